Source: an optimization exercise on an open RTL-to-GDS flow (aim: a short achievable clock period and few clock cycles). Production flows keep margins and buffers that such runs may drop.
At most, simulation tests tie the RTL to the original design; equivalence was not proved.
Runs are listed by start time; runs that overlapped did not see each other's results, and the first one shown may already differ from the original design.
Not every run is shown, and edits may drop behaviour that the tests do not exercise.
No functional check of the RTL was part of runs 2 and 3.
Power figures rest on the tool's default switching activity, not on a simulated workload.

$ cat flow/design.v
module cache_nway #(
  parameter int WAYS      = 4,
  parameter int SETS      = 4,
  parameter int CNT_WIDTH = 16
) (
  input  logic                 clk,
  input  logic                 reset,
  input  logic                 mem_read,
  input  logic                 mem_write,
  input  logic [1:0]           mem_byte_enable,
  input  logic [15:0]          mem_address,
  input  logic [15:0]          mem_wdata,
  output logic [15:0]          mem_rdata,
  output logic                 mem_resp,
  output logic                 pmem_read,
  output logic                 pmem_write,
  output logic [15:0]          pmem_address,
  output logic [127:0]         pmem_wdata,
  input  logic [127:0]         pmem_rdata,
  input  logic                 pmem_resp,
  output logic [CNT_WIDTH-1:0] hit_count,
  output logic [CNT_WIDTH-1:0] miss_count
);
  localparam int WB = $clog2(WAYS);
  localparam int IB = $clog2(SETS);
  localparam int TB = 12 - IB;
  typedef enum logic [1:0] {S_IDLE, S_RESP, S_WRITEBACK, S_ALLOCATE} state_t;
  state_t               r_state;
  logic                 r_valid [WAYS][SETS];
  logic                 r_dirty [WAYS][SETS];
  logic [TB-1:0]        r_tag   [WAYS][SETS];
  logic [127:0]         r_data  [WAYS][SETS];
  logic [WAYS-2:0]      r_plru  [SETS];
  logic [WB-1:0]        r_way;
  logic [IB-1:0]        r_index;
  logic [15:0]          r_mem_rdata;
  logic                 r_mem_resp;
  logic                 r_pmem_read;
  logic                 r_pmem_write;
  logic [15:0]          r_pmem_address;
  logic [CNT_WIDTH-1:0] r_hit_count;
  logic [CNT_WIDTH-1:0] r_miss_count;
  logic [IB-1:0]   w_index;
  logic [TB-1:0]   w_tag;
  logic [2:0]      w_word;
  logic            w_req;
  logic            w_unused;
  logic [WAYS-1:0] w_way_hit;
  logic [WAYS-1:0] w_way_valid;
  logic            w_hit;
  logic [WB-1:0]   w_hit_way;
  logic [WB-1:0]   w_inv_way;
  logic            w_has_inv;
  logic [WB-1:0]   w_plru_way;
  logic [WB-1:0]   w_victim;
  logic [WAYS-2:0] w_plru_next;
  logic [127:0]    w_line;
  logic [15:0]     w_old_word;
  logic [15:0]     w_new_word;
  logic [127:0]    w_merged;
  assign w_index  = mem_address[4 +: IB];
  assign w_tag    = mem_address[15 -: TB];
  assign w_word   = mem_address[3:1];
  assign w_req    = mem_read | mem_write;
  assign w_unused = mem_address[0];
  for (genvar g = 0; g < WAYS; g++) begin : g_way
    assign w_way_valid[g] = r_valid[g][w_index];
    assign w_way_hit[g]   = r_valid[g][w_index] && (r_tag[g][w_index] == w_tag);
  end
  assign w_hit = |w_way_hit;
  always_comb begin
    w_hit_way = '0;
    w_inv_way = '0;
    w_has_inv = 1'b0;
    for (int w = WAYS - 1; w >= 0; w--) begin
      if (w_way_hit[w[WB-1:0]]) w_hit_way = w[WB-1:0];
      if (!w_way_valid[w[WB-1:0]]) begin
        w_has_inv = 1'b1;
        w_inv_way = w[WB-1:0];
      end
    end
  end
  always_comb begin
    logic [WB-1:0] node;
    node       = '0;
    w_plru_way = '0;
    for (int l = 0; l < WB; l++) begin
      w_plru_way = WB'({w_plru_way, r_plru[w_index][node]});
      node       = WB'(2 * node + 1 + r_plru[w_index][node]);
    end
  end
  always_comb begin
    logic [WB-1:0] node;
    logic [WB-1:0] way;
    node        = '0;
    way         = r_way;
    w_plru_next = r_plru[r_index];
    for (int l = 0; l < WB; l++) begin
      w_plru_next[node] = ~way[WB-1];
      node              = WB'(2 * node + 1 + way[WB-1]);
      way               = way << 1;
    end
  end
  assign w_victim = w_has_inv ? w_inv_way : w_plru_way;
  always_comb begin
    w_line     = r_data[w_hit_way][w_index];
    w_old_word = w_line[{w_word, 4'b0} +: 16];
    w_new_word = {mem_byte_enable[1] ? mem_wdata[15:8] : w_old_word[15:8],
                  mem_byte_enable[0] ? mem_wdata[7:0]  : w_old_word[7:0]};
    w_merged   = w_line;
    w_merged[{w_word, 4'b0} +: 16] = w_new_word;
  end
  always_ff @(posedge clk or negedge reset) begin
    if (!reset) begin
      r_state        <= S_IDLE;
      r_way          <= '0;
      r_index        <= '0;
      r_mem_rdata    <= '0;
      r_mem_resp     <= 1'b0;
      r_pmem_read    <= 1'b0;
      r_pmem_write   <= 1'b0;
      r_pmem_address <= '0;
      r_hit_count    <= '0;
      r_miss_count   <= '0;
      for (int s = 0; s < SETS; s++) begin
        r_plru[s[IB-1:0]] <= '0;
        for (int w = 0; w < WAYS; w++) begin
          r_valid[w[WB-1:0]][s[IB-1:0]] <= 1'b0;
          r_dirty[w[WB-1:0]][s[IB-1:0]] <= 1'b0;
        end
      end
    end else begin
      case (r_state)
        S_IDLE: begin
          if (w_req) begin
            r_index <= w_index;
            if (w_hit) begin
              r_way       <= w_hit_way;
              r_mem_rdata <= w_old_word;
              r_mem_resp  <= 1'b1;
              r_state     <= S_RESP;
              if (mem_write) r_dirty[w_hit_way][w_index] <= 1'b1;
            end else begin
              r_way <= w_victim;
              if (r_miss_count != '1) r_miss_count <= r_miss_count + 1'b1;
              if (w_way_valid[w_victim] && r_dirty[w_victim][w_index]) begin
                r_pmem_write   <= 1'b1;
                r_pmem_address <= {r_tag[w_victim][w_index], w_index, 4'b0};
                r_state        <= S_WRITEBACK;
              end else begin
                r_pmem_read    <= 1'b1;
                r_pmem_address <= {mem_address[15:4], 4'b0};
                r_state        <= S_ALLOCATE;
              end
            end
          end
        end
        S_RESP: begin
          r_mem_resp      <= 1'b0;
          r_plru[r_index] <= w_plru_next;
          if (r_hit_count != '1) r_hit_count <= r_hit_count + 1'b1;
          r_state         <= S_IDLE;
        end
        S_WRITEBACK: begin
          if (pmem_resp) begin
            r_pmem_write   <= 1'b0;
            r_pmem_read    <= 1'b1;
            r_pmem_address <= {mem_address[15:4], 4'b0};
            r_state        <= S_ALLOCATE;
          end
        end
        S_ALLOCATE: begin
          if (pmem_resp) begin
            r_pmem_read             <= 1'b0;
            r_valid[r_way][r_index] <= 1'b1;
            r_dirty[r_way][r_index] <= 1'b0;
            r_state                 <= S_IDLE;
          end
        end
        default: r_state <= S_IDLE;
      endcase
    end
  end
  always_ff @(posedge clk) begin
    if (r_state == S_ALLOCATE && pmem_resp) begin
      r_data[r_way][r_index] <= pmem_rdata;
      r_tag[r_way][r_index]  <= w_tag;
    end else if (r_state == S_IDLE && w_req && w_hit && mem_write) begin
      r_data[w_hit_way][w_index] <= w_merged;
    end
  end
  assign mem_rdata    = r_mem_rdata;
  assign mem_resp     = r_mem_resp;
  assign pmem_read    = r_pmem_read;
  assign pmem_write   = r_pmem_write;
  assign pmem_address = r_pmem_address;
  assign pmem_wdata   = r_data[r_way][r_index];
  assign hit_count    = r_hit_count;
  assign miss_count   = r_miss_count;
endmodule
$ cat flow/run.sh
#!/bin/bash
# synth_recipe.tcl (not shown) runs the flow's synth.tcl, then flattens the netlist and writes it again
# the make line also repeats each setting of config.mk as NAME=value (left out here)
make -C /OpenROAD-flow-scripts/flow DESIGN_CONFIG=/design/flow/config.mk WORK_HOME=/design/flow/orfs CLKGATE_MAP_FILE= SYNTH_SCRIPT=/design/flow/synth_recipe.tcl finish
$ cat flow/config.mk
export PLATFORM = sky130hd
export DESIGN_NAME = cache_nway
export DESIGN_NICKNAME = cache_nway
export VERILOG_FILES = /design/flow/design.v
export SDC_FILE = /design/flow/constraint.sdc
export NUM_CORES = 4
export LEC_CHECK = 0
export CAP_MARGIN = 20
export CORE_MARGIN = 2
export CORE_UTILIZATION = 45
export PLACE_DENSITY = 0.6
export SLEW_MARGIN = 20
$ cat flow/constraint.sdc
create_clock -name core_clock -period 6.0 [get_ports {clk}]
set_input_delay 1.2000 -clock core_clock [delete_from_list [all_inputs] [get_ports {clk}]]
set_output_delay 1.2000 -clock core_clock [all_outputs]
set_load 0.01 [all_outputs]
==> results of run 1 <==
-- power by group through the flow --
stage	clock, W	combinational [W]	sequential, W
after detailed placement	0	0.0148	0.0192
after CTS	0.0152	0.0148	0.0189
final	0.0150	0.0148	0.0189
after floorplan	0	0.00849	0.0189
after global placement	0	0.0147	0.0192
after global routing	0.0158	0.0154	0.0190
-- layout make-up --
cell class	count	share of cell area, %
Sequential cell	2321	51.2
Clock inverter	157	1.22
Multi-Input combinational cell	3170	29.4
Tap cell	3220	2.98
Timing Repair Buffer	1292	10.4
Antenna cell	17	0.0315
Inverter	35	0.0972
Clock buffer	293	4.64
-- layer usage --
layer | vias to the layer above | track usage, % | part of all wire, %
met5 | - | 0 | 0.034
met4 | 22 | 19.3 | 7.0
met3 | 936 | 8.59 | 11
met2 | 5030 | 48.5 | 45
met1 | 38800 | 44.6 | 37
li1 | 27900 | - | -
-- path summary, 6_finish.rpt --
check / start / end / depth (start not counted)
setup / recovery: mem_address[13] / r_data[1][106] / 16
hold / removal: reset / r_mem_rdata[8] / 1
setup reg to reg: r_tag[9][7] / r_data[1][106] / 15
hold reg to reg: r_valid[1] / r_valid[1] / 1
max in group asynchronous: reset / r_plru[2][2] / 2
min in group core_clock: r_valid[1] / r_valid[1] / 1
-- layout by cell type (no fill, tap or decap), drive strengths merged, types with 17 or more instances in the layout --
cell type      count
a21o              71
xnor2             54
a31oi             37
nand2            233
nand2b            23
o21a              23
nor2             214
a21oi            178
inv               40
nand4             31
o22a              43
o221ai            31
nor3              79
o2bb2ai           23
xor2              17
o311ai            19
a211oi            20
o21ai            241
mux4            1203
o22ai             42
nor4              51
edfxtp          2208
or2               20
mux2i             62
and2              20
o211ai            45
diode             17
clkinv           118
nand3             60
o31ai             33
clkdlybuf4s50    352
dfrtp            113
and3              20
buf              939
bufinv            23
clkbuf           294
or3               45
-- flip-flops by register name (all words and copies together), names as in the netlist, 2 cells and up --
register,cells
r_dirty,16
r_pmem_address,12
r_index,2
r_hit_count,16
r_way,2
r_miss_count,16
r_mem_rdata,16
r_tag,160
r_data,2048
r_plru,12
r_valid,16
r_state,2
-- worst reg2reg max path: cells and delay by family (launching register included) --
family | cells | cell delay, ns
simple gates | 2 | 1.06
mux | 1 | 0.52
compound gates | 7 | 2.33
buf+inv | 4 | 0.85
xor+xnor | 1 | 0.17
flops | 1 | 0.42
-- logic make-up after synthesis --
family	after synthesis
AO/OA/AOI/OAI	961
XOR/XNOR	71
adder cells (fa/ha/maj)	13
buffers and inverters	504
flip-flops	2321
multiplexers	1272
other	1
AND/OR/NAND/NOR	849
-- metrics by stage --
step	setup WS, ns	std cells	hold WS [ns]	util [%]
floorplan	-0.359	5995	0.429	-
global placement	-0.411	10000	0.444	51.8
detailed placement	-0.475	10000	0.448	51.8
CTS	0.388	10500	0.316	55.1
global route	0.284	10500	0.329	55.1
finish	0.208	10500	0.333	55.1
==> flow_summary.yaml, run 1 <==
setup_path:
  cp.arrival_ns: 6.57
  cp_slowest_cell: "nor3b_1"
  critPathRequiredTime_ns: 6.78
  path_cells: "clkdlybuf4s50_1 > buf_4 > xnor2_1 > buf_4 > and4_1 > o211ai_1 > o221ai_4 > buf_12 > a21o_1 > a31oi_1 > a211oi_1 > a31oi_2 > buf_12 > nor3b_1 > o22a_1 > buf_12"
  crit_path_start_kind: "input pin"
  endpoint_kind: "flop"
  worstSetupPathType: "input pin to flop"
  path_max_fanout: 20
  critPathMaxStageDelay_ns: 0.77
  crit_top_cell: "buf_12"
  path_buf_inv: 6
  path_delay_family: "compound AO/OA/AOI/OAI gates"
  regToRegSetupSlack_ns: 0.54
sta:
  rsz0062_at_grt: "false"
  tightest_slew_ns: 1.14
  setup_viol: 0
  fmax_mhz: 173
  maxSlewHeadroom_pct: 23.9
  finalCriticalPeriod_ns: 5.79
  final.setup_skew_ns: 0.105
  hold_violations: 0
  finalSetupTns_ns: 0
  drv_slew: 0
  fin_crit_sh_pct: 96.5
floorplanning:
  core_area_um2: 245000
  core.rowCount: 182
  dieWidth_um: 500
  die_area_um2: 250000
  dieHeight_um: 500
  ios: 362
  initial_core_util_pct: 45.1
logic_synthesis:
  synth-adder-area-share_pct: 0.147
  synth_compound_area_share_pct: 5.89
  synth.distinct_cells: 95
  async_flop_share_pct: 4.87
  synth_area_leaders: "edfxtp_1 60%, mux4_2 24%, dfrtp_1 2.6%, o21ai_0 1.0%, clkbuf_1 0.80%"
  yosys.area_share.simple_pct: 3.75
  synth-xor-area-share_pct: 0.562
  yosysMostFrequentCell: "edfxtp_1"
  synth-edff-count: 2208
  yosysTopAreaCell: "edfxtp_1"
  synth_flop_cell: "edfxtp_1"
  synth_top_area_share_pct: 59.9
  yosys_warnings: 4
  synth_comb_area_leader: "multiplexers"
  synth_area_um2: 111000
  synthMuxAreaShare_pct: 25.1
  syn_inst: 5992
  syn_area_per_cell_um2: 18.5
  ys_top_cells_by_count: "2208 x edfxtp_1, 1203 x mux4_2, 237 x clkbuf_1, 232 x nand2_1, 223 x o21ai_0"
  ys_ff_latch: 2321
  seq_area_frac_synth_pct: 62.4
pwr:
  power.share.clock_pct: 30.8
  p_leak_nw: 44.3
  p_comb_share_pct: 30.4
  internal_power_w: 0.0341
  ir_drop_mv: 0.399
  seq_power_share_pct: 38.8
  switching_share_pct: 30.1
  total_power_w: 0.0488
  p_switching_w: 0.0147
  pwr_density_cell_nw_per_um2: 361
cts:
  cts-htree-levels: 4
  cts_tree: "done"
  clockRootBuffer: "clkbuf_16"
  clk_pin_slew_ns: 0.06
  cts_buffers: 241
  post_cts_buffers: 0
  insertion_delay_ns: 0.94
  clock_sinks: 2321
  hold_buffers: 0
  postCtsResizedCells: 0
  cts_max_path_buffers: 3
min_path:
  min_path_type: "input pin to async pin"
placement:
  gp_congestion: 0.997
  portBuffers: 356
  dpl_cell_area_um2: 127000
  place_hpwl_um: 282000
layout:
  nFillCells: 18800
  fin_nets: 7241
  multi_input_area_um2: 39800
  syn2layout_area_growth_pct: 22.1
  regArea_um2: 69100
  stdcell_area_um2: 135000
  drive_gt1_share_pct: 36.0
routing:
  vias: 72700
  wl_per_cell_um: 39.5
  route.detailed.drc: 0
  antenna_left: 0
  dr.pass1.iters: 6
  drt_wl_total_um: 415000
  avgViaCountPerCell: 6.92
  drt_iter0_drc: 10100
run:
  cap_violations: 0
global_route:
  grt_pass1_wl_um: 569000
  antenna_found_initial: 30
  gr-total-overflow: 0
  groute.usage.overall_pct: 33.0
  grt_pass1_vias: 70600
  grt_max_degree: 97
outcome:
  status: "complete, no violations"
Testbench counts, summed over its fixed seeds: cycles 106,480.
==> inputs of run 2 (changes only) <==
==> flow/design.v (replaced) <==
module cache_nway #(
  parameter int WAYS      = 4,
  parameter int SETS      = 4,
  parameter int CNT_WIDTH = 16
) (
  input  logic                 clk,
  input  logic                 reset,
  input  logic                 mem_read,
  input  logic                 mem_write,
  input  logic [1:0]           mem_byte_enable,
  input  logic [15:0]          mem_address,
  input  logic [15:0]          mem_wdata,
  output logic [15:0]          mem_rdata,
  output logic                 mem_resp,
  output logic                 pmem_read,
  output logic                 pmem_write,
  output logic [15:0]          pmem_address,
  output logic [127:0]         pmem_wdata,
  input  logic [127:0]         pmem_rdata,
  input  logic                 pmem_resp,
  output logic [CNT_WIDTH-1:0] hit_count,
  output logic [CNT_WIDTH-1:0] miss_count
);
  localparam int WB = $clog2(WAYS);
  localparam int IB = $clog2(SETS);
  localparam int TB = 12 - IB;
  logic                 r_wb;       
  logic                 r_rd;       
  logic                 r_valid [SETS][WAYS];
  logic                 r_dirty [SETS][WAYS];
  logic [TB-1:0]        r_tag   [SETS][WAYS];
  logic [127:0]         r_data  [SETS][WAYS];
  logic [WAYS-2:0]      r_plru  [SETS];
  logic [CNT_WIDTH-1:0] r_hit_count;
  logic [CNT_WIDTH-1:0] r_miss_count;
  logic [IB-1:0]   w_index;
  logic [TB-1:0]   w_tag;
  logic [2:0]      w_word;
  logic            w_req;
  logic            w_unused;
  logic            w_idle;
  logic [SETS-1:0] w_set_sel;
  logic            w_match [SETS][WAYS];   
  logic [WAYS-1:0] w_way_hit;
  logic            w_hit;
  logic            w_hit_done;
  logic            w_fill;
  logic            w_done;
  logic [WB-1:0]   w_victim_s [SETS];      
  logic            w_vdirty_s [SETS];      
  logic [WB-1:0]   w_victim;
  logic            w_vdirty;
  logic [WB-1:0]   w_hit_way;
  logic [WB-1:0]   w_done_way;
  logic [15:0]     w_hit_word;
  logic [15:0]     w_fill_word;
  assign w_index  = mem_address[4 +: IB];
  assign w_tag    = mem_address[15 -: TB];
  assign w_word   = mem_address[3:1];
  assign w_req    = mem_read | mem_write;
  assign w_unused = mem_address[0];
  assign w_idle   = !r_wb && !r_rd;
  for (genvar s = 0; s < SETS; s++) begin : g_set
    assign w_set_sel[s] = (w_index == IB'(s));
    for (genvar w = 0; w < WAYS; w++) begin : g_way
      assign w_match[s][w] = w_set_sel[s] && r_valid[s][w] && (r_tag[s][w] == w_tag);
    end
    always_comb begin
      logic [WB-1:0] node;
      logic [WB-1:0] pl;
      logic          inv;
      node = '0;
      pl   = '0;
      for (int l = 0; l < WB; l++) begin
        pl   = WB'({pl, r_plru[s][node]});
        node = WB'(2 * node + 1 + r_plru[s][node]);
      end
      inv           = 1'b0;
      w_victim_s[s] = pl;
      for (int w = WAYS - 1; w >= 0; w--) begin
        if (!r_valid[s][w]) begin
          inv           = 1'b1;
          w_victim_s[s] = WB'(w);
        end
      end
      w_vdirty_s[s] = !inv && r_dirty[s][w_victim_s[s]];
    end
  end
  always_comb begin
    w_way_hit = '0;
    for (int s = 0; s < SETS; s++)
      for (int w = 0; w < WAYS; w++)
        w_way_hit[w] = w_way_hit[w] | w_match[s][w];
  end
  assign w_hit      = |w_way_hit;
  assign w_hit_done = w_req && w_hit;
  assign w_fill     = r_rd && pmem_resp;
  assign w_done     = w_hit_done || w_fill;
  assign w_victim   = w_victim_s[w_index];
  assign w_vdirty   = w_vdirty_s[w_index];
  always_comb begin
    w_hit_way = '0;
    for (int w = 0; w < WAYS; w++)
      if (w_way_hit[w]) w_hit_way = w_hit_way | WB'(w);
  end
  assign w_done_way = w_fill ? w_victim : w_hit_way;
  always_comb begin
    w_hit_word = '0;
    for (int s = 0; s < SETS; s++)
      for (int w = 0; w < WAYS; w++)
        w_hit_word = w_hit_word | (r_data[s][w][{w_word, 4'b0} +: 16] & {16{w_match[s][w]}});
  end
  assign w_fill_word = pmem_rdata[{w_word, 4'b0} +: 16];
  always_ff @(posedge clk or negedge reset) begin
    if (!reset) begin
      r_wb         <= 1'b0;
      r_rd         <= 1'b0;
      r_hit_count  <= '0;
      r_miss_count <= '0;
      for (int s = 0; s < SETS; s++) begin
        r_plru[s] <= '0;
        for (int w = 0; w < WAYS; w++) begin
          r_valid[s][w] <= 1'b0;
          r_dirty[s][w] <= 1'b0;
        end
      end
    end else begin
      if (w_idle) begin
        if (w_req && !w_hit) begin
          r_wb <= w_vdirty;
          r_rd <= !w_vdirty;
        end
      end else if (r_wb) begin
        if (pmem_resp) begin
          r_wb <= 1'b0;
          r_rd <= 1'b1;
        end
      end else if (pmem_resp) begin
        r_rd <= 1'b0;
      end
      if (w_fill) begin
        r_valid[w_index][w_victim] <= 1'b1;
        r_dirty[w_index][w_victim] <= mem_write;
        if (r_miss_count != '1) r_miss_count <= r_miss_count + 1'b1;
      end else if (w_hit_done && mem_write) begin
        r_dirty[w_index][w_hit_way] <= 1'b1;
      end
      if (w_done) begin
        r_plru[w_index][0] <= ~w_done_way[1];
        if (w_done_way[1]) r_plru[w_index][2] <= ~w_done_way[0];
        else               r_plru[w_index][1] <= ~w_done_way[0];
        if (r_hit_count != '1) r_hit_count <= r_hit_count + 1'b1;
      end
    end
  end
  always_ff @(posedge clk) begin
    for (int s = 0; s < SETS; s++) begin
      for (int w = 0; w < WAYS; w++) begin
        if (w_fill && w_index == IB'(s) && w_victim == WB'(w)) begin
          r_tag[s][w] <= w_tag;
          r_data[s][w] <= pmem_rdata;
          for (int k = 0; k < 8; k++) begin
            if (mem_write && w_word == 3'(k)) begin
              if (mem_byte_enable[1]) r_data[s][w][16*k+8 +: 8] <= mem_wdata[15:8];
              if (mem_byte_enable[0]) r_data[s][w][16*k   +: 8] <= mem_wdata[7:0];
            end
          end
        end else if (w_idle && w_req && mem_write && w_match[s][w]) begin
          for (int k = 0; k < 8; k++) begin
            if (w_word == 3'(k)) begin
              if (mem_byte_enable[1]) r_data[s][w][16*k+8 +: 8] <= mem_wdata[15:8];
              if (mem_byte_enable[0]) r_data[s][w][16*k   +: 8] <= mem_wdata[7:0];
            end
          end
        end
      end
    end
  end
  assign mem_resp     = w_hit_done || w_fill;
  assign mem_rdata    = r_rd ? w_fill_word : w_hit_word;
  assign pmem_read    = r_rd || (w_idle && w_req && !w_hit && !w_vdirty);
  assign pmem_write   = r_wb || (w_idle && w_req && !w_hit && w_vdirty);
  assign pmem_address = (w_vdirty && !r_rd) ? {r_tag[w_index][w_victim], w_index, 4'b0}
                                            : {mem_address[15:4], 4'b0};
  assign pmem_wdata   = r_data[w_index][w_victim];
  assign hit_count    = r_hit_count;
  assign miss_count   = r_miss_count;
endmodule
--- a/flow/config.mk
+++ b/flow/config.mk
@@ -5,8 +5,10 @@
 export SDC_FILE = /design/flow/constraint.sdc
 export NUM_CORES = 4
 export LEC_CHECK = 0
+export ABC_CLOCK_PERIOD_IN_PS = 3000
 export CAP_MARGIN = 20
 export CORE_MARGIN = 2
 export CORE_UTILIZATION = 45
 export PLACE_DENSITY = 0.6
+export SETUP_SLACK_MARGIN = 2.5
 export SLEW_MARGIN = 20
==> run 2 against run 1 <==
  * Routed wire length increased by 110%
  * Sequential power increased by 4%
  * Largest power group is now combinational logic
  * Die area increased by 10%
  * Via count rose by 71%
  * Still clean
  * Global-route usage increased by 26 points
  * Sequential cell count is 35 lower
==> flow_summary.yaml, run 2 <==
cts:
  cts_buffers: 271
  clock_sinks: 2286
  insertion_delay_ns: 0.98
  cts_tree: "done"
  clockRootBuffer: "clkbuf_16"
  cts-htree-levels: 5
  hold_buffers: 0
  cts_max_path_buffers: 4
  clk_pin_slew_ns: 0.06
floorplanning:
  ios: 362
  core.rowCount: 191
  core_area_um2: 270000
  die_area_um2: 275000
  dieWidth_um: 525
  dieHeight_um: 525
  initial_core_util_pct: 45.1
routing:
  route.detailed.drc: 0
  drt_wl_total_um: 864000
  dr.pass1.iters: 14
  avgViaCountPerCell: 8.06
  wl_per_cell_um: 56.0
  antenna_left: 0
  vias: 124000
  drt_iter0_drc: 29200
logic_synthesis:
  synth_flop_cell: "edfxtp_1"
  synth_area_um2: 122000
  syn_area_per_cell_um2: 12.2
  yosysMostFrequentCell: "a21oi_1"
  synth_area_leaders: "edfxtp_1 54%, mux4_2 10%, a21oi_1 9.7%, mux2i_1 4.8%, nand2_1 2.1%"
  ys_top_cells_by_count: "2361 x a21oi_1, 2208 x edfxtp_1, 671 x nand2_1, 584 x mux2i_1, 549 x mux4_2"
  ys_ff_latch: 2286
  synth.distinct_cells: 84
  synth-edff-count: 2208
  syn_inst: 10000
  seq_area_frac_synth_pct: 55.9
  yosysTopAreaCell: "edfxtp_1"
  synth_top_area_share_pct: 54.3
  yosys_warnings: 9
  async_flop_share_pct: 3.41
pwr:
  ir_drop_mv: 0.513
  pwr_density_cell_nw_per_um2: 437
  p_leak_nw: 57.5
layout:
  nFillCells: 21300
  syn2layout_area_growth_pct: 34.9
  drive_gt1_share_pct: 37.3
  largest_register_ffs: 2048
  fin_nets: 11700
  final_util_pct: 60.9
  final_cells: 15400
  largest_register: "r_data"
  reg_top3: "r_data (2048), r_tag (160)"
  final_common_cell: "a21oi_1"
  final_cell_mix: "2249 x a21oi_1, 2208 x edfxtp_1, 1282 x buf_4"
sta:
  fmax_mhz: 175
  finalSetupTns_ns: 0
  maxSlewHeadroom_pct: 20.2
  fin_ws_ns: 0.297
  setup_viol: 0
  hold_violations: 0
  finalCriticalPeriod_ns: 5.70
  final.setup_skew_ns: 0.0817
  rsz0062_at_grt: "true"
  tightest_slew_ns: 1.19
  fin_crit_sh_pct: 95.0
  drv_slew: 0
global_route:
  grt_pass1_vias: 108000
  grt_max_degree: 81
  groute.usage.overall_pct: 59.2
  gr-total-overflow: 0
  grt_pass1_wl_um: 1060000
  antenna_found_initial: 73
setup_path:
  cp_slowest_cell: "dfrtp_1"
  critPathRequiredTime_ns: 4.80
  path_cells: "mux2i_4 > a311o_2 > buf_12 > buf_16 > buf_12 > buf_4 > mux2_2 > a22oi_2 > nand4_1 > a2111oi_2 > a31oi_1 > buf_4 > buf_4"
  worstSetupPathType: "flop to output port"
  critPathMaxStageDelay_ns: 0.42
  cp.arrival_ns: 4.50
  endpoint_kind: "output port"
  path_max_fanout: 10
  crit_path_start_kind: "flop"
  crit_top_cell: "buf_4"
placement:
  dp.cells: 14200
  dpl_worst_slack_ns: -0.136
  gp_congestion: 1.11
  portBuffers: 356
  place_hpwl_um: 588000
min_path:
  min_path_type: "input pin to async pin"
outcome:
  status: "complete, no violations"
run:
  cap_violations: 0
run 2: worst max-delay path: cells and delay by family, from the launching register on:
kind / cells / cell delay, ns
flip-flops: 1 / 0.42
AO/OA/AOI/OAI: 4 / 0.95
multiplexers: 2 / 0.69
buffers and inverters: 6 / 1.14
AND/OR/NAND/NOR: 1 / 0.28
run 2: where the power goes:
| group | total (W) | internal (W) | switching, W |
|---|---|---|---|
| registers | 0.0196 | 0.0189 | 0.000753 |
| clock network | 0.0164 | 0.00909 | 0.00729 |
| logic | 0.0359 | 0.0135 | 0.0224 |
| total | 0.0719 | 0.0415 | 0.0304 |
run 2: logic make-up after synthesis:
logic type / count (synthesis) / share of synthesized area (%)
AO/OA/AOI/OAI: 3585 / 16.9
flip-flops: 2286 / 55.9
AND/OR/NAND/NOR: 1682 / 6.24
multiplexers: 1242 / 15.9
buffers and inverters: 1024 / 3.63
XOR/XNOR: 189 / 1.36
adder cells (fa/ha/maj): 2 / 0.0205
other: 1 / 0.00307
run 2: timing repair:
item | 4_1_cts | 5_1_grt
setup buffers | 114 | 449
setup endpoints to repair | 3761 | 4231
gates resized for setup | 685 | 1416
gates cloned | 21 | 44
pin swaps | 149 | 381
run 2: per-layer routing:
metal / track usage, % / routed length, µm / up-vias
met1: 65.9 / 260000 / 61000
met3: 34.1 / 161000 / 4574
met4: 59.4 / 117000 / 49
li1: - / - / 43100
met5: 1.78 / 1580 / -
met2: 76.6 / 325000 / 15600
run 2: per-stage QoR:
step / power [W] / cell area, µm² / hold WS [ns]
after floorplan: 0.0300 / 126000 / 0.450
after global placement: 0.0452 / 141000 / 0.475
after detailed placement: 0.0452 / 141000 / 0.484
after CTS: 0.0638 / 153000 / 0.194
after global routing: 0.0711 / 164000 / 0.243
final: 0.0719 / 165000 / 0.181
run 2: worst paths after layout:
kind / depth (start not counted) / slack, ns / end / from
min in group core_clock: 1 / 0.50 / r_hit_count[15] / r_hit_count[15]
max in group asynchronous: 2 / 4.66 / r_valid[3] / reset
hold reg to reg: 1 / 0.50 / r_hit_count[15] / r_hit_count[15]
setup / recovery: 13 / 0.30 / pmem_wdata[96] / r_plru[0][0]
hold / removal: 1 / 0.18 / r_miss_count[0] / reset
setup reg to reg: 11 / 2.35 / r_data[14][80] / r_valid[14]
run 2: layout make-up:
cell class              instances  area, µm²  share of cell area (%)
diodes                        103        258                   0.157
clock buffers                 344       7320                    4.45
clock inverters               129        963                   0.586
inverters                      38        372                   0.226
multi-input cells            6704      58200                    35.4
flip-flops and latches       2286      68300                    41.5
well taps                    3570       4470                    2.71
repair buffers               2250      24700                    15.0
repair inverters                1       8.76                 0.00532
==> inputs of run 3 (changes only) <==
==> flow/design.v (replaced) <==
module cache_nway #(
  parameter int WAYS      = 4,
  parameter int SETS      = 4,
  parameter int CNT_WIDTH = 16
) (
  input  logic                 clk,
  input  logic                 reset,
  input  logic                 mem_read,
  input  logic                 mem_write,
  input  logic [1:0]           mem_byte_enable,
  input  logic [15:0]          mem_address,
  input  logic [15:0]          mem_wdata,
  output logic [15:0]          mem_rdata,
  output logic                 mem_resp,
  output logic                 pmem_read,
  output logic                 pmem_write,
  output logic [15:0]          pmem_address,
  output logic [127:0]         pmem_wdata,
  input  logic [127:0]         pmem_rdata,
  input  logic                 pmem_resp,
  output logic [CNT_WIDTH-1:0] hit_count,
  output logic [CNT_WIDTH-1:0] miss_count
);
  localparam int WB = $clog2(WAYS);
  localparam int IB = $clog2(SETS);
  localparam int TB = 12 - IB;
  typedef enum logic [1:0] {S_IDLE, S_RESP, S_WRITEBACK, S_ALLOCATE} state_t;
  state_t               r_state;
  logic                 r_valid [SETS][WAYS];
  logic                 r_dirty [SETS][WAYS];
  logic [TB-1:0]        r_tag   [SETS][WAYS];
  logic [127:0]         r_data  [SETS][WAYS];
  logic [WAYS-2:0]      r_plru  [SETS];
  logic [WAYS-1:0]      r_vsel  [SETS];    
  logic                 r_hit_resp;        
  logic                 r_hit_wr;          
  logic [IB-1:0]        r_index;
  logic [WB-1:0]        r_way;
  logic                 r_sel   [SETS][WAYS];   
  logic [15:0]          r_mem_rdata;
  logic                 r_mem_resp;
  logic                 r_alloc_wr;        
  logic                 r_pmem_read;
  logic                 r_pmem_write;
  logic [15:0]          r_pmem_address;
  logic [127:0]         r_pmem_wdata;
  logic [CNT_WIDTH-1:0] r_hit_count;
  logic [CNT_WIDTH-1:0] r_miss_count;
  logic [IB-1:0]   w_index;
  logic [TB-1:0]   w_tag;
  logic [2:0]      w_word;
  logic            w_req;
  logic            w_unused;
  logic            w_idle;
  logic [SETS-1:0] w_set_sel;
  logic            w_match [SETS][WAYS];
  logic            w_vline [SETS][WAYS];   
  logic            w_lsel  [SETS][WAYS];   
  logic [127:0]    w_line;
  logic [WAYS-1:0] w_way_hit;
  logic            w_hit;
  logic [WB-1:0]   w_hit_way;
  logic [WB-1:0]   w_victim;
  logic            w_vdirty;
  logic [TB-1:0]   w_vtag;
  logic            w_fill;
  logic            w_done;
  logic [15:0]     w_hit_word;
  logic [WAYS-2:0] w_plru_next [SETS];
  logic            w_valid_next [SETS][WAYS];
  assign w_index  = mem_address[4 +: IB];
  assign w_tag    = mem_address[15 -: TB];
  assign w_word   = mem_address[3:1];
  assign w_req    = mem_read | mem_write;
  assign w_unused = mem_address[0];
  assign w_idle   = (r_state == S_IDLE);
  assign w_fill   = (r_state == S_ALLOCATE) && pmem_resp;
  assign w_done   = r_hit_resp || w_fill;
  for (genvar s = 0; s < SETS; s++) begin : g_set
    assign w_set_sel[s] = (w_index == IB'(s));
    for (genvar w = 0; w < WAYS; w++) begin : g_way
      assign w_match[s][w] = w_set_sel[s] && r_valid[s][w] && (r_tag[s][w] == w_tag);
      assign w_vline[s][w] = w_set_sel[s] && r_vsel[s][w];
    end
  end
  always_comb begin
    w_way_hit  = '0;
    w_victim   = '0;
    w_vdirty   = 1'b0;
    w_vtag     = '0;
    for (int s = 0; s < SETS; s++) begin
      for (int w = 0; w < WAYS; w++) begin
        w_way_hit[w] = w_way_hit[w] | w_match[s][w];
        w_vdirty     = w_vdirty | (w_vline[s][w] & r_dirty[s][w]);
        w_vtag       = w_vtag | (r_tag[s][w] & {TB{w_vline[s][w]}});
        if (w_vline[s][w]) w_victim = w_victim | WB'(w);
      end
    end
  end
  assign w_hit = |w_way_hit;
  always_comb begin
    w_line = '0;
    for (int s = 0; s < SETS; s++) begin
      for (int w = 0; w < WAYS; w++) begin
        w_lsel[s][w] = w_match[s][w] | (w_vline[s][w] & !w_hit);
        w_line       = w_line | (r_data[s][w] & {128{w_lsel[s][w]}});
      end
    end
  end
  assign w_hit_word = w_line[{w_word, 4'b0} +: 16];
  always_comb begin
    w_hit_way = '0;
    for (int w = 0; w < WAYS; w++)
      if (w_way_hit[w]) w_hit_way = w_hit_way | WB'(w);
  end
  always_comb begin
    for (int s = 0; s < SETS; s++) begin
      w_plru_next[s] = r_plru[s];
      for (int w = 0; w < WAYS; w++) w_valid_next[s][w] = r_valid[s][w];
    end
    if (w_done) begin
      w_plru_next[r_index][0] = ~r_way[1];
      if (r_way[1]) w_plru_next[r_index][2] = ~r_way[0];
      else          w_plru_next[r_index][1] = ~r_way[0];
    end
    if (w_fill) w_valid_next[r_index][r_way] = 1'b1;
  end
  always_ff @(posedge clk or negedge reset) begin
    if (!reset) begin
      r_state        <= S_IDLE;
      r_hit_resp     <= 1'b0;
      r_hit_wr       <= 1'b0;
      r_index        <= '0;
      r_way          <= '0;
      r_mem_rdata    <= '0;
      r_mem_resp     <= 1'b0;
      r_alloc_wr     <= 1'b0;
      r_pmem_read    <= 1'b0;
      r_pmem_write   <= 1'b0;
      r_pmem_address <= '0;
      r_hit_count    <= '0;
      r_miss_count   <= '0;
      for (int s = 0; s < SETS; s++) begin
        r_plru[s] <= '0;
        r_vsel[s] <= WAYS'(1);
        for (int w = 0; w < WAYS; w++) begin
          r_valid[s][w] <= 1'b0;
          r_dirty[s][w] <= 1'b0;
          r_sel[s][w]   <= 1'b0;
        end
      end
    end else begin
      r_hit_resp <= 1'b0;
      case (r_state)
        S_IDLE: begin
          r_index        <= w_index;
          r_hit_wr       <= mem_write;
          r_mem_rdata    <= w_hit_word;
          r_pmem_address <= w_vdirty ? {w_vtag, w_index, 4'b0} : {mem_address[15:4], 4'b0};
          r_way <= w_hit ? w_hit_way : w_victim;
          for (int s = 0; s < SETS; s++)
            for (int w = 0; w < WAYS; w++) r_sel[s][w] <= w_lsel[s][w];
          if (w_req) begin
            if (w_hit) begin
              r_hit_resp <= 1'b1;
              r_mem_resp <= 1'b1;
              r_state    <= S_RESP;
            end else if (w_vdirty) begin
              r_pmem_write <= 1'b1;
              r_state      <= S_WRITEBACK;
            end else begin
              r_pmem_read <= 1'b1;
              r_alloc_wr  <= mem_write;
              r_state     <= S_ALLOCATE;
            end
          end
        end
        S_RESP: begin
          r_mem_resp <= 1'b0;
          r_state    <= S_IDLE;
        end
        S_WRITEBACK: begin
          if (pmem_resp) begin
            r_pmem_write   <= 1'b0;
            r_pmem_read    <= 1'b1;
            r_pmem_address <= {mem_address[15:4], 4'b0};
            r_alloc_wr     <= mem_write;
            r_state        <= S_ALLOCATE;
          end
        end
        S_ALLOCATE: begin
          if (pmem_resp) begin
            r_pmem_read <= 1'b0;
            r_alloc_wr  <= 1'b0;
            r_mem_rdata <= pmem_rdata[{w_word, 4'b0} +: 16];
            r_mem_resp  <= !r_alloc_wr;
            r_state     <= r_alloc_wr ? S_IDLE : S_RESP;
            if (r_miss_count != '1) r_miss_count <= r_miss_count + 1'b1;
          end
        end
        default: r_state <= S_IDLE;
      endcase
      for (int s = 0; s < SETS; s++) begin
        r_plru[s] <= w_plru_next[s];
        for (int w = 0; w < WAYS; w++) r_valid[s][w] <= w_valid_next[s][w];
        r_vsel[s] <= WAYS'(1) << {w_plru_next[s][0], w_plru_next[s][1 + w_plru_next[s][0]]};
        for (int w = WAYS - 1; w >= 0; w--)
          if (!w_valid_next[s][w]) r_vsel[s] <= WAYS'(1) << w;
      end
      if (w_fill) r_dirty[r_index][r_way] <= mem_write;
      else if (r_hit_resp && r_hit_wr) r_dirty[r_index][r_way] <= 1'b1;
      if (w_done && r_hit_count != '1) r_hit_count <= r_hit_count + 1'b1;
    end
  end
  always_ff @(posedge clk) begin
    for (int s = 0; s < SETS; s++) begin
      for (int w = 0; w < WAYS; w++) begin
        if (w_fill && r_sel[s][w]) begin
          r_tag[s][w]  <= w_tag;
          r_data[s][w] <= pmem_rdata;
          for (int k = 0; k < 8; k++) begin
            if (mem_write && w_word == 3'(k)) begin
              if (mem_byte_enable[1]) r_data[s][w][16*k+8 +: 8] <= mem_wdata[15:8];
              if (mem_byte_enable[0]) r_data[s][w][16*k   +: 8] <= mem_wdata[7:0];
            end
          end
        end else if (r_hit_resp && r_hit_wr && r_sel[s][w]) begin
          for (int k = 0; k < 8; k++) begin
            if (w_word == 3'(k)) begin
              if (mem_byte_enable[1]) r_data[s][w][16*k+8 +: 8] <= mem_wdata[15:8];
              if (mem_byte_enable[0]) r_data[s][w][16*k   +: 8] <= mem_wdata[7:0];
            end
          end
        end
      end
    end
  end
  always_ff @(posedge clk) begin
    if (w_idle) r_pmem_wdata <= w_line;
  end
  assign mem_rdata    = r_mem_rdata;
  assign mem_resp     = r_mem_resp || (r_alloc_wr && pmem_resp);
  assign pmem_read    = r_pmem_read;
  assign pmem_write   = r_pmem_write;
  assign pmem_address = r_pmem_address;
  assign pmem_wdata   = r_pmem_wdata;
  assign hit_count    = r_hit_count;
  assign miss_count   = r_miss_count;
endmodule
==> flow/config.mk (replaced) <==
export PLATFORM = sky130hd
export DESIGN_NAME = cache_nway
export DESIGN_NICKNAME = cache_nway
export VERILOG_FILES = /design/flow/design.v
export SDC_FILE = /design/flow/constraint.sdc
export NUM_CORES = 4
export LEC_CHECK = 0
export ABC_CLOCK_PERIOD_IN_PS = 2000
export CAP_MARGIN = 20
export CORE_MARGIN = 2
export CORE_UTILIZATION = 45
export PLACE_DENSITY = 0.6
export SETUP_SLACK_MARGIN = 3.3
export SLEW_MARGIN = 20
==> run 3 against run 2 <==
  * The flow now stops in global routing (5_1_grt)
  * Synthesized area shrank 1.5%
  * Synthesized cell count grew 2.7%
==> flow_summary.yaml, run 3 <==
outcome:
  error: "[ERROR GRT-0232] Routing congestion too high. Check the congestion heatmap in the GUI."
  status: "aborted with a tool error"
  haltStage: "global routing (5_1_grt)"
floorplanning:
  dieHeight_um: 521
  dieWidth_um: 521
  core.rowCount: 189
  ios: 362
  initial_core_util_pct: 45.3
placement:
  place_hpwl_um: 612000
  portBuffers: 356
  gp_congestion: 1.19
  dpl_worst_slack_ns: -0.177
logic_synthesis:
  synth_area_leaders: "edfxtp_1 58%, a21oi_1 9.2%, a22oi_1 4.7%, a221oi_1 3.8%, a22o_1 3.6%"
  synth-edff-count: 2336
  seq_area_frac_synth_pct: 61.4
  synth.distinct_cells: 88
  async_flop_share_pct: 5.96
  ys_top_cells_by_count: "2336 x edfxtp_1, 2208 x a21oi_1, 787 x clkbuf_1, 748 x a22oi_1, 708 x nor2_1"
  yosysTopAreaCell: "edfxtp_1"
  synth_flop_cell: "edfxtp_1"
  syn_inst: 10300
  yosysMostFrequentCell: "edfxtp_1"
  syn_area_per_cell_um2: 11.7
  ys_ff_latch: 2484
  synth_top_area_share_pct: 58.3
  synth_area_um2: 120000
  yosys_warnings: 13
cts:
  hold_buffers: 0
  cts-htree-levels: 5
  clockRootBuffer: "clkbuf_16"
  cts_max_path_buffers: 4
  clock_sinks: 2484
  cts_buffers: 287
global_route:
  groute.usage.overall_pct: 78.0
  grt_max_degree: 77
  gr-total-overflow: 6
-- run 3: cell types whose count changed after synthesis, moves of 242 or more --
cell	delta
a22o_1	+470
mux2i_1	-430
a221oi_1	+420
clkbuf_1	+276
a22oi_1	+572
buf_2	-242
nand2_1	-339
nor2_1	+277
mux4_2	-546
-- run 3: per-stage QoR --
step                      area, µm²  instances  TNS, ns  utilization (%)
after floorplan              132000      10300        0                -
after global placement       143000      14100   -0.157             53.8
after detailed placement     143000      14100   -0.177             53.8
after CTS                    180000      16100        0             67.7
-- run 3: layer usage --
layer / GRT overflow / track usage, %
met5: 0 / 56.7
met4: 1 / 71.7
met3: 5 / 71.7
met2: 0 / 86.3
met1: 0 / 79.4
-- run 3: cell families after synthesis --
family                   count (synthesis)  share of synthesized area [%]
AO/OA/AOI/OAI                         4467                           24.4
XOR/XNOR                               189                           1.38
adder cells (fa/ha/maj)                  7                         0.0728
buffers and inverters                 1040                           3.39
flip-flops                            2484                           61.4
multiplexers                           173                           1.49
other                                    1                        0.00312
AND/OR/NAND/NOR                       1923                           7.80
-- run 3: timing repair --
item / 4_1_cts
gates resized for setup: 2718
endpoints found under the setup margin: 4722
pin swaps: 607
cloned: 139
setup buffers: 1403
-- run 3: worst min path at each step --
stage	startpoint	to	slack, ns	cells after the start
2_1_floorplan	r_valid[7]	r_valid[7]	0.45	2
3_3_place_gp	r_pmem_address[11]	r_pmem_address[11]	0.47	2
3_5_place_dp	r_pmem_address[11]	r_pmem_address[11]	0.47	2
4_1_cts	reset	r_pmem_address[6]	0.31	1
-- run 3: power groups by stage --
stage / sequential, W / clock (W) / combinational (W)
after floorplan: 0.0220 / 0 / 0.00733
after global placement: 0.0221 / 0 / 0.0168
after detailed placement: 0.0221 / 0 / 0.0169
after CTS: 0.0219 / 0.0177 / 0.0218
==> inputs of run 4 (changes only) <==
==> flow/design.v (replaced) <==
module cache_nway #(
  parameter int WAYS      = 4,
  parameter int SETS      = 4,
  parameter int CNT_WIDTH = 16
) (
  input  logic                 clk,
  input  logic                 reset,
  input  logic                 mem_read,
  input  logic                 mem_write,
  input  logic [1:0]           mem_byte_enable,
  input  logic [15:0]          mem_address,
  input  logic [15:0]          mem_wdata,
  output logic [15:0]          mem_rdata,
  output logic                 mem_resp,
  output logic                 pmem_read,
  output logic                 pmem_write,
  output logic [15:0]          pmem_address,
  output logic [127:0]         pmem_wdata,
  input  logic [127:0]         pmem_rdata,
  input  logic                 pmem_resp,
  output logic [CNT_WIDTH-1:0] hit_count,
  output logic [CNT_WIDTH-1:0] miss_count
);
  localparam int WB = $clog2(WAYS);
  localparam int IB = $clog2(SETS);
  localparam int TB = 12 - IB;
  typedef enum logic [1:0] {S_IDLE, S_RESP, S_WRITEBACK, S_ALLOCATE} state_t;
  state_t               r_state;
  logic                 r_valid  [SETS][WAYS];
  logic                 r_dirty  [SETS][WAYS];
  logic [TB-1:0]        r_tag    [SETS][WAYS];
  logic [127:0]         r_data   [SETS][WAYS];
  logic [WAYS-2:0]      r_plru   [SETS];
  logic [WAYS-1:0]      r_vsel   [SETS];         
  logic [127:0]         r_vdata  [SETS];         
  logic [TB-1:0]        r_vtag   [SETS];         
  logic                 r_vdirty [SETS];         
  logic                 r_hit_resp;              
  logic                 r_hit_wr;                
  logic [IB-1:0]        r_index;
  logic [WB-1:0]        r_hit_way;
  logic [WB-1:0]        r_victim;
  logic                 r_hsel   [SETS][WAYS];   
  logic                 r_vline  [SETS][WAYS];   
  logic [15:0]          r_mem_rdata;
  logic                 r_mem_resp;
  logic                 r_pmem_read;
  logic                 r_pmem_write;
  logic [15:0]          r_pmem_address;
  logic [127:0]         r_pmem_wdata;
  logic [CNT_WIDTH-1:0] r_hit_count;
  logic [CNT_WIDTH-1:0] r_miss_count;
  logic [IB-1:0]   w_index;
  logic [TB-1:0]   w_tag;
  logic [2:0]      w_word;
  logic            w_req;
  logic            w_unused;
  logic            w_idle;
  logic [SETS-1:0] w_set_sel;
  logic            w_match [SETS][WAYS];
  logic [WAYS-1:0] w_way_hit;
  logic            w_hit;
  logic [WB-1:0]   w_hit_way;
  logic [WB-1:0]   w_victim;
  logic            w_fill;
  logic            w_done;
  logic [WB-1:0]   w_done_way;
  logic [15:0]     w_hit_word;
  logic [WAYS-2:0] w_plru_next  [SETS];
  logic            w_valid_next [SETS][WAYS];
  logic [WAYS-1:0] w_vsel_next  [SETS];
  assign w_index  = mem_address[4 +: IB];
  assign w_tag    = mem_address[15 -: TB];
  assign w_word   = mem_address[3:1];
  assign w_req    = mem_read | mem_write;
  assign w_unused = mem_address[0];
  assign w_idle   = (r_state == S_IDLE);
  assign w_fill   = (r_state == S_ALLOCATE) && pmem_resp;
  assign w_done   = r_hit_resp || w_fill;
  for (genvar s = 0; s < SETS; s++) begin : g_set
    assign w_set_sel[s] = (w_index == IB'(s));
    for (genvar w = 0; w < WAYS; w++) begin : g_way
      assign w_match[s][w] = w_set_sel[s] && r_valid[s][w] && (r_tag[s][w] == w_tag);
    end
  end
  always_comb begin
    w_way_hit  = '0;
    w_hit_word = '0;
    for (int s = 0; s < SETS; s++) begin
      for (int w = 0; w < WAYS; w++) begin
        w_way_hit[w] = w_way_hit[w] | w_match[s][w];
        w_hit_word   = w_hit_word | (r_data[s][w][{w_word, 4'b0} +: 16] & {16{w_match[s][w]}});
      end
    end
  end
  assign w_hit = |w_way_hit;
  always_comb begin
    w_hit_way = '0;
    w_victim  = '0;
    for (int w = 0; w < WAYS; w++) begin
      if (w_way_hit[w])              w_hit_way = w_hit_way | WB'(w);
      if (r_vsel[w_index][w])        w_victim  = w_victim | WB'(w);
    end
  end
  assign w_done_way = r_hit_resp ? r_hit_way : r_victim;
  always_comb begin
    for (int s = 0; s < SETS; s++) begin
      w_plru_next[s] = r_plru[s];
      for (int w = 0; w < WAYS; w++) w_valid_next[s][w] = r_valid[s][w];
    end
    if (w_done) begin
      w_plru_next[r_index][0] = ~w_done_way[1];
      if (w_done_way[1]) w_plru_next[r_index][2] = ~w_done_way[0];
      else               w_plru_next[r_index][1] = ~w_done_way[0];
    end
    if (w_fill) w_valid_next[r_index][r_victim] = 1'b1;
    for (int s = 0; s < SETS; s++) begin
      w_vsel_next[s] = WAYS'(1) << {w_plru_next[s][0], w_plru_next[s][1 + w_plru_next[s][0]]};
      for (int w = WAYS - 1; w >= 0; w--)
        if (!w_valid_next[s][w]) w_vsel_next[s] = WAYS'(1) << w;
    end
  end
  always_ff @(posedge clk or negedge reset) begin
    if (!reset) begin
      r_state      <= S_IDLE;
      r_hit_resp   <= 1'b0;
      r_hit_wr     <= 1'b0;
      r_index      <= '0;
      r_hit_way    <= '0;
      r_victim     <= '0;
      r_mem_resp   <= 1'b0;
      r_pmem_read  <= 1'b0;
      r_pmem_write <= 1'b0;
      r_hit_count  <= '0;
      r_miss_count <= '0;
      for (int s = 0; s < SETS; s++) begin
        r_plru[s]   <= '0;
        r_vsel[s]   <= WAYS'(1);
        r_vdirty[s] <= 1'b0;
        for (int w = 0; w < WAYS; w++) begin
          r_valid[s][w] <= 1'b0;
          r_dirty[s][w] <= 1'b0;
          r_hsel[s][w]  <= 1'b0;
          r_vline[s][w] <= 1'b0;
        end
      end
    end else begin
      r_hit_resp <= 1'b0;
      case (r_state)
        S_IDLE: begin
          r_index   <= w_index;
          r_hit_wr  <= mem_write;
          r_hit_way <= w_hit_way;
          r_victim  <= w_victim;
          for (int s = 0; s < SETS; s++) begin
            for (int w = 0; w < WAYS; w++) begin
              r_hsel[s][w]  <= w_match[s][w];
              r_vline[s][w] <= w_set_sel[s] && r_vsel[s][w];
            end
          end
          if (w_req) begin
            if (w_hit) begin
              r_hit_resp <= 1'b1;
              r_mem_resp <= 1'b1;
              r_state    <= S_RESP;
            end else if (r_vdirty[w_index]) begin
              r_pmem_write <= 1'b1;
              r_state      <= S_WRITEBACK;
            end else begin
              r_pmem_read <= 1'b1;
              r_state     <= S_ALLOCATE;
            end
          end
        end
        S_RESP: begin
          r_mem_resp <= 1'b0;
          r_state    <= S_IDLE;
        end
        S_WRITEBACK: begin
          if (pmem_resp) begin
            r_pmem_write <= 1'b0;
            r_pmem_read  <= 1'b1;
            r_state      <= S_ALLOCATE;
          end
        end
        S_ALLOCATE: begin
          if (pmem_resp) begin
            r_pmem_read <= 1'b0;
            r_mem_resp  <= 1'b1;
            r_state     <= S_RESP;
            if (r_miss_count != '1) r_miss_count <= r_miss_count + 1'b1;
          end
        end
        default: r_state <= S_IDLE;
      endcase
      for (int s = 0; s < SETS; s++) begin
        r_plru[s] <= w_plru_next[s];
        r_vsel[s] <= w_vsel_next[s];
        for (int w = 0; w < WAYS; w++) r_valid[s][w] <= w_valid_next[s][w];
      end
      if (w_fill) r_dirty[r_index][r_victim] <= mem_write;
      else if (r_hit_resp && r_hit_wr) r_dirty[r_index][r_hit_way] <= 1'b1;
      for (int s = 0; s < SETS; s++) begin
        r_vdirty[s] <= 1'b0;
        for (int w = 0; w < WAYS; w++)
          if (w_vsel_next[s][w] && r_dirty[s][w]) r_vdirty[s] <= 1'b1;
      end
      if (w_done && r_hit_count != '1) r_hit_count <= r_hit_count + 1'b1;
    end
  end
  always_ff @(posedge clk) begin
    for (int s = 0; s < SETS; s++) begin
      for (int w = 0; w < WAYS; w++) begin
        if (w_fill && r_vline[s][w]) begin
          r_tag[s][w]  <= w_tag;
          r_data[s][w] <= pmem_rdata;
          for (int k = 0; k < 8; k++) begin
            if (mem_write && w_word == 3'(k)) begin
              if (mem_byte_enable[1]) r_data[s][w][16*k+8 +: 8] <= mem_wdata[15:8];
              if (mem_byte_enable[0]) r_data[s][w][16*k   +: 8] <= mem_wdata[7:0];
            end
          end
        end else if (r_hit_resp && r_hit_wr && r_hsel[s][w]) begin
          for (int k = 0; k < 8; k++) begin
            if (w_word == 3'(k)) begin
              if (mem_byte_enable[1]) r_data[s][w][16*k+8 +: 8] <= mem_wdata[15:8];
              if (mem_byte_enable[0]) r_data[s][w][16*k   +: 8] <= mem_wdata[7:0];
            end
          end
        end
      end
    end
  end
  always_ff @(posedge clk) begin
    for (int s = 0; s < SETS; s++) begin
      r_vdata[s] <= '0;
      r_vtag[s]  <= '0;
      for (int w = 0; w < WAYS; w++) begin
        if (w_vsel_next[s][w]) begin
          r_vdata[s] <= r_data[s][w];
          r_vtag[s]  <= r_tag[s][w];
        end
      end
    end
    r_pmem_wdata   <= r_vdata[w_index];
    r_pmem_address <= (r_vdirty[w_index] && (w_idle || (r_state == S_WRITEBACK && !pmem_resp)))
                    ? {r_vtag[w_index], w_index, 4'b0} : {mem_address[15:4], 4'b0};
    r_mem_rdata    <= (r_state == S_ALLOCATE) ? pmem_rdata[{w_word, 4'b0} +: 16] : w_hit_word;
  end
  assign mem_rdata    = r_mem_rdata;
  assign mem_resp     = r_mem_resp;
  assign pmem_read    = r_pmem_read;
  assign pmem_write   = r_pmem_write;
  assign pmem_address = r_pmem_address;
  assign pmem_wdata   = r_pmem_wdata;
  assign hit_count    = r_hit_count;
  assign miss_count   = r_miss_count;
endmodule
==> flow/config.mk (replaced) <==
export PLATFORM = sky130hd
export DESIGN_NAME = cache_nway
export DESIGN_NICKNAME = cache_nway
export VERILOG_FILES = /design/flow/design.v
export SDC_FILE = /design/flow/constraint.sdc
export NUM_CORES = 4
export LEC_CHECK = 0
export ABC_CLOCK_PERIOD_IN_PS = 2500
export CAP_MARGIN = 20
export CORE_MARGIN = 2
export CORE_UTILIZATION = 45
export PLACE_DENSITY = 0.6
export SETUP_SLACK_MARGIN = 3.5
export SLEW_MARGIN = 20
==> run 4 against run 3 <==
  * Now clean on timing, DRC and antenna
  * Synthesized area rose by 14%
  * Synthesized cell count barely moved
==> flow_summary.yaml, run 4 <==
floorplanning:
  dieHeight_um: 557
  die_area_um2: 310000
  initial_core_util_pct: 45.3
  dieWidth_um: 557
  ios: 362
  core.rowCount: 202
  core_area_um2: 303000
cts:
  cts_tree: "done"
  cts_buffers: 333
  hold_buffers: 0
  insertion_delay_ns: 1.02
  clk_pin_slew_ns: 0.06
  clockRootBuffer: "clkbuf_16"
  cts_max_path_buffers: 4
  cts-htree-levels: 5
  clock_sinks: 3057
setup_path:
  path_buf_inv: 7
  path_delay_family: "multiplexers"
  r2r-start: "r_state[0]"
  endpoint_kind: "flop"
  crit_path_start_kind: "input pin"
  cp_slowest_cell: "mux4_2"
  critPathRequiredTime_ns: 6.87
  crit_start: "mem_address[1]"
  path_cells: "buf_16 > buf_16 > buf_6 > buf_16 > buf_6 > buf_12 > mux4_2 > mux2i_4 > o221ai_4 > nor3_4 > a31oi_1 > buf_4"
  cp.arrival_ns: 4.01
  critPathMaxStageDelay_ns: 0.57
  worstSetupPathType: "input pin to flop"
  crit_top_cell: "buf_16"
  path_max_fanout: 7
placement:
  dpl_worst_slack_ns: 0.823
  dpl_cell_area_um2: 155000
  gp_congestion: 1.06
  dp.cells: 14100
  place_hpwl_um: 514000
  portBuffers: 356
routing:
  drt_wl_total_um: 839000
  dr.pass1.iters: 11
  drt_iter0_drc: 26600
  wl_per_cell_um: 51.9
  antenna_left: 0
  route.detailed.drc: 0
  avgViaCountPerCell: 7.66
  vias: 124000
logic_synthesis:
  seq_area_frac_synth_pct: 61.1
  ys_ff_latch: 3057
  yosysMostFrequentCell: "edfxtp_1"
  synth.distinct_cells: 84
  synth_flop_cell: "edfxtp_1"
  syn_inst: 10300
  synth_top_area_share_pct: 48.2
  async_flop_share_pct: 4.61
  synth_area_um2: 137000
  synth-edff-count: 2208
  yosysTopAreaCell: "edfxtp_1"
  yosys_warnings: 16
  syn_area_per_cell_um2: 13.4
  synth_area_leaders: "edfxtp_1 48%, mux4_2 11%, dfxtp_1 10%, a21oi_1 7.6%, mux2i_1 2.8%"
  ys_top_cells_by_count: "2208 x edfxtp_1, 2090 x a21oi_1, 744 x nor2_1, 708 x dfxtp_1, 685 x mux4_2"
layout:
  nFillCells: 20900
  fin_nets: 12000
  largest_register: "r_data"
  largest_register_ffs: 2048
  final_common_cell: "edfxtp_1"
  final_cell_mix: "2208 x edfxtp_1, 1501 x a21oi_1, 722 x buf_4"
  stdcell_area_um2: 200000
  reg_top3: "r_data (2048), r_vdata (512), r_tag (160)"
  final_cells: 16100
  drive_gt1_share_pct: 48.4
  syn2layout_area_growth_pct: 45.7
run:
  cap_violations: 0
pwr:
  pwr_density_cell_nw_per_um2: 442
  ir_drop_mv: 0.340
  p_leak_nw: 69.0
  total_power_w: 0.0884
sta:
  fmax_mhz: 318
  final.setup_skew_ns: 0.0534
  tightest_slew_ns: 1.18
  maxSlewHeadroom_pct: 21.3
  drv_slew: 0
  hold_violations: 0
  finalSetupTns_ns: 0
  setup_viol: 0
  rsz0062_at_grt: "true"
  finalCriticalPeriod_ns: 3.14
  fin_ws_ns: 2.86
  fin_crit_sh_pct: 52.3
outcome:
  status: "complete, no violations"
global_route:
  gr-total-overflow: 0
  grt_max_degree: 102
  grt_pass1_wl_um: 1020000
  antenna_found_initial: 92
  groute.usage.overall_pct: 50.1
  grt_pass1_vias: 110000
min_path:
  min_path_type: "input pin to async pin"
[run 4: stage by stage]
stage | util, % | hold slack [ns]
detailed placement | 51.2 | 0.459
global route | 66.0 | 0.300
finish | 66.0 | 0.254
global placement | 51.2 | 0.469
floorplan | - | 0.438
CTS | 62.2 | 0.311
[run 4: cells by family (layout without fill, tap and decap cells)]
kind of cell	after synthesis	count (layout)	synth area share, %
mux	1102	1102	14.3
xor+xnor	190	190	1.21
other cells	1	59	0.00273
compound gates	3687	3689	16.4
simple gates	1203	1214	3.69
fa+ha+maj	2	2	0.0182
flops	3057	3057	61.1
buf+inv	1035	2853	3.27
[run 4: what timing repair did]
item,in CTS,in global routing
hold endpoints to repair,0,0
pin swaps,661,361
setup endpoints to repair,5155,3296
resized for setup,2664,1094
cloned,194,85
setup buffers,752,342
[run 4: path summary, 6_finish.rpt]
kind	endpoint	slack, ns	cells past startpoint
max	r_mem_rdata[12]	2.86	12
min	r_miss_count[5]	0.25	1
max reg2reg	r_vdata[3][38]	2.88	14
min reg2reg	r_vline[14]	0.47	1
max in group asynchronous	r_hsel[10]	4.49	2
min in group core_clock	r_vline[14]	0.47	1
[run 4: layout make-up]
cell class	count	area, µm²	area share (%)
Clock buffer	488	10000	5.00
Multi-Input combinational cell	6201	67900	33.9
Inverter	42	529	0.264
Timing Repair inverter	36	519	0.259
Tap cell	3978	4980	2.49
Sequential cell	3057	84300	42.1
Timing Repair Buffer	2160	30800	15.4
Clock inverter	127	1160	0.581
Antenna cell	55	138	0.0687
[run 4: report_power, final]
group	leakage, nW	internal, W	switching, W
Combinational	35.9	0.0152	0.0212
Clock	5.50	0.0123	0.00916
Sequential	27.6	0.0264	0.00415
Total	69.0	0.0540	0.0345
[run 4: per-layer routing]
metal	GRT usage (%)	routed length (µm)
met5	0.0617	692
met4	45.2	111000
met3	22.6	148000
met2	67.8	321000
met1	59.4	258000
Testbench counts for the RTL of run 4, summed over its fixed seeds: cycles 100,836.
==> inputs of run 5 (changes only) <==
--- a/flow/design.v
+++ b/flow/design.v
@@ -37,6 +37,9 @@
   logic                 r_vdirty [SETS];         
   logic                 r_hit_resp;              
   logic                 r_hit_wr;                
+  logic [7:0]           r_wr_word;               
+  logic [1:0]           r_wr_be;                 
+  logic [15:0]          r_wr_data;               
   logic [IB-1:0]        r_index;
   logic [WB-1:0]        r_hit_way;
   logic [WB-1:0]        r_victim;
@@ -125,6 +128,9 @@
       r_state      <= S_IDLE;
       r_hit_resp   <= 1'b0;
       r_hit_wr     <= 1'b0;
+      r_wr_word    <= '0;
+      r_wr_be      <= '0;
+      r_wr_data    <= '0;
       r_index      <= '0;
       r_hit_way    <= '0;
       r_victim     <= '0;
@@ -150,6 +156,9 @@
         S_IDLE: begin
           r_index   <= w_index;
           r_hit_wr  <= mem_write;
+          r_wr_word <= 8'(1) << w_word;
+          r_wr_be   <= mem_write ? mem_byte_enable : 2'b00;
+          r_wr_data <= mem_wdata;
           r_hit_way <= w_hit_way;
           r_victim  <= w_victim;
           for (int s = 0; s < SETS; s++) begin
@@ -215,16 +224,16 @@
           r_tag[s][w]  <= w_tag;
           r_data[s][w] <= pmem_rdata;
           for (int k = 0; k < 8; k++) begin
-            if (mem_write && w_word == 3'(k)) begin
-              if (mem_byte_enable[1]) r_data[s][w][16*k+8 +: 8] <= mem_wdata[15:8];
-              if (mem_byte_enable[0]) r_data[s][w][16*k   +: 8] <= mem_wdata[7:0];
-            end
-          end
-        end else if (r_hit_resp && r_hit_wr && r_hsel[s][w]) begin
+            if (r_wr_word[k]) begin
+              if (r_wr_be[1]) r_data[s][w][16*k+8 +: 8] <= r_wr_data[15:8];
+              if (r_wr_be[0]) r_data[s][w][16*k   +: 8] <= r_wr_data[7:0];
+            end
+          end
+        end else if (r_hit_resp && r_hsel[s][w]) begin
           for (int k = 0; k < 8; k++) begin
-            if (w_word == 3'(k)) begin
-              if (mem_byte_enable[1]) r_data[s][w][16*k+8 +: 8] <= mem_wdata[15:8];
-              if (mem_byte_enable[0]) r_data[s][w][16*k   +: 8] <= mem_wdata[7:0];
+            if (r_wr_word[k]) begin
+              if (r_wr_be[1]) r_data[s][w][16*k+8 +: 8] <= r_wr_data[15:8];
+              if (r_wr_be[0]) r_data[s][w][16*k   +: 8] <= r_wr_data[7:0];
             end
           end
         end
@@ -245,7 +254,7 @@
     r_pmem_wdata   <= r_vdata[w_index];
     r_pmem_address <= (r_vdirty[w_index] && (w_idle || (r_state == S_WRITEBACK && !pmem_resp)))
                     ? {r_vtag[w_index], w_index, 4'b0} : {mem_address[15:4], 4'b0};
-    r_mem_rdata    <= (r_state == S_ALLOCATE) ? pmem_rdata[{w_word, 4'b0} +: 16] : w_hit_word;
+    r_mem_rdata    <= w_hit_word | ((r_state == S_ALLOCATE) ? pmem_rdata[{w_word, 4'b0} +: 16] : 16'b0);
   end
   assign mem_rdata    = r_mem_rdata;
   assign mem_resp     = r_mem_resp;
--- a/flow/config.mk
+++ b/flow/config.mk
@@ -8,7 +8,7 @@
 export ABC_CLOCK_PERIOD_IN_PS = 2500
 export CAP_MARGIN = 20
 export CORE_MARGIN = 2
-export CORE_UTILIZATION = 45
-export PLACE_DENSITY = 0.6
-export SETUP_SLACK_MARGIN = 3.5
+export CORE_UTILIZATION = 38
+export PLACE_DENSITY = 0.55
+export SETUP_SLACK_MARGIN = 3.2
 export SLEW_MARGIN = 20
==> run 5 against run 4 <==
  * Register-to-register slack got worse by 0.39 ns
  * Cell count rose by 7.9%
  * Synthesized cell count is 9.2% higher
  * Die area rose by 21%
  * Sequential cell count increased by 26
  * Largest cell class unchanged
  * Sequential share of layout area increased by 2.7 points
  * Global-route usage down 8.9 points
  * Critical path depth shrank 5
  * Maximum frequency decreased by 11%
  * Clock power grew 6%
==> flow_summary.yaml, run 5 <==
outcome:
  status: "complete, no violations"
logic_synthesis:
  yosysTopAreaCell: "edfxtp_1"
  syn_inst: 11200
  synth-edff-count: 2208
  syn_area_per_cell_um2: 12.6
  async_flop_share_pct: 5.42
  ys_ff_latch: 3083
  synth_area_leaders: "edfxtp_1 47%, mux4_2 11%, dfxtp_1 10%, a21oi_1 7.5%, o22ai_1 3.3%"
  synth_flop_cell: "edfxtp_1"
  yosys_warnings: 16
  yosysMostFrequentCell: "edfxtp_1"
  seq_area_frac_synth_pct: 60.0
  synth_area_um2: 141000
  synth.distinct_cells: 86
  synth_top_area_share_pct: 47.0
  ys_top_cells_by_count: "2208 x edfxtp_1, 2115 x a21oi_1, 755 x o22ai_1, 708 x dfxtp_1, 688 x nand2_1"
layout:
  reg_top3: "r_data (2048), r_vdata (512), r_tag (160)"
  largest_register_ffs: 2048
  multi_input_area_um2: 65600
  nFillCells: 31200
  regArea_um2: 84800
  syn2layout_area_growth_pct: 34.3
  fin_nets: 12200
  final_common_cell: "edfxtp_1"
  largest_register: "r_data"
  final_cell_mix: "2208 x edfxtp_1, 2100 x a21oi_1, 686 x mux4_2"
  final_cells: 17400
  drive_gt1_share_pct: 36.2
routing:
  drt_wl_total_um: 843000
  avgViaCountPerCell: 7.22
  vias: 126000
  dr.pass1.iters: 8
  drt_iter0_drc: 25200
  wl_per_cell_um: 48.4
  antenna_left: 0
  route.detailed.drc: 0
sta:
  finalCriticalPeriod_ns: 3.51
  setup_viol: 0
  tightest_slew_ns: 1.29
  fin_crit_sh_pct: 58.6
  rsz0062_at_grt: "true"
  finalSetupTns_ns: 0
  final.setup_skew_ns: 0.0636
  hold_violations: 0
  maxSlewHeadroom_pct: 13.6
  fmax_mhz: 285
  drv_slew: 0
global_route:
  grt_max_degree: 140
  gr-total-overflow: 0
  antenna_found_initial: 112
  grt_pass1_wl_um: 1030000
  groute.usage.overall_pct: 41.2
  grt_pass1_vias: 110000
pwr:
  p_switching_w: 0.0431
  internal_power_w: 0.0582
  power.share.clock_pct: 22.3
  p_comb_share_pct: 44.5
  seq_power_share_pct: 33.2
  switching_share_pct: 42.6
  ir_drop_mv: 0.375
  pwr_density_cell_nw_per_um2: 535
  p_leak_nw: 67.0
cts:
  cts_tree: "done"
  clk_pin_slew_ns: 0.06
  cts_buffers: 344
  insertion_delay_ns: 1.01
  clockRootBuffer: "clkbuf_16"
  hold_buffers: 0
  cts_max_path_buffers: 4
  clock_sinks: 3083
  cts-htree-levels: 5
floorplanning:
  dieWidth_um: 613
  core.rowCount: 223
  initial_core_util_pct: 38.2
  dieHeight_um: 613
  die_area_um2: 376000
  ios: 362
  core_area_um2: 369000
setup_path:
  endpoint_kind: "flop"
  worstSetupPathType: "flop to flop"
  crit_path_start_kind: "flop"
  cp.arrival_ns: 4.30
  critPathRequiredTime_ns: 6.78
  path_max_fanout: 10
placement:
  gp_congestion: 1.14
  portBuffers: 356
  dp.cells: 15900
  place_hpwl_um: 551000
run:
  cap_violations: 0
min_path:
  min_path_type: "input pin to async pin"
run 5: cell types whose count changed in the layout (fill, tap and decap cells not counted), moves of 164 or more:
cell      change
a21o_4      +201
a21oi_1     +599
a21oi_2     -565
a221oi_4    -183
buf_12      -349
buf_6       -166
nand2_1     +498
o21ai_4     -168
o22ai_1     +164
run 5: kinds of logic (layout without fill, tap and decap cells):
family / after synthesis / in the layout / share of synthesized area (%)
AOI/OAI and AO/OA: 4125 / 4132 / 17.2
xor gates and xnor gates: 187 / 187 / 1.16
adders and majority gates: 2 / 2 / 0.0177
buffers and inverters: 1311 / 2418 / 3.89
DFF: 3083 / 3083 / 60.0
muxes: 1032 / 1032 / 13.4
other: 1 / 112 / 0.00266
and+or+nand+nor: 1485 / 1510 / 4.32
run 5: metrics by stage:
step / total power, W / hold WS (ns) / util (%) / cell area [µm²] / setup WS [ns]
after detailed placement: 0.0633 / 0.478 / 42.2 / 156000 / 0.810
final: 0.101 / 0.221 / 51.3 / 190000 / 2.49
after floorplan: 0.0470 / 0.446 / - / 146000 / 3.06
after global placement: 0.0627 / 0.473 / 42.2 / 156000 / 0.802
after global routing: 0.101 / 0.285 / 51.3 / 189000 / 2.68
after CTS: 0.0900 / 0.238 / 47.9 / 177000 / 2.93
run 5: final cells by class:
type / count / area share [%]
diodes: 108 / 0.143
repair inverters: 1 / 0.00462
well taps: 4950 / 3.27
repair buffers: 1598 / 10.7
clock buffers: 491 / 5.31
clock inverters: 150 / 0.878
multi-input cells: 6867 / 34.6
flip-flops and latches: 3083 / 44.7
inverters: 178 / 0.387
run 5: routing by layer:
layer / part of all wire [%] / track usage (%) / routed length (µm)
met5: 0.053 / 0.594 / 444
met2: 39 / 56.4 / 329000
met3: 17 / 16.8 / 140000
met4: 12 / 36.7 / 97800
met1: 33 / 49.4 / 276000
run 5: worst max-delay path, stage by stage, from the launching register on:
cell and delay [ns]:
dfrtp_4 0.57, buf_12 0.17, nand2_2 0.67, buf_4 0.44, o22a_1 0.19, o211ai_1 0.50
a211oi_2 0.42, nand3_2 0.27
run 5: repair_timing:
item / CTS / global route
resized for setup: 1570 / 1400
setup buffers: 275 / 271
endpoints found under the setup margin: 5106 / 1110
cloned: 91 / 117
pin swaps: 115 / 547
run 5: power by group through the flow:
| stage | Clock, W | Combinational, W | Sequential, W |
|---|---|---|---|
| floorplan | 0 | 0.0168 | 0.0303 |
| global placement | 0 | 0.0295 | 0.0331 |
| detailed placement | 0 | 0.0301 | 0.0332 |
| CTS | 0.0224 | 0.0346 | 0.0330 |
| global route | 0.0232 | 0.0451 | 0.0332 |
| finish | 0.0226 | 0.0451 | 0.0337 |
run 5: path summary, 6_finish.rpt:
check                             endpoint  depth (start not counted)          from  slack (ns)
setup / recovery           r_mem_rdata[13]                          7    r_state[1]        2.49
max in group asynchronous    r_wr_data[11]                          2         reset        4.54
setup reg to reg           r_mem_rdata[13]                          7    r_state[1]        2.49
hold / removal             r_miss_count[6]                          1         reset        0.22
hold reg to reg                r_vline[13]                          1  r_vsel[3][1]        0.49
min in group core_clock        r_vline[13]                          1  r_vsel[3][1]        0.49
Testbench counts for the RTL of run 5, summed over its fixed seeds: cycles 100,836.
==> inputs of run 6 (changes only) <==
--- a/flow/design.v
+++ b/flow/design.v
@@ -47,6 +47,7 @@
   logic                 r_vline  [SETS][WAYS];   
   logic [15:0]          r_mem_rdata;
   logic                 r_mem_resp;
+  logic                 r_alloc_wr;              
   logic                 r_pmem_read;
   logic                 r_pmem_write;
   logic [15:0]          r_pmem_address;
@@ -72,6 +73,9 @@
   logic [WAYS-2:0] w_plru_next  [SETS];
   logic            w_valid_next [SETS][WAYS];
   logic [WAYS-1:0] w_vsel_next  [SETS];
+  logic            w_alloc;
+  logic [WAYS-1:0] w_vsel_copy  [SETS];     
+  logic [7:0]      r_fill_sel;              
   assign w_index  = mem_address[4 +: IB];
   assign w_tag    = mem_address[15 -: TB];
   assign w_word   = mem_address[3:1];
@@ -80,6 +84,25 @@
   assign w_idle   = (r_state == S_IDLE);
   assign w_fill   = (r_state == S_ALLOCATE) && pmem_resp;
   assign w_done   = r_hit_resp || w_fill;
+  assign w_alloc  = (r_state == S_ALLOCATE);
+  function automatic logic [WAYS-1:0] f_next_victim(input logic [WAYS-2:0] plru,
+                                                    input logic [WAYS-1:0] valid,
+                                                    input logic done, input logic fill,
+                                                    input logic [WB-1:0] way);
+    logic [WAYS-1:0] v;
+    logic [WAYS-2:0] p;
+    p = plru;
+    v = valid;
+    if (done) begin
+      p[0] = ~way[1];
+      if (way[1]) p[2] = ~way[0];
+      else        p[1] = ~way[0];
+    end
+    if (fill) v[way] = 1'b1;
+    f_next_victim = WAYS'(1) << {p[0], p[1 + p[0]]};
+    for (int w = WAYS - 1; w >= 0; w--)
+      if (!v[w]) f_next_victim = WAYS'(1) << w;
+  endfunction
   for (genvar s = 0; s < SETS; s++) begin : g_set
     assign w_set_sel[s] = (w_index == IB'(s));
     for (genvar w = 0; w < WAYS; w++) begin : g_way
@@ -118,9 +141,13 @@
     end
     if (w_fill) w_valid_next[r_index][r_victim] = 1'b1;
     for (int s = 0; s < SETS; s++) begin
-      w_vsel_next[s] = WAYS'(1) << {w_plru_next[s][0], w_plru_next[s][1 + w_plru_next[s][0]]};
-      for (int w = WAYS - 1; w >= 0; w--)
-        if (!w_valid_next[s][w]) w_vsel_next[s] = WAYS'(1) << w;
+      logic [WAYS-1:0] v;
+      for (int w = 0; w < WAYS; w++) v[w] = r_valid[s][w];
+      w_vsel_next[s] = f_next_victim(r_plru[s], v, w_done && r_index == IB'(s),
+                                     w_fill && r_index == IB'(s), w_done_way);
+      w_vsel_copy[s] = f_next_victim(r_plru[s], v,
+                                     (r_hit_resp || w_alloc) && r_index == IB'(s),
+                                     w_alloc && r_index == IB'(s), w_done_way);
     end
   end
   always_ff @(posedge clk or negedge reset) begin
@@ -135,6 +162,8 @@
       r_hit_way    <= '0;
       r_victim     <= '0;
       r_mem_resp   <= 1'b0;
+      r_alloc_wr   <= 1'b0;
+      r_fill_sel   <= '0;
       r_pmem_read  <= 1'b0;
       r_pmem_write <= 1'b0;
       r_hit_count  <= '0;
@@ -152,6 +181,10 @@
       end
     end else begin
       r_hit_resp <= 1'b0;
+      r_fill_sel <= '0;
+      if ((w_idle && w_req && !w_hit) || r_state == S_WRITEBACK ||
+          (w_alloc && !pmem_resp))
+        r_fill_sel <= 8'(1) << w_word;
       case (r_state)
         S_IDLE: begin
           r_index   <= w_index;
@@ -177,6 +210,7 @@
               r_state      <= S_WRITEBACK;
             end else begin
               r_pmem_read <= 1'b1;
+              r_alloc_wr  <= mem_write;
               r_state     <= S_ALLOCATE;
             end
           end
@@ -189,14 +223,16 @@
           if (pmem_resp) begin
             r_pmem_write <= 1'b0;
             r_pmem_read  <= 1'b1;
+            r_alloc_wr   <= mem_write;
             r_state      <= S_ALLOCATE;
           end
         end
         S_ALLOCATE: begin
           if (pmem_resp) begin
             r_pmem_read <= 1'b0;
-            r_mem_resp  <= 1'b1;
-            r_state     <= S_RESP;
+            r_alloc_wr  <= 1'b0;
+            r_mem_resp  <= !r_alloc_wr;
+            r_state     <= r_alloc_wr ? S_IDLE : S_RESP;
             if (r_miss_count != '1) r_miss_count <= r_miss_count + 1'b1;
           end
         end
@@ -212,7 +248,7 @@
       for (int s = 0; s < SETS; s++) begin
         r_vdirty[s] <= 1'b0;
         for (int w = 0; w < WAYS; w++)
-          if (w_vsel_next[s][w] && r_dirty[s][w]) r_vdirty[s] <= 1'b1;
+          if (w_vsel_copy[s][w] && r_dirty[s][w]) r_vdirty[s] <= 1'b1;
       end
       if (w_done && r_hit_count != '1) r_hit_count <= r_hit_count + 1'b1;
     end
@@ -245,7 +281,7 @@
       r_vdata[s] <= '0;
       r_vtag[s]  <= '0;
       for (int w = 0; w < WAYS; w++) begin
-        if (w_vsel_next[s][w]) begin
+        if (w_vsel_copy[s][w]) begin
           r_vdata[s] <= r_data[s][w];
           r_vtag[s]  <= r_tag[s][w];
         end
@@ -254,10 +290,12 @@
     r_pmem_wdata   <= r_vdata[w_index];
     r_pmem_address <= (r_vdirty[w_index] && (w_idle || (r_state == S_WRITEBACK && !pmem_resp)))
                     ? {r_vtag[w_index], w_index, 4'b0} : {mem_address[15:4], 4'b0};
-    r_mem_rdata    <= w_hit_word | ((r_state == S_ALLOCATE) ? pmem_rdata[{w_word, 4'b0} +: 16] : 16'b0);
+    r_mem_rdata    <= w_hit_word;
+    for (int k = 0; k < 8; k++)
+      if (r_fill_sel[k]) r_mem_rdata <= w_hit_word | pmem_rdata[16*k +: 16];
   end
   assign mem_rdata    = r_mem_rdata;
-  assign mem_resp     = r_mem_resp;
+  assign mem_resp     = r_mem_resp || (r_alloc_wr && pmem_resp);
   assign pmem_read    = r_pmem_read;
   assign pmem_write   = r_pmem_write;
   assign pmem_address = r_pmem_address;
--- a/flow/config.mk
+++ b/flow/config.mk
@@ -8,7 +8,7 @@
 export ABC_CLOCK_PERIOD_IN_PS = 2500
 export CAP_MARGIN = 20
 export CORE_MARGIN = 2
-export CORE_UTILIZATION = 38
-export PLACE_DENSITY = 0.55
-export SETUP_SLACK_MARGIN = 3.2
+export CORE_UTILIZATION = 45
+export PLACE_DENSITY = 0.6
+export SETUP_SLACK_MARGIN = 3.5
 export SLEW_MARGIN = 20
==> run 6 against run 5 <==
  * Still clean on timing, DRC and antenna
  * Clock skew grew 0.023 ns
  * Setup slack better by 0.051 ns
  * Sequential share of layout area is 4.1 points lower
  * Sequential power about the same
  * Cell count rose by 0.56%
  * Maximum frequency is 1.5% higher
  * Critical endpoint is now r_vdata[0][40]
==> flow_summary.yaml, run 6 <==
layout:
  final_common_cell: "edfxtp_1"
  fin_nets: 12900
  largest_register: "r_data"
  final_cell_mix: "2208 x edfxtp_1, 1681 x a21oi_1, 696 x buf_4"
  syn2layout_area_growth_pct: 49.8
  reg_top3: "r_data (2048), r_vdata (512), r_tag (160)"
  largest_register_ffs: 2048
  drive_gt1_share_pct: 49.3
  stdcell_area_um2: 209000
  final_cells: 17500
cts:
  cts_buffers: 334
  cts-htree-levels: 5
  insertion_delay_ns: 1.06
  clk_pin_slew_ns: 0.07
  cts_max_path_buffers: 4
  clock_sinks: 3092
  clockRootBuffer: "clkbuf_16"
  cts_tree: "done"
  hold_buffers: 0
logic_synthesis:
  seq_area_frac_synth_pct: 60.7
  yosysMostFrequentCell: "edfxtp_1"
  yosys_warnings: 17
  synth_area_um2: 140000
  syn_area_per_cell_um2: 12.8
  syn_inst: 10900
  synth_flop_cell: "edfxtp_1"
  synth-edff-count: 2208
  yosysTopAreaCell: "edfxtp_1"
  async_flop_share_pct: 5.69
  ys_top_cells_by_count: "2208 x edfxtp_1, 2175 x a21oi_1, 1302 x nor2_1, 708 x dfxtp_1, 691 x clkbuf_1"
  synth.distinct_cells: 83
  ys_ff_latch: 3092
  synth_top_area_share_pct: 47.4
  synth_area_leaders: "edfxtp_1 47%, mux4_2 11%, dfxtp_1 10%, a21oi_1 7.8%, nor2_1 3.5%"
placement:
  dp.cells: 14700
  place_hpwl_um: 513000
  dpl_worst_slack_ns: 0.978
  portBuffers: 356
  dpl_cell_area_um2: 152000
  gp_congestion: 1.10
sta:
  drv_slew: 0
  rsz0062_at_grt: "true"
  fin_crit_sh_pct: 57.7
  fmax_mhz: 289
  maxSlewHeadroom_pct: 11.4
  finalCriticalPeriod_ns: 3.46
  final.setup_skew_ns: 0.0866
  fin_ws_ns: 2.54
  hold_violations: 0
  tightest_slew_ns: 1.31
  setup_viol: 0
  finalSetupTns_ns: 0
outcome:
  status: "complete, no violations"
floorplanning:
  dieWidth_um: 561
  core_area_um2: 309000
  dieHeight_um: 561
  ios: 362
  die_area_um2: 315000
  core.rowCount: 204
  initial_core_util_pct: 45.2
global_route:
  grt_pass1_wl_um: 1070000
  antenna_found_initial: 171
  grt_pass1_vias: 117000
  gr-total-overflow: 0
  grt_max_degree: 105
  groute.usage.overall_pct: 51.3
setup_path:
  r2r-start: "r_index[1]"
  endpoint_kind: "flop"
  path_max_fanout: 8
  reg2reg_depth: 14
  crit_path_start_kind: "flop"
  regToRegSetupSlack_ns: 2.54
  cp.arrival_ns: 4.36
  r2r-end: "r_vdata[0][40]"
  worstSetupPathType: "flop to flop"
  critPathRequiredTime_ns: 6.90
routing:
  drt_iter0_drc: 30400
  drt_wl_total_um: 907000
  avgViaCountPerCell: 7.92
  route.detailed.drc: 0
  vias: 139000
  dr.pass1.iters: 16
  antenna_left: 0
  wl_per_cell_um: 51.8
min_path:
  min_path_type: "input pin to async pin"
pwr:
  pwr_density_cell_nw_per_um2: 501
  p_leak_nw: 71.5
  ir_drop_mv: 0.462
run:
  cap_violations: 0
[run 6: worst max-delay path by stage]
stage / start / end / cells after the start
finish: r_index[1] / r_vdata[0][40] / 14
floorplan: mem_address[2] / r_mem_rdata[12] / 9
CTS: r_state[1] / r_vdata[0][40] / 14
global placement: mem_address[15] / r_mem_rdata[4] / 10
detailed placement: mem_address[15] / r_mem_rdata[4] / 10
global route: r_state[1] / r_vdata[2][85] / 14
[run 6: cells by family (layout without fill, tap and decap cells)]
logic type                 count (synthesis)  after routing  share of synthesized area [%]
DFF                                     3092           3092                           60.7
muxes                                   1093           1094                           13.7
buffers and inverters                   1100           3081                           3.33
adders and majority gates                  7              7                         0.0626
and+or+nand+nor                         1823           1865                           5.44
xor gates and xnor gates                 190            190                           1.19
AOI/OAI and AO/OA                       3632           3637                           15.5
other                                      1            437                        0.00268
[run 6: metal layers]
layer	wire length, µm	track usage (%)	vias up
met2	331000	65.3	18100
met5	3780	5.95	-
met1	267000	58.6	67600
met3	188000	32.3	5810
met4	116000	44.3	78
li1	-	-	47200
[run 6: report_power, final]
| group | internal [W] | total [W] | leakage [nW] | switching, W |
|---|---|---|---|---|
| Sequential | 0.0282 | 0.0334 | 28.1 | 0.00519 |
| Combinational | 0.0191 | 0.0492 | 37.8 | 0.0301 |
| Clock | 0.0125 | 0.0222 | 5.61 | 0.00972 |
[run 6: final cells by class]
type	instances	area (µm²)
antenna	433	1080
clock buffer	449	9540
clock inverter	174	1840
fill	20000	99700
inverter	56	210
multi-input combinational	6797	70900
sequential	3092	85100
tap	4120	5150
timing repair buffer	2402	35500
[run 6: worst max-delay path, cell delays in order (launching register included)]
cell,delay [ns]
dfrtp_2,0.48
buf_4,0.18
nor2_1,0.46
o21ai_4,0.17
mux2i_4,0.25
buf_6,0.14
o41ai_4,0.38
and2_4,0.22
buf_12,0.20
buf_16,0.18
buf_8,0.14
buf_12,0.12
buf_4,0.11
nand2_1,0.08
a31oi_4,0.22
[run 6: repair_timing]
item,4_1_cts,5_1_grt
pin swaps,889,604
setup endpoints to repair,5179,3410
gates resized for setup,3377,1683
gates cloned,232,113
setup buffers,914,474
[run 6: through the flow]
step | total power (W) | hold slack (ns) | util, %
after detailed placement | 0.0586 | 0.477 | 49.2
after global placement | 0.0581 | 0.474 | 49.2
after global routing | 0.104 | 0.306 | 67.6
after floorplan | 0.0447 | 0.448 | -
after CTS | 0.0927 | 0.282 | 62.5
final | 0.105 | 0.172 | 67.7
Testbench counts for the RTL of run 6, summed over its fixed seeds: cycles 99,066.
==> inputs of run 7 (changes only) <==
--- a/flow/design.v
+++ b/flow/design.v
@@ -74,7 +74,9 @@
   logic            w_valid_next [SETS][WAYS];
   logic [WAYS-1:0] w_vsel_next  [SETS];
   logic            w_alloc;
-  logic [WAYS-1:0] w_vsel_copy  [SETS];     
+  logic [WAYS-1:0] w_post_hit   [SETS];     
+  logic [WAYS-1:0] w_post_fill  [SETS];     
+  logic [WAYS-1:0] r_csel       [SETS];     
   logic [7:0]      r_fill_sel;              
   assign w_index  = mem_address[4 +: IB];
   assign w_tag    = mem_address[15 -: TB];
@@ -142,12 +144,18 @@
     if (w_fill) w_valid_next[r_index][r_victim] = 1'b1;
     for (int s = 0; s < SETS; s++) begin
       logic [WAYS-1:0] v;
+      logic [WB-1:0]   vw;
       for (int w = 0; w < WAYS; w++) v[w] = r_valid[s][w];
       w_vsel_next[s] = f_next_victim(r_plru[s], v, w_done && r_index == IB'(s),
                                      w_fill && r_index == IB'(s), w_done_way);
-      w_vsel_copy[s] = f_next_victim(r_plru[s], v,
-                                     (r_hit_resp || w_alloc) && r_index == IB'(s),
-                                     w_alloc && r_index == IB'(s), w_done_way);
+      vw = '0;
+      for (int w = 0; w < WAYS; w++)
+        if (r_vsel[s][w]) vw = vw | WB'(w);
+      w_post_fill[s] = f_next_victim(r_plru[s], v, 1'b1, 1'b1, vw);
+      w_post_hit[s]  = '0;
+      for (int h = 0; h < WAYS; h++)
+        if (w_way_hit[h])
+          w_post_hit[s] = w_post_hit[s] | f_next_victim(r_plru[s], v, 1'b1, 1'b0, WB'(h));
     end
   end
   always_ff @(posedge clk or negedge reset) begin
@@ -171,6 +179,7 @@
       for (int s = 0; s < SETS; s++) begin
         r_plru[s]   <= '0;
         r_vsel[s]   <= WAYS'(1);
+        r_csel[s]   <= WAYS'(1);
         r_vdirty[s] <= 1'b0;
         for (int w = 0; w < WAYS; w++) begin
           r_valid[s][w] <= 1'b0;
@@ -246,9 +255,17 @@
       if (w_fill) r_dirty[r_index][r_victim] <= mem_write;
       else if (r_hit_resp && r_hit_wr) r_dirty[r_index][r_hit_way] <= 1'b1;
       for (int s = 0; s < SETS; s++) begin
+        if (w_idle && w_req && w_hit)
+          r_csel[s] <= (w_index == IB'(s)) ? w_post_hit[s] : r_vsel[s];
+        else if (w_idle && w_req && !r_vdirty[w_index])
+          r_csel[s] <= (w_index == IB'(s)) ? w_post_fill[s] : r_vsel[s];
+        else if ((r_state == S_WRITEBACK && pmem_resp) || w_alloc)
+          r_csel[s] <= (r_index == IB'(s)) ? w_post_fill[s] : r_vsel[s];
+        else if (r_state != S_RESP)
+          r_csel[s] <= r_vsel[s];
         r_vdirty[s] <= 1'b0;
         for (int w = 0; w < WAYS; w++)
-          if (w_vsel_copy[s][w] && r_dirty[s][w]) r_vdirty[s] <= 1'b1;
+          if (r_csel[s][w] && r_dirty[s][w]) r_vdirty[s] <= 1'b1;
       end
       if (w_done && r_hit_count != '1) r_hit_count <= r_hit_count + 1'b1;
     end
@@ -281,7 +298,7 @@
       r_vdata[s] <= '0;
       r_vtag[s]  <= '0;
       for (int w = 0; w < WAYS; w++) begin
-        if (w_vsel_copy[s][w]) begin
+        if (r_csel[s][w]) begin
           r_vdata[s] <= r_data[s][w];
           r_vtag[s]  <= r_tag[s][w];
         end
--- a/flow/config.mk
+++ b/flow/config.mk
@@ -8,7 +8,7 @@
 export ABC_CLOCK_PERIOD_IN_PS = 2500
 export CAP_MARGIN = 20
 export CORE_MARGIN = 2
-export CORE_UTILIZATION = 45
-export PLACE_DENSITY = 0.6
+export CORE_UTILIZATION = 50
+export PLACE_DENSITY = 0.65
 export SETUP_SLACK_MARGIN = 3.5
 export SLEW_MARGIN = 20
==> run 7 against run 6 <==
  * Sequential power decreased by 3%
  * Critical path depth fell by 3
  * Setup slack improved by 0.11 ns
  * Via count shrank 14%
  * Cell count decreased by 3.4%
  * Die area decreased by 7.3%
  * First-iteration DRC count is 18% lower
  * Global-route usage fell by 7.3 points
  * Maximum frequency grew 3.3%
  * Hold slack improved by 0.15 ns
  * Cell area down 16%
  * Highest routed layer unchanged
==> flow_summary.yaml, run 7 <==
floorplanning:
  ios: 362
  dieWidth_um: 540
  core_area_um2: 286000
  initial_core_util_pct: 50.4
  core.rowCount: 196
  dieHeight_um: 540
  die_area_um2: 292000
cts:
  cts_tree: "done"
  clockRootBuffer: "clkbuf_16"
  cts-htree-levels: 5
  insertion_delay_ns: 0.98
  cts_max_path_buffers: 4
  clk_pin_slew_ns: 0.06
  clock_sinks: 3108
  cts_buffers: 331
pwr:
  ir_drop_mv: 0.494
  p_leak_nw: 59.4
  pwr_density_cell_nw_per_um2: 468
sta:
  finalSetupTns_ns: 0
  tightest_slew_ns: 1.34
  final.setup_skew_ns: 0.0677
  fin_crit_sh_pct: 55.9
  rsz0062_at_grt: "true"
  fin_ws_ns: 2.65
  drv_slew: 0
  hold_violations: 0
  maxSlewHeadroom_pct: 10.9
  finalCriticalPeriod_ns: 3.35
  fmax_mhz: 298
  setup_viol: 0
run:
  cap_violations: 0
routing:
  wl_per_cell_um: 39.6
  avgViaCountPerCell: 7.07
  drt_iter0_drc: 25000
  drt_wl_total_um: 670000
  dr.pass1.iters: 10
  vias: 120000
  route.detailed.drc: 0
  antenna_left: 0
layout:
  final_common_cell: "a21oi_1"
  largest_register_ffs: 2048
  syn2layout_area_growth_pct: 22.1
  drive_gt1_share_pct: 25.5
  stdcell_area_um2: 176000
  largest_register: "r_data"
  reg_top3: "r_data (2048), r_vdata (512), r_tag (160)"
  final_cell_mix: "2785 x a21oi_1, 2208 x edfxtp_1, 903 x nor2_1"
  final_cells: 16900
  fin_nets: 12700
logic_synthesis:
  ys_top_cells_by_count: "2825 x a21oi_1, 2208 x edfxtp_1, 1346 x nor2_1, 937 x clkbuf_1, 800 x nand2_1"
  yosysMostFrequentCell: "a21oi_1"
  seq_area_frac_synth_pct: 59.3
  syn_area_per_cell_um2: 11.8
  synth_area_leaders: "edfxtp_1 46%, mux4_2 10%, dfxtp_1 9.9%, a21oi_1 9.8%, nor2_1 3.5%"
  synth.distinct_cells: 77
  synth_flop_cell: "edfxtp_1"
  synth_top_area_share_pct: 46.1
  async_flop_share_pct: 6.18
  synth_area_um2: 144000
  syn_inst: 12200
  ys_ff_latch: 3108
  yosys_warnings: 19
  synth-edff-count: 2208
  yosysTopAreaCell: "edfxtp_1"
outcome:
  status: "complete, no violations"
setup_path:
  worstSetupPathType: "input pin to flop"
  path_max_fanout: 23
  critPathRequiredTime_ns: 6.78
  cp.arrival_ns: 4.14
  regToRegSetupSlack_ns: 2.74
  critPathMaxStageDelay_ns: 0.60
  endpoint_kind: "flop"
  r2r-end: "r_mem_rdata[0]"
  crit_top_cell: "buf_16"
  path_cells: "buf_16 > buf_4 > buf_12 > buf_16 > mux4_2 > mux2i_2 > o22ai_1 > or4_4 > nor4_4 > buf_6 > o211ai_1"
  crit_path_start_kind: "input pin"
  cp_slowest_cell: "mux4_2"
  r2r-start: "r_tag[12][3]"
  reg2reg_depth: 8
placement:
  portBuffers: 356
  place_hpwl_um: 483000
  dpl_worst_slack_ns: 0.973
  dpl_cell_area_um2: 154000
  gp_congestion: 1.13
  dp.cells: 15600
min_path:
  min_path_type: "input pin to async pin"
global_route:
  groute.usage.overall_pct: 44.0
  gr-total-overflow: 0
  grt_pass1_vias: 108000
  grt_max_degree: 209
  antenna_found_initial: 120
  grt_pass1_wl_um: 881000
run 7: cell types whose count changed after synthesis, moves of 85 or more:
cell / before / now
o22ai_1: 572 / 105
o21ai_0: 76 / 641
nand2_1: 227 / 800
a21oi_1: 2175 / 2825
a22oi_1: 89 / 521
a31oi_1: 96 / 11
clkbuf_1: 691 / 937
a221oi_1: 454 / 6
buf_2: 179 / 82
run 7: worst max path at each step:
stage,start,to,cells past startpoint
6_report,mem_address[1],r_mem_rdata[13],11
5_1_grt,mem_address[1],r_mem_rdata[0],9
4_1_cts,mem_address[3],r_mem_rdata[2],10
3_5_place_dp,mem_address[1],r_mem_rdata[2],10
3_3_place_gp,mem_address[1],r_mem_rdata[2],10
2_1_floorplan,mem_address[13],r_csel[0][1],11
run 7: layer usage:
| metal | wire [µm] | global-route usage [%] | vias up |
|---|---|---|---|
| li1 | - | - | 47300 |
| met1 | 227000 | 57.8 | 58900 |
| met2 | 265000 | 57.8 | 11700 |
| met3 | 133000 | 23.5 | 1718 |
| met4 | 44600 | 24.1 | 42 |
| met5 | 709 | 0.444 | - |
run 7: kinds of logic after synthesis:
group / count (synthesis) / synth area share (%)
adders and majority gates: 7 / 0.0609
DFF: 3108 / 59.3
and+or+nand+nor: 2417 / 6.83
xor gates and xnor gates: 190 / 1.16
muxes: 1094 / 13.3
AOI/OAI and AO/OA: 4248 / 16.1
buffers and inverters: 1159 / 3.23
other: 1 / 0.00261
run 7: power by group:
group / internal (W) / total, W / switching (W)
sequential: 0.0283 / 0.0324 / 0.00412
combinational: 0.00873 / 0.0288 / 0.0200
clock: 0.0120 / 0.0212 / 0.00912
run 7: repair_timing:
action	4_1_cts	5_1_grt
setup endpoints to repair	4613	1137
endpoints found under the hold margin	0	0
resized for setup	1750	289
pin swaps	126	46
hold buffers	0	0
gates cloned	40	11
setup buffers	286	86
run 7: final cells by class:
| type | count | area (µm²) |
|---|---|---|
| antenna | 327 | 818 |
| clock buffer | 485 | 9920 |
| clock inverter | 132 | 1150 |
| fill | 22000 | 110000 |
| inverter | 28 | 134 |
| multi-input combinational | 7979 | 60500 |
| sequential | 3108 | 85500 |
| tap | 3762 | 4710 |
| timing repair buffer | 1098 | 12900 |
| timing repair inverter | 4 | 42.5 |
run 7: critical path, delay by kind of cell:
| kind | cells | cell delay [ns] |
|---|---|---|
| AOI/OAI and AO/OA | 2 | 0.25 |
| buffers and inverters | 5 | 0.88 |
| muxes | 2 | 1.00 |
| and+or+nand+nor | 2 | 0.73 |
run 7: per-stage QoR:
step                power (W)  hold slack [ns]  utilization (%)
floorplan              0.0443            0.438                -
global placement       0.0562            0.454             54.0
detailed placement     0.0569            0.461             54.0
CTS                    0.0790            0.313             60.4
global route           0.0838            0.352             61.5
finish                 0.0823            0.320             61.5
Testbench counts for the RTL of run 7, summed over its fixed seeds: cycles 99,066.
==> inputs of run 8 (changes only) <==
--- a/flow/design.v
+++ b/flow/design.v
@@ -47,7 +47,6 @@
   logic                 r_vline  [SETS][WAYS];   
   logic [15:0]          r_mem_rdata;
   logic                 r_mem_resp;
-  logic                 r_alloc_wr;              
   logic                 r_pmem_read;
   logic                 r_pmem_write;
   logic [15:0]          r_pmem_address;
@@ -170,7 +169,6 @@
       r_hit_way    <= '0;
       r_victim     <= '0;
       r_mem_resp   <= 1'b0;
-      r_alloc_wr   <= 1'b0;
       r_fill_sel   <= '0;
       r_pmem_read  <= 1'b0;
       r_pmem_write <= 1'b0;
@@ -219,7 +217,6 @@
               r_state      <= S_WRITEBACK;
             end else begin
               r_pmem_read <= 1'b1;
-              r_alloc_wr  <= mem_write;
               r_state     <= S_ALLOCATE;
             end
           end
@@ -232,16 +229,14 @@
           if (pmem_resp) begin
             r_pmem_write <= 1'b0;
             r_pmem_read  <= 1'b1;
-            r_alloc_wr   <= mem_write;
             r_state      <= S_ALLOCATE;
           end
         end
         S_ALLOCATE: begin
           if (pmem_resp) begin
             r_pmem_read <= 1'b0;
-            r_alloc_wr  <= 1'b0;
-            r_mem_resp  <= !r_alloc_wr;
-            r_state     <= r_alloc_wr ? S_IDLE : S_RESP;
+            r_mem_resp  <= 1'b1;
+            r_state     <= S_RESP;
             if (r_miss_count != '1) r_miss_count <= r_miss_count + 1'b1;
           end
         end
@@ -312,7 +307,7 @@
       if (r_fill_sel[k]) r_mem_rdata <= w_hit_word | pmem_rdata[16*k +: 16];
   end
   assign mem_rdata    = r_mem_rdata;
-  assign mem_resp     = r_mem_resp || (r_alloc_wr && pmem_resp);
+  assign mem_resp     = r_mem_resp;
   assign pmem_read    = r_pmem_read;
   assign pmem_write   = r_pmem_write;
   assign pmem_address = r_pmem_address;
--- a/flow/config.mk
+++ b/flow/config.mk
@@ -8,7 +8,7 @@
 export ABC_CLOCK_PERIOD_IN_PS = 2500
 export CAP_MARGIN = 20
 export CORE_MARGIN = 2
-export CORE_UTILIZATION = 50
-export PLACE_DENSITY = 0.65
+export CORE_UTILIZATION = 45
+export PLACE_DENSITY = 0.6
 export SETUP_SLACK_MARGIN = 3.5
 export SLEW_MARGIN = 20
==> run 8 against run 7 <==
  * Routed wire length grew 6.8%
  * Core utilization is 4.8 points lower
  * Still clean on timing, DRC and antenna
  * Combinational power is essentially flat
  * Sequential power decreased by 2%
  * Clock skew fell by 0.014 ns
  * Cell count up 2.6%
  * Maximum frequency is 6.1% higher
  * Clock power is 3% higher
  * Critical path depth unchanged
==> flow_summary.yaml, run 8 <==
setup_path:
  critPathMaxStageDelay_ns: 0.55
  cp_slowest_cell: "mux4_2"
  cp.arrival_ns: 3.96
  crit_path_start_kind: "input pin"
  worstSetupPathType: "input pin to flop"
  endpoint_kind: "flop"
  path_cells: "buf_16 > buf_4 > buf_12 > buf_16 > mux4_2 > mux2i_4 > nor2_1 > nor4_1 > nand3_2 > a211oi_2 > o21ai_2"
  crit_top_cell: "buf_16"
  path_max_fanout: 7
  critPathRequiredTime_ns: 6.80
global_route:
  antenna_found_initial: 86
  grt_max_degree: 199
  grt_pass1_wl_um: 946000
  grt_pass1_vias: 114000
  gr-total-overflow: 0
  groute.usage.overall_pct: 43.0
outcome:
  status: "complete, no violations"
floorplanning:
  core_area_um2: 318000
  dieWidth_um: 569
  initial_core_util_pct: 45.2
  ios: 362
  core.rowCount: 207
  die_area_um2: 324000
  dieHeight_um: 569
cts:
  insertion_delay_ns: 0.99
  cts-htree-levels: 5
  cts_tree: "done"
  clockRootBuffer: "clkbuf_16"
  cts_buffers: 344
  clk_pin_slew_ns: 0.06
  hold_buffers: 0
  clock_sinks: 3107
  cts_max_path_buffers: 4
layout:
  final_common_cell: "a21oi_1"
  largest_register_ffs: 2048
  final_cell_mix: "2783 x a21oi_1, 2208 x edfxtp_1, 910 x nor2_1"
  fin_nets: 12900
  drive_gt1_share_pct: 27.8
  reg_top3: "r_data (2048), r_vdata (512), r_tag (160)"
  syn2layout_area_growth_pct: 25.3
  final_cells: 17400
  largest_register: "r_data"
sta:
  drv_slew: 0
  fin_crit_sh_pct: 52.7
  setup_viol: 0
  tightest_slew_ns: 1.12
  hold_slack_ns: 0.149
  finalCriticalPeriod_ns: 3.16
  fin_ws_ns: 2.84
  fmax_mhz: 316
  rsz0062_at_grt: "true"
  finalSetupTns_ns: 0
  maxSlewHeadroom_pct: 25.1
  final.setup_skew_ns: 0.0538
  hold_violations: 0
logic_synthesis:
  synth_top_area_share_pct: 46.1
  syn_area_per_cell_um2: 11.8
  synth_flop_cell: "edfxtp_1"
  syn_inst: 12200
  synth_area_leaders: "edfxtp_1 46%, mux4_2 10%, dfxtp_1 9.8%, a21oi_1 9.8%, nor2_1 3.6%"
  async_flop_share_pct: 6.15
  yosysTopAreaCell: "edfxtp_1"
  ys_ff_latch: 3107
  yosysMostFrequentCell: "a21oi_1"
  seq_area_frac_synth_pct: 59.3
  synth.distinct_cells: 76
  synth-edff-count: 2208
  yosys_warnings: 19
  synth_area_um2: 144000
  ys_top_cells_by_count: "2819 x a21oi_1, 2208 x edfxtp_1, 1399 x nor2_1, 937 x clkbuf_1, 724 x nand2_1"
routing:
  vias: 120000
  dr.pass1.iters: 7
  drt_wl_total_um: 716000
  avgViaCountPerCell: 6.90
  drt_iter0_drc: 20200
  antenna_left: 0
  wl_per_cell_um: 41.2
  route.detailed.drc: 0
placement:
  dp.cells: 16000
  place_hpwl_um: 507000
  portBuffers: 356
  dpl_worst_slack_ns: 0.915
  gp_congestion: 1.06
pwr:
  pwr_density_cell_nw_per_um2: 457
  ir_drop_mv: 0.334
  p_leak_nw: 61.6
min_path:
  min_path_type: "input pin to async pin"
run:
  cap_violations: 0
run 8: changes by cell type after synthesis, sizes merged, moves of 9 or more:
cell    change
o21ai      +30
mux2i      +14
a211oi     +11
nor2       +51
o22ai      +18
nand2      -77
o22a        -9
run 8: worst max-delay path: cells and delay by family:
kind	cells	cell delay [ns]
compound gates	2	0.36
mux	2	0.96
buf+inv	4	0.66
simple gates	3	0.70
run 8: logic make-up (layout without fill, tap and decap cells):
group | after synthesis | after routing | synth area share, %
AO/OA/AOI/OAI | 4269 | 4269 | 16.1
XOR/XNOR | 189 | 189 | 1.16
adder cells (fa/ha/maj) | 7 | 7 | 0.0609
buffers and inverters | 1163 | 1974 | 3.24
flip-flops | 3107 | 3107 | 59.3
multiplexers | 1102 | 1102 | 13.4
other | 1 | 127 | 0.00261
AND/OR/NAND/NOR | 2383 | 2405 | 6.79
run 8: final timing paths:
path	from	to	slack (ns)	cells after the start
setup / recovery	mem_address[1]	r_mem_rdata[15]	2.84	11
hold / removal	reset	r_miss_count[7]	0.15	1
setup reg to reg	r_valid[13]	r_mem_rdata[0]	3.10	8
hold reg to reg	r_data[11][111]	r_vdata[2][111]	0.47	2
max in group asynchronous	reset	r_csel[2][2]	4.52	2
min in group core_clock	mem_address[9]	r_tag[0][3]	0.44	1
run 8: cell type report:
cell class	instances	area, µm²
antenna	123	308
clock buffer	500	10200
clock inverter	142	1340
fill	26100	138000
inverter	35	144
multi-input combinational	7976	61100
sequential	3107	85600
tap	4180	5230
timing repair buffer	1296	16200
timing repair inverter	1	16.3
run 8: timing repair:
| action | 4_1_cts | 5_1_grt |
|---|---|---|
| pin swaps | 196 | 103 |
| setup endpoints to repair | 4650 | 2128 |
| resized for setup | 2067 | 322 |
| setup buffers | 393 | 90 |
| cloned | 73 | 8 |
run 8: power breakdown:
group	total (W)	switching [W]	internal, W	leakage, nW
clock network	0.0219	0.00938	0.0125	5.70
registers	0.0318	0.00364	0.0282	28.3
logic	0.0286	0.0197	0.00889	27.6
total	0.0823	0.0327	0.0496	61.6
run 8: layer usage:
| layer | vias to the layer above | GRT usage (%) | wire length, µm |
|---|---|---|---|
| met1 | 59600 | 49.8 | 232000 |
| met4 | 34 | 43.3 | 88800 |
| met5 | - | 0.402 | 371 |
| met3 | 2703 | 12.2 | 89100 |
| met2 | 9999 | 62.9 | 306000 |
| li1 | 47600 | - | - |
run 8: metrics by stage:
stage / area, µm² / total power (W) / util [%]
final: 180000 / 0.0823 / 56.7
after global routing: 180000 / 0.0841 / 56.7
after CTS: 177000 / 0.0802 / 55.8
after detailed placement: 155000 / 0.0569 / 48.7
after global placement: 155000 / 0.0563 / 48.7
after floorplan: 148000 / 0.0439 / -
Testbench counts for the RTL of run 8, summed over its fixed seeds: cycles 100,836.
==> inputs of run 9 (changes only) <==
==> flow/design.v: back to that of run 4 <==
--- a/flow/config.mk
+++ b/flow/config.mk
@@ -8,7 +8,7 @@
 export ABC_CLOCK_PERIOD_IN_PS = 2500
 export CAP_MARGIN = 20
 export CORE_MARGIN = 2
-export CORE_UTILIZATION = 45
-export PLACE_DENSITY = 0.6
+export CORE_UTILIZATION = 50
+export PLACE_DENSITY = 0.65
 export SETUP_SLACK_MARGIN = 3.5
 export SLEW_MARGIN = 20
==> run 9 against run 8 <==
  * Hold slack lost 0.089 ns
  * Clock skew grew 0.0038 ns
  * First-iteration DRC count grew 34%
  * Setup slack lost 0.42 ns
  * Sequential cell count shrank 50
  * Synthesized area shrank 4.5%
  * Cell area grew 10%
  * Sequential share of layout area shrank 5.2 points
  * Count of clock-buffer cells in the layout shrank 17
  * Sequential power shrank 1%
  * Clock power shrank 2%
  * Critical path type unchanged
==> flow_summary.yaml, run 9 <==
outcome:
  status: "complete, no violations"
logic_synthesis:
  syn_area_per_cell_um2: 13.4
  synth_area_um2: 137000
  synth-xor-area-share_pct: 1.21
  synth_flop_cell: "edfxtp_1"
  synth.distinct_cells: 84
  synth_area_leaders: "edfxtp_1 48%, mux4_2 11%, dfxtp_1 10%, a21oi_1 7.6%, mux2i_1 2.8%"
  yosysMostFrequentCell: "edfxtp_1"
  synthMuxAreaShare_pct: 14.3
  synth-edff-count: 2208
  synth_top_area_share_pct: 48.2
  yosys.area_share.simple_pct: 3.69
  synth_comb_area_leader: "compound AO/OA/AOI/OAI gates"
  syn_inst: 10300
  yosysTopAreaCell: "edfxtp_1"
  seq_area_frac_synth_pct: 61.1
  synth-adder-area-share_pct: 0.0182
  ys_top_cells_by_count: "2208 x edfxtp_1, 2090 x a21oi_1, 744 x nor2_1, 708 x dfxtp_1, 685 x mux4_2"
  synth_compound_area_share_pct: 16.4
  yosys_warnings: 16
  async_flop_share_pct: 4.61
  ys_ff_latch: 3057
placement:
  place_hpwl_um: 498000
  dpl_cell_area_um2: 155000
  portBuffers: 356
  gp_congestion: 1.13
  dp.cells: 13700
  dpl_worst_slack_ns: 0.897
global_route:
  gr-total-overflow: 0
  antenna_found_initial: 78
  gr-max-usage-layer: "met2"
  use_met3_pct: 28.5
  grt_max_degree: 126
  grt_pass1_wl_um: 1020000
  grtUsageMet1_pct: 62.4
  grt_pass1_vias: 112000
  groute.usage.overall_pct: 55.0
  use_met2_pct: 73.7
min_path:
  min_path_type: "input pin to async pin"
routing:
  wl_per_cell_um: 51.7
  vias: 126000
  avgViaCountPerCell: 7.96
  drt_iter0_drc: 27000
  drt_wl_total_um: 816000
  dr.pass1.iters: 10
  route.detailed.drc: 0
  antenna_left: 0
cts:
  hold_buffers: 0
  cts-htree-levels: 5
  cts_max_path_buffers: 4
  clockRootBuffer: "clkbuf_16"
  clock_sinks: 3057
  cts_tree: "done"
  insertion_delay_ns: 1.00
  clk_pin_slew_ns: 0.06
  cts_buffers: 336
layout:
  final_cells: 15800
  reg_top3: "r_data (2048), r_vdata (512), r_tag (160)"
  fin_nets: 12000
  largest_register: "r_data"
  final_common_cell: "edfxtp_1"
  stdcell_area_um2: 199000
  syn2layout_area_growth_pct: 44.9
  final_cell_mix: "2208 x edfxtp_1, 1655 x a21oi_1, 753 x buf_4"
  largest_register_ffs: 2048
  drive_gt1_share_pct: 47.7
floorplanning:
  die_area_um2: 279000
  ios: 362
  dieHeight_um: 528
  core_area_um2: 274000
  initial_core_util_pct: 50.2
  core.rowCount: 192
  dieWidth_um: 528
sta:
  setup_viol: 0
  maxSlewHeadroom_pct: 11.9
  finalCriticalPeriod_ns: 3.58
  finalSetupTns_ns: 0
  fmax_mhz: 279
  hold_violations: 0
  hold_slack_ns: 0.0598
  rsz0062_at_grt: "true"
  fin_ws_ns: 2.42
  drv_slew: 0
  tightest_slew_ns: 1.30
  final.setup_skew_ns: 0.0576
  fin_crit_sh_pct: 59.6
pwr:
  seq_power_share_pct: 34.9
  switching_share_pct: 39.3
  p_comb_share_pct: 41.3
  pwr_density_cell_nw_per_um2: 452
  p_switching_w: 0.0354
  internal_power_w: 0.0546
  power.share.clock_pct: 23.8
  ir_drop_mv: 0.330
  p_leak_nw: 68.9
run:
  cap_violations: 0
setup_path:
  regToRegSetupSlack_ns: 2.67
  crit_start: "mem_address[1]"
  path_max_fanout: 8
  cp.arrival_ns: 4.35
  crit_path_start_kind: "input pin"
  endpoint_kind: "flop"
  critPathRequiredTime_ns: 6.78
  r2r-start: "r_hit_resp"
  worstSetupPathType: "input pin to flop"
## run 9: cell count changes in the layout (fill, tap and decap cells not counted), moves of 240 or more
cell	delta
o21ai_4	+240
o21ai_0	-525
a221oi_4	+309
a22oi_1	-426
nand2_1	-568
a21oi_1	-1128
buf_12	+276
a21oi_2	+432
nor2_1	-514
## run 9: worst paths after layout
path / end / cells past startpoint
max: r_mem_rdata[8] / 12
min: r_miss_count[9] / 1
max reg2reg: r_vtag[2][5] / 16
min reg2reg: r_hit_wr / 2
max in group asynchronous: r_hit_count[4] / 2
min in group core_clock: r_hit_wr / 2
## run 9: layer usage
layer  share of wire, %  vias up
li1                   -    44500
met1                 29    61600
met2                 38    15100
met3                 19     4484
met4                 13       76
met5               0.31        -
## run 9: power groups by stage
stage               Clock [W]  Combinational (W)  Sequential, W
finish                 0.0214             0.0371         0.0314
global route           0.0219             0.0367         0.0308
CTS                    0.0210             0.0319         0.0305
detailed placement          0             0.0203         0.0307
global placement            0             0.0201         0.0306
floorplan                   0             0.0129         0.0277
## run 9: cell families (layout without fill, tap and decap cells)
family | after synthesis | after routing
AO/OA/AOI/OAI | 3687 | 3696
XOR/XNOR | 190 | 190
other | 1 | 81
buffers and inverters | 1035 | 2856
flip-flops | 3057 | 3057
multiplexers | 1102 | 1102
AND/OR/NAND/NOR | 1203 | 1213
adder cells (fa/ha/maj) | 2 | 2
## run 9: final cells by class
| type | count | area [µm²] |
|---|---|---|
| timing repair buffer | 2166 | 30600 |
| multi-input combinational | 6207 | 67600 |
| clock inverter | 140 | 1280 |
| tap | 3589 | 4490 |
| antenna | 77 | 193 |
| clock buffer | 483 | 9790 |
| sequential | 3057 | 84300 |
| inverter | 42 | 537 |
| fill | 16700 | 74500 |
| timing repair inverter | 25 | 307 |
## run 9: worst max-delay path, cell delays in order
cell	delay, ns
buf_16	0.18
buf_16	0.18
buf_6	0.12
buf_12	0.09
buf_16	0.14
buf_4	0.17
mux4_2	0.51
mux2i_1	0.15
o22a_2	0.56
o221ai_1	0.41
nor3_2	0.36
a31oi_4	0.19
## run 9: timing repair
action	4_1_cts	5_1_grt
setup endpoints to repair	5121	3313
gates resized for setup	2954	629
pin swaps	580	472
cloned	222	41
setup buffers	690	434
## run 9: through the flow
stage,total power [W],util [%]
2_1_floorplan,0.0405,-
3_3_place_gp,0.0507,56.6
3_5_place_dp,0.0509,56.6
4_1_cts,0.0835,69.1
5_1_grt,0.0894,72.7
6_report,0.0900,72.8
Testbench counts for the RTL of run 9, summed over its fixed seeds: cycles 100,836.
==> inputs of run 10 (changes only) <==
==> flow/design.v: back to that of run 8 <==
==> run 10 against run 9 <==
  * Still clean
  * Combinational power decreased by 19%
  * Core utilization decreased by 10 points
  * Clock skew increased by 0.0085 ns
  * Sequential share of layout area increased by 5.6 points
  * Count of clock-buffer cells in the layout decreased by 29
  * Hold slack improved by 0.14 ns
  * Global-route usage decreased by 4.8 points
  * Largest cell class unchanged
  * Largest power group is now registers
==> flow_summary.yaml, run 10 <==
floorplanning:
  ios: 362
  core_area_um2: 286000
  initial_core_util_pct: 50.4
  die_area_um2: 292000
  core.rowCount: 196
  dieHeight_um: 540
  dieWidth_um: 540
layout:
  largest_register_ffs: 2048
  largest_register: "r_data"
  reg_top3: "r_data (2048), r_vdata (512), r_tag (160)"
  syn2layout_area_growth_pct: 24.0
  multi_input_area_um2: 61200
  final_cell_mix: "2769 x a21oi_1, 2208 x edfxtp_1, 904 x nor2_1"
  final_util_pct: 62.5
  final_common_cell: "a21oi_1"
  final_cells: 16800
  nFillCells: 22000
  stdcell_area_um2: 178000
  regArea_um2: 85600
  fin_nets: 12900
  drive_gt1_share_pct: 27.3
outcome:
  status: "complete, no violations"
cts:
  cts_tree: "done"
  hold_buffers: 0
  clockRootBuffer: "clkbuf_16"
  clk_pin_slew_ns: 0.06
  clock_sinks: 3107
  cts-htree-levels: 5
  cts_buffers: 337
  cts_max_path_buffers: 4
  insertion_delay_ns: 1.01
setup_path:
  r2r-end: "r_mem_rdata[15]"
  crit_top_cell: "buf_16"
  reg2reg_depth: 8
  cp.arrival_ns: 3.97
  path_buf_inv: 3
  critPathRequiredTime_ns: 6.83
  crit_path_start_kind: "input pin"
  endpoint_kind: "flop"
  critPathMaxStageDelay_ns: 0.54
  worstSetupPathType: "input pin to flop"
  cp_slowest_cell: "mux4_2"
  r2r-start: "r_fill_sel[1]"
  cp.depth: 10
  path_cells: "buf_16 > buf_16 > buf_12 > mux4_2 > mux2i_2 > o22ai_1 > nor4_1 > nand3_1 > a211oi_2 > o21ai_1"
  regToRegSetupSlack_ns: 3.04
  path_max_fanout: 9
  path_delay_family: "multiplexers"
logic_synthesis:
  synth-edff-count: 2208
  synth_area_um2: 144000
  yosysMostFrequentCell: "a21oi_1"
  synth.distinct_cells: 76
  yosys_warnings: 19
  yosysTopAreaCell: "edfxtp_1"
  ys_top_cells_by_count: "2819 x a21oi_1, 2208 x edfxtp_1, 1399 x nor2_1, 937 x clkbuf_1, 724 x nand2_1"
  synth_top_area_share_pct: 46.1
  syn_inst: 12200
  seq_area_frac_synth_pct: 59.3
  ys_ff_latch: 3107
  syn_area_per_cell_um2: 11.8
  synth_flop_cell: "edfxtp_1"
  async_flop_share_pct: 6.15
  synth_area_leaders: "edfxtp_1 46%, mux4_2 10%, dfxtp_1 9.8%, a21oi_1 9.8%, nor2_1 3.6%"
global_route:
  gr-total-overflow: 0
  groute.usage.overall_pct: 50.2
  grt_pass1_vias: 113000
  grt_max_degree: 165
  grt_pass1_wl_um: 982000
  antenna_found_initial: 65
placement:
  gp_congestion: 1.09
  place_hpwl_um: 533000
  portBuffers: 356
  dpl_cell_area_um2: 155000
  dp.cells: 15600
routing:
  wl_per_cell_um: 45.0
  drt_wl_total_um: 756000
  avgViaCountPerCell: 7.34
  drt_iter0_drc: 25800
  dr.pass1.iters: 7
  antenna_left: 0
  route.detailed.drc: 0
  vias: 124000
sta:
  hold_violations: 0
  finalSetupTns_ns: 0
  fin_crit_sh_pct: 52.3
  final.setup_skew_ns: 0.0661
  drv_slew: 0
  hold_slack_ns: 0.201
  tightest_slew_ns: 1.30
  rsz0062_at_grt: "true"
  fmax_mhz: 318
  setup_viol: 0
  maxSlewHeadroom_pct: 13.5
  finalCriticalPeriod_ns: 3.14
min_path:
  min_path_type: "input pin to async pin"
pwr:
  pwr_density_cell_nw_per_um2: 468
  ir_drop_mv: 0.367
  p_leak_nw: 61.2
run:
  cap_violations: 0
[run 10: changes by cell type after synthesis, moves of 100 or more]
cell,change
buf_2,-200
o22ai_1,-357
a21oi_1,+729
a221oi_2,-100
nor2_1,+655
o21ai_0,+401
a22oi_1,+308
a221oi_1,-307
nand2_1,+493
clkbuf_1,+345
[run 10: worst max path at each step]
stage                     slack, ns            start              end
after detailed placement       0.89   mem_address[2]   r_mem_rdata[2]
after global routing           2.93   mem_address[3]  r_mem_rdata[13]
after floorplan                2.82  mem_address[10]     r_csel[0][2]
final                          2.86   mem_address[1]  r_mem_rdata[11]
after global placement         0.33   mem_address[8]   r_mem_rdata[5]
after CTS                      3.00   mem_address[1]   r_mem_rdata[1]
[run 10: what timing repair did]
action / CTS / global route
gates resized for setup: 1905 / 344
pin swaps: 153 / 82
setup buffers: 342 / 115
cloned: 40 / 11
setup endpoints to repair: 4966 / 1356
[run 10: layout make-up]
cell class	instances	area share, %
sequential	3107	48.0
multi-input combinational	7968	34.3
timing repair buffer	1274	8.63
clock buffer	454	5.36
tap	3762	2.64
clock inverter	166	0.986
inverter	35	0.0827
antenna	55	0.0771
timing repair inverter	1	0.00491
[run 10: routing by layer]
metal	routed length [µm]	global-route usage (%)	up-vias
met5	574	0.395	-
met4	89500	45.8	44
met3	119000	19.0	3067
met2	308000	70.3	12400
met1	239000	59.9	60700
li1	-	-	47300
[run 10: cells by family after synthesis]
kind of cell,share of synthesized area (%)
xor gates and xnor gates,1.16
adders and majority gates,0.0609
and+or+nand+nor,6.79
AOI/OAI and AO/OA,16.1
other,0.00261
muxes,13.4
buffers and inverters,3.24
DFF,59.3
[run 10: report_power, final]
| part | switching, W | leakage, nW | total [W] | internal [W] |
|---|---|---|---|---|
| logic | 0.0212 | 27.4 | 0.0300 | 0.00881 |
| clock network | 0.00933 | 5.57 | 0.0217 | 0.0124 |
| registers | 0.00360 | 28.3 | 0.0318 | 0.0282 |
[run 10: stage by stage]
step | power (W) | setup slack, ns
floorplan | 0.0439 | 2.82
global placement | 0.0575 | 0.329
detailed placement | 0.0580 | 0.885
CTS | 0.0808 | 3.00
global route | 0.0846 | 2.93
finish | 0.0835 | 2.86
Testbench counts for the RTL of run 10, summed over its fixed seeds: cycles 100,836.
==> inputs of run 11 (changes only) <==
--- a/flow/design.v
+++ b/flow/design.v
@@ -69,6 +69,8 @@
   logic            w_done;
   logic [WB-1:0]   w_done_way;
   logic [15:0]     w_hit_word;
+  logic [7:0]      w_word_sel;               
+  logic [15:0]     w_line_word [SETS][WAYS];
   logic [WAYS-2:0] w_plru_next  [SETS];
   logic            w_valid_next [SETS][WAYS];
   logic [WAYS-1:0] w_vsel_next  [SETS];
@@ -110,13 +112,21 @@
       assign w_match[s][w] = w_set_sel[s] && r_valid[s][w] && (r_tag[s][w] == w_tag);
     end
   end
+  assign w_word_sel = 8'(1) << w_word;
+  for (genvar s = 0; s < SETS; s++) begin : g_rd_set
+    for (genvar w = 0; w < WAYS; w++) begin : g_rd_way
+      cache_nway_word_sel u_word_sel (
+        .line(r_data[s][w]), .sel(w_word_sel), .word(w_line_word[s][w])
+      );
+    end
+  end
   always_comb begin
     w_way_hit  = '0;
     w_hit_word = '0;
     for (int s = 0; s < SETS; s++) begin
       for (int w = 0; w < WAYS; w++) begin
         w_way_hit[w] = w_way_hit[w] | w_match[s][w];
-        w_hit_word   = w_hit_word | (r_data[s][w][{w_word, 4'b0} +: 16] & {16{w_match[s][w]}});
+        w_hit_word   = w_hit_word | (w_line_word[s][w] & {16{w_match[s][w]}});
       end
     end
   end
@@ -315,3 +325,13 @@
   assign hit_count    = r_hit_count;
   assign miss_count   = r_miss_count;
 endmodule
+module cache_nway_word_sel (
+  input  logic [127:0] line,
+  input  logic [7:0]   sel,
+  output logic [15:0]  word
+);
+  always_comb begin
+    word = '0;
+    for (int k = 0; k < 8; k++) word = word | (line[16*k +: 16] & {16{sel[k]}});
+  end
+endmodule
--- a/flow/config.mk
+++ b/flow/config.mk
@@ -8,7 +8,8 @@
 export ABC_CLOCK_PERIOD_IN_PS = 2500
 export CAP_MARGIN = 20
 export CORE_MARGIN = 2
-export CORE_UTILIZATION = 50
-export PLACE_DENSITY = 0.65
+export CORE_UTILIZATION = 45
+export PLACE_DENSITY = 0.6
 export SETUP_SLACK_MARGIN = 3.5
 export SLEW_MARGIN = 20
+export SYNTH_HIERARCHICAL = 1
==> run 11 against run 10 <==
  * Cell area decreased by 0.98%
  * Hold slack improved by 0.13 ns
  * Critical path depth increased by 1
  * Critical path type unchanged
  * Maximum frequency decreased by 4.8%
  * Setup slack got worse by 0.16 ns
  * Die area increased by 9.5%
==> flow_summary.yaml, run 11 <==
run:
  cap_violations: 0
logic_synthesis:
  syn_inst: 12900
  syn_area_per_cell_um2: 11.0
  synth_flop_cell: "edfxtp_1"
  synth_area_um2: 142000
  synth_area_leaders: "edfxtp_1 47%, dfxtp_1 10%, a21oi_1 9.9%, a22oi_1 8.6%, nor2_1 3.5%"
  synth_top_area_share_pct: 46.7
  yosysMostFrequentCell: "a21oi_1"
  yosys_warnings: 45
  async_flop_share_pct: 6.15
  synth.distinct_cells: 74
  synth-edff-count: 2208
  yosysTopAreaCell: "edfxtp_1"
  seq_area_frac_synth_pct: 60.1
  ys_top_cells_by_count: "2796 x a21oi_1, 2208 x edfxtp_1, 1623 x a22oi_1, 1341 x nor2_1, 859 x clkbuf_1"
  ys_ff_latch: 3107
routing:
  route.detailed.drc: 0
  vias: 134000
  drt_wl_total_um: 855000
  dr.pass1.iters: 10
  drt_iter0_drc: 30100
  avgViaCountPerCell: 7.45
  antenna_left: 0
  wl_per_cell_um: 47.4
setup_path:
  endpoint_kind: "flop"
  worstSetupPathType: "input pin to flop"
  path_cells: "buf_16 > and3_4 > buf_12 > buf_6 > buf_6 > a22oi_2 > nand4_1 > a22oi_2 > nand3_4 > nor2_2 > o211ai_1"
  crit_path_start_kind: "input pin"
  critPathRequiredTime_ns: 6.83
  cp.arrival_ns: 4.13
  path_max_fanout: 13
  crit_start: "mem_address[1]"
  path_buf_inv: 4
  r2r-start: "r_valid[7]"
  path_delay_family: "simple AND/OR/NAND/NOR gates"
  cp_slowest_cell: "a22oi_2"
  reg2reg_depth: 10
  cp.depth: 11
  critPathMaxStageDelay_ns: 0.75
sta:
  setup_viol: 0
  fmax_mhz: 303
  maxSlewHeadroom_pct: 15.1
  final.setup_skew_ns: 0.0527
  hold_violations: 0
  finalSetupTns_ns: 0
  fin_crit_sh_pct: 55.0
  rsz0062_at_grt: "true"
  finalCriticalPeriod_ns: 3.30
  fin_ws_ns: 2.70
  tightest_slew_ns: 1.27
  drv_slew: 0
layout:
  final_util_pct: 56.2
  drive_gt1_share_pct: 22.4
  final_cells: 18000
  largest_register: "r_data"
  reg_top3: "r_data (2048), r_vdata (512), r_tag (160)"
  largest_register_ffs: 2048
  fin_nets: 13500
  syn2layout_area_growth_pct: 24.5
  final_common_cell: "a21oi_1"
  final_cell_mix: "2740 x a21oi_1, 2208 x edfxtp_1, 1506 x a22oi_1"
global_route:
  groute.usage.overall_pct: 51.3
  antenna_found_initial: 185
  grt_max_degree: 153
  use_met3_pct: 30.9
  grt_pass1_vias: 118000
  use_met2_pct: 65.6
  grtUsageMet1_pct: 61.8
  gr-max-usage-layer: "met2"
  gr-total-overflow: 0
  grt_pass1_wl_um: 1080000
floorplanning:
  dieHeight_um: 566
  die_area_um2: 320000
  dieWidth_um: 566
  initial_core_util_pct: 45.1
  core_area_um2: 314000
  core.rowCount: 206
  ios: 362
pwr:
  p_leak_nw: 59.7
  ir_drop_mv: 0.397
  pwr_density_cell_nw_per_um2: 486
placement:
  dp.cells: 16600
  place_hpwl_um: 567000
  portBuffers: 356
  dpl_worst_slack_ns: 0.608
  gp_congestion: 1.07
cts:
  clock_sinks: 3107
  cts_buffers: 343
  clk_pin_slew_ns: 0.06
  cts_tree: "done"
  hold_buffers: 0
  cts_max_path_buffers: 4
  cts-htree-levels: 5
  clockRootBuffer: "clkbuf_16"
  insertion_delay_ns: 0.99
outcome:
  status: "complete, no violations"
min_path:
  min_path_type: "input pin to async pin"
-- run 11: area by class of cell --
cell class | instances | area [µm²]
clock inverters | 148 | 1800
clock buffers | 494 | 10100
well taps | 4160 | 5200
multi-input cells | 8527 | 56600
repair buffers | 1301 | 16600
flip-flops and latches | 3107 | 85600
fillers | 26400 | 138000
inverters | 25 | 96.3
diodes | 272 | 681
-- run 11: worst paths after layout --
path                              endpoint  slack [ns]
min in group core_clock      r_fill_sel[3]        0.40
setup / recovery            r_mem_rdata[4]        2.70
hold reg to reg             r_vdata[1][17]        0.47
setup reg to reg              r_csel[2][0]        2.95
hold / removal             r_miss_count[4]        0.33
max in group asynchronous     r_wr_data[0]        4.39
-- run 11: worst reg2reg max path, stage by stage, from the launching register on --
cell	delay [ns]
dfrtp_2	0.42
and3b_2	0.29
nand4_1	0.19
nor3_4	0.06
buf_6	0.12
or4_4	0.59
o41a_1	0.49
buf_12	0.18
mux2i_4	0.19
nor2b_2	0.18
o41ai_2	0.23
-- run 11: repair_timing --
item	CTS	global route
gates resized for setup	1704	402
cloned	57	14
hold endpoints to repair	0	0
setup endpoints to repair	5097	1958
pin swaps	289	140
setup buffers	399	91
-- run 11: cells by family (layout without fill, tap and decap cells) --
logic type	count (synthesis)	count (layout)	share of synthesized area, %
compound gates	5228	5228	21.7
xor+xnor	190	190	1.17
fa+ha+maj	7	7	0.0617
buf+inv	1263	1968	4.80
flops	3107	3107	60.1
mux	380	380	3.99
other cells	1	276	0.00264
simple gates	2697	2718	8.18
-- run 11: per-stage QoR --
stage               hold slack [ns]  instance area [µm²]  power [W]
floorplan                     0.444               146000     0.0437
global placement              0.461               152000     0.0578
detailed placement            0.465               152000     0.0583
CTS                           0.371               173000     0.0819
global route                  0.409               176000     0.0865
finish                        0.333               177000     0.0859
-- run 11: layer usage --
metal,routed length (µm),vias up
li1,-,50200
met1,283000,66400
met2,323000,14500
met3,169000,3160
met4,79200,90
met5,1710,-
-- run 11: power breakdown --
part / switching [W] / total [W] / leakage [nW] / internal (W)
clock: 0.00954 / 0.0227 / 5.85 / 0.0132
combinational: 0.0221 / 0.0308 / 25.6 / 0.00861
sequential: 0.00416 / 0.0324 / 28.2 / 0.0282
-- run 11: modules after synthesis, one instance, submodules excluded --
module,copies in the design,flops+latches
cache_nway,1,3107
cache_nway_word_sel,16,0
Testbench counts for the RTL of run 11, summed over its fixed seeds: cycles 100,836.

[port drivers added, routing unchanged]
The results above use ideal ports. As a check the final layouts listed here were re-extracted and re-timed, cells and wires unchanged.
Step 1, drivers: a clkbuf_16 drives clk and a buf_2 each remaining input, both assumed.
Step 2 moves the port delays by t, midway between the first and last clock arrival at a register: inputs arrive t later, outputs are due t later. That takes back most of the time a late clock gives input paths.
a / b / c = no drivers / after step 1 / after step 2; a / b = the first two.
| run | t (ns) | slack for setup (ns) | worst hold slack (ns) | clock arrival spread, ns | worst register clock-pin slew, ns |
|---|---|---|---|---|---|
| run 1 | 0.984 | 0.208 / 0.272 / -0.712 | 0.333 / 0.280 / 0.462 | 0.105 / 0.105 | 0.07 / 0.07 |
| run 2 | 1.062 | 0.297 / 0.179 / 0.298 | 0.181 / 0.089 / 0.498 | 0.083 / 0.083 | 0.07 / 0.07 |
| run 4 | 1.117 | 2.859 / 2.540 / 1.423 | 0.254 / 0.340 / 0.475 | 0.067 / 0.068 | 0.07 / 0.07 |
| run 5 | 1.115 | 2.485 / 2.350 / 1.236 | 0.221 / 0.127 / 0.491 | 0.072 / 0.071 | 0.07 / 0.07 |
| run 6 | 1.135 | 2.536 / 2.536 / 1.429 | 0.172 / 0.089 / 0.495 | 0.101 / 0.101 | 0.07 / 0.07 |
| run 7 | 1.056 | 2.646 / 2.498 / 1.442 | 0.320 / 0.247 / 0.451 | 0.071 / 0.071 | 0.07 / 0.07 |
| run 8 | 1.089 | 2.839 / 2.433 / 1.344 | 0.149 / 0.083 / 0.467 | 0.060 / 0.060 | 0.07 / 0.07 |
| run 9 | 1.074 | 2.422 / 2.111 / 1.037 | 0.060 / -0.006 / 0.488 | 0.062 / 0.062 | 0.07 / 0.07 |
| run 10 | 1.075 | 2.860 / 2.457 / 1.383 | 0.201 / 0.152 / 0.447 | 0.068 / 0.067 | 0.07 / 0.07 |
| run 11 | 1.081 | 2.702 / 2.604 / 1.523 | 0.333 / 0.265 / 0.467 | 0.053 / 0.054 | 0.07 / 0.07 |
Met with ideal ports but missed after step 2: setup timing in run 1. The setup slack of run 8, which loses most, moves by -0.406 ns with the drivers and by -1.495 ns with both steps.
